From an optimization exercise on the open Yosys and OpenROAD flow, aimed at small area and a short achievable clock period; shortcuts taken in it are not production practice.
Where RTL was checked, it was by simulation tests only, not by an equivalence proof against the original.
Runs are listed by start time; runs that overlapped did not see each other's results, and the first one shown may already differ from the original design.
Some runs may be left out. An edit can pass the tests and still lose a function that they never use.
The RTL of runs 2 to 5, 9 and 10 was laid out without a check of its function.
Power is estimated from default activity; no workload was simulated.

### flow/config.mk
export PLATFORM = sky130hd
export DESIGN_NAME = monitor_top
export DESIGN_NICKNAME = monitor_top
export VERILOG_FILES = /design/flow/design.v
export SDC_FILE = /design/flow/constraint.sdc
export NUM_CORES = 4
export LEC_CHECK = 0
export CAP_MARGIN = 20
export CORE_MARGIN = 2
export CORE_UTILIZATION = 40
export SLEW_MARGIN = 20
### flow/design.v
package monitor_pkg;
    typedef enum logic [1:0] {
        OP_PUSH  = 2'd0,     
        OP_LOGIC = 2'd1,     
        OP_EDIT  = 2'd2,     
        OP_TIMER = 2'd3      
    } op_t;
    typedef struct packed {
        op_t        op;      
        logic       flag;    
        logic [4:0] arg;     
    } insn_t;
    typedef logic [12-1:0] timer_t;
    typedef logic [32-1:0] vec_t;
    typedef logic [8-1:0] pc_t;
endpackage
module scan_config #(
    parameter int mem_len = 32   
) (
    input  logic                      clk,
    input  logic                      scan_reset,       
    input  logic                      scan_en,          
    input  logic                      scan_in,
    input  monitor_pkg::pc_t          pc,
    output logic                      scan_out,
    output monitor_pkg::pc_t          cfg_prog_len,
    output logic [16-1:0] cfg_tick_len,
    output monitor_pkg::vec_t         cfg_check_mask,   
    output monitor_pkg::insn_t        insn,             
    output logic [7:0]                imm               
);
    localparam int tick_lsb  = 8;
    localparam int mask_lsb  = tick_lsb + 16;
    localparam int mem_lsb   = mask_lsb + 32;
    localparam int chain_len = mem_lsb + 8 * mem_len;
    logic [chain_len-1:0]     chain;
    logic [8:0]    addr_insn;   
    logic [8:0]    addr_imm;
    function automatic [7:0] read_byte(input [8:0] addr);
        logic [7:0] data;
        data = 8'h00;
        if (addr < mem_len) begin
            data = chain[mem_lsb + 8 * addr +: 8];
        end
        read_byte = data;
    endfunction
    always_ff @(posedge clk) begin
        if (scan_reset) begin
            chain <= '0;
        end else if (scan_en) begin
            chain <= {chain[chain_len-2:0], scan_in};   
        end
    end
    assign scan_out       = chain[chain_len-1];
    assign cfg_prog_len   = chain[tick_lsb-1:0];
    assign cfg_tick_len   = chain[mask_lsb-1:tick_lsb];
    assign cfg_check_mask = chain[mem_lsb-1:mask_lsb];
    assign addr_insn = {1'b0, pc};
    assign addr_imm  = {1'b0, pc} + 1'b1;
    always_comb begin
        insn = monitor_pkg::insn_t'(read_byte(addr_insn));   
        imm  = read_byte(addr_imm);             
    end
endmodule
module tick_sequencer (
    input  logic                      clk,
    input  logic                      reset,
    input  logic                      scan_en,          
    input  monitor_pkg::pc_t          cfg_prog_len,
    input  logic [16-1:0] cfg_tick_len,
    input  monitor_pkg::insn_t        insn,
    output monitor_pkg::pc_t          pc,
    output logic                      event_setup,      
    output logic                      event_flush,      
    output logic                      push_en,
    output logic                      logic_en,
    output logic                      edit_en,
    output logic                      timer_cmp_en,
    output logic                      timer_reset_en,
    output logic                      pop_en
);
    logic                      running;       
    logic [16-1:0] tick_cnt;      
    logic                      tick_last;
    logic                      prog_active;   
    logic                      two_byte;      
    monitor_pkg::pc_t                       pc_step;
    assign tick_last   = tick_cnt == cfg_tick_len - 1'b1;
    assign event_setup = running && tick_cnt == '0;
    assign event_flush = running && tick_last;
    assign prog_active = running && tick_cnt != '0 && pc < cfg_prog_len;
    assign two_byte = insn.op == monitor_pkg::OP_TIMER && !insn.flag;
    assign pc_step  = two_byte ? monitor_pkg::pc_t'(2) : monitor_pkg::pc_t'(1);
    always_ff @(posedge clk) begin
        if (reset || scan_en) begin
            running  <= 1'b0;
            tick_cnt <= '0;
            pc       <= '0;
        end else begin
            running <= 1'b1;   
            if (running) begin
                tick_cnt <= tick_last ? '0 : tick_cnt + 1'b1;
            end
            if (event_setup) begin
                pc <= '0;
            end else if (prog_active) begin
                pc <= pc + pc_step;
            end
        end
    end
    always_comb begin
        push_en        = 1'b0;
        logic_en       = 1'b0;
        edit_en        = 1'b0;
        timer_cmp_en   = 1'b0;
        timer_reset_en = 1'b0;
        pop_en         = 1'b0;
        if (prog_active) begin
            case (insn.op)
                monitor_pkg::OP_PUSH:  push_en  = 1'b1;
                monitor_pkg::OP_LOGIC: logic_en = 1'b1;
                monitor_pkg::OP_EDIT:  edit_en  = 1'b1;   
                monitor_pkg::OP_TIMER: begin
                    if (insn.flag) begin
                        timer_reset_en = 1'b1;   
                        pop_en         = 1'b1;
                    end else begin
                        timer_cmp_en = 1'b1;
                        push_en      = 1'b1;   
                    end
                end
                default: ;
            endcase
        end
    end
endmodule
module timer_bank (
    input  logic       clk,
    input  logic       reset,
    input  logic       tick,         
    input  logic       cmp_en,
    input  logic [4:0] insn_arg,     
    input  logic [7:0] imm,
    input  logic       reset_en,
    input  logic       stack_top,    
    output logic       cmp_result
);
    monitor_pkg::timer_t timers [4];   
    monitor_pkg::timer_t sel_timer;
    monitor_pkg::timer_t limit;
    logic   cmp_eq;
    logic   cmp_lt;
    logic   do_reset;
    assign sel_timer = timers[insn_arg[1:0]];
    assign limit     = monitor_pkg::timer_t'(imm);   
    assign cmp_eq    = sel_timer == limit;
    assign cmp_lt    = sel_timer < limit;
    assign cmp_result = cmp_en && (insn_arg[2] ? cmp_eq : cmp_lt);
    assign do_reset = reset_en && stack_top;
    always_ff @(posedge clk) begin
        for (int i = 0; i < 4; i++) begin
            if (reset) begin
                timers[i] <= '0;
            end else if (do_reset && insn_arg[i]) begin
                timers[i] <= '0;   
            end else if (tick && timers[i] != '1) begin
                timers[i] <= timers[i] + 1'b1;   
            end
        end
    end
endmodule
module eval_stack (
    input  logic       clk,
    input  logic       reset,
    input  logic       clear,       
    input  logic       push_en,
    input  logic       push_val,
    input  logic       logic_en,    
    input  logic [3:0] lut,
    input  logic       pop_en,
    output logic       stack_top
);
    localparam int depth = 6;
    logic [depth-1:0] stack;    
    logic             s0;       
    logic             s1;       
    logic             lut_bit;
    assign s0        = stack[0];
    assign s1        = stack[1];
    assign lut_bit   = lut[{s1, s0}];
    assign stack_top = stack[0];
    always_ff @(posedge clk) begin
        if (reset || clear) begin
            stack <= '0;
        end else if (push_en) begin
            stack <= {stack[depth-2:0], push_val};   
        end else if (logic_en) begin
            stack <= {1'b0, stack[depth-1:2], lut_bit};   
        end else if (pop_en) begin
            stack <= {1'b0, stack[depth-1:1]};   
        end
    end
endmodule
module io_frame (
    input  logic                      clk,
    input  logic                      reset,
    input  monitor_pkg::vec_t         inputs,
    input  logic                      setup,            
    input  logic                      flush,            
    input  logic [5-1:0] rd_addr,          
    input  logic                      edit_en,
    input  logic                      edit_val,
    input  logic                      stack_top,        
    input  monitor_pkg::vec_t         cfg_check_mask,
    output logic                      input_bit,
    output monitor_pkg::vec_t         outputs,
    output logic                      violation
);
    monitor_pkg::vec_t snapshot;   
    monitor_pkg::vec_t out_buf;    
    monitor_pkg::vec_t mismatch;
    assign input_bit = snapshot[rd_addr];
    assign mismatch  = (out_buf ^ snapshot) & cfg_check_mask;
    always_ff @(posedge clk) begin
        if (reset) begin
            snapshot <= '0;
            out_buf  <= '0;
        end else if (setup) begin
            snapshot <= inputs;
            out_buf  <= inputs;
        end else if (edit_en && stack_top) begin
            out_buf[rd_addr] <= edit_val;
        end
    end
    always_ff @(posedge clk) begin
        if (reset) begin
            outputs   <= '0;
            violation <= 1'b0;
        end else if (flush) begin
            outputs   <= out_buf;
            violation <= |mismatch;   
        end
    end
endmodule
module monitor_top (
    input  logic              clk,
    input  logic              reset,
    input  logic              scan_in,
    input  logic              scan_en,
    input  logic              scan_reset,   
    input  monitor_pkg::vec_t inputs,
    output logic              scan_out,
    output monitor_pkg::vec_t outputs,
    output logic              violation,
    output logic              event_setup,
    output logic              event_flush
);
    monitor_pkg::pc_t                       cfg_prog_len;
    logic [16-1:0] cfg_tick_len;
    monitor_pkg::vec_t                      cfg_check_mask;
    monitor_pkg::insn_t                     insn;
    logic [7:0]                imm;
    monitor_pkg::pc_t                       pc;
    logic                      push_en;
    logic                      logic_en;
    logic                      edit_en;
    logic                      timer_cmp_en;
    logic                      timer_reset_en;
    logic                      pop_en;
    logic                      cmp_result;
    logic                      input_bit;
    logic                      stack_top;
    logic                      push_val;
    assign push_val = timer_cmp_en ? cmp_result : input_bit;
    scan_config i_scan_config (
        .clk            (clk),
        .scan_reset     (scan_reset),
        .scan_en        (scan_en),
        .scan_in        (scan_in),
        .pc             (pc),
        .scan_out       (scan_out),
        .cfg_prog_len   (cfg_prog_len),
        .cfg_tick_len   (cfg_tick_len),
        .cfg_check_mask (cfg_check_mask),
        .insn           (insn),
        .imm            (imm)
    );
    tick_sequencer i_tick_sequencer (
        .clk            (clk),
        .reset          (reset),
        .scan_en        (scan_en),
        .cfg_prog_len   (cfg_prog_len),
        .cfg_tick_len   (cfg_tick_len),
        .insn           (insn),
        .pc             (pc),
        .event_setup    (event_setup),
        .event_flush    (event_flush),
        .push_en        (push_en),
        .logic_en       (logic_en),
        .edit_en        (edit_en),
        .timer_cmp_en   (timer_cmp_en),
        .timer_reset_en (timer_reset_en),
        .pop_en         (pop_en)
    );
    timer_bank i_timer_bank (
        .clk        (clk),
        .reset      (reset),
        .tick       (event_flush),   
        .cmp_en     (timer_cmp_en),
        .insn_arg   (insn.arg),
        .imm        (imm),
        .reset_en   (timer_reset_en),
        .stack_top  (stack_top),
        .cmp_result (cmp_result)
    );
    eval_stack i_eval_stack (
        .clk       (clk),
        .reset     (reset),
        .clear     (event_setup),
        .push_en   (push_en),
        .push_val  (push_val),
        .logic_en  (logic_en),
        .lut       (insn.arg[3:0]),
        .pop_en    (pop_en),
        .stack_top (stack_top)
    );
    io_frame i_io_frame (
        .clk            (clk),
        .reset          (reset),
        .inputs         (inputs),
        .setup          (event_setup),
        .flush          (event_flush),
        .rd_addr        (insn.arg),
        .edit_en        (edit_en),
        .edit_val       (insn.flag),   
        .stack_top      (stack_top),
        .cfg_check_mask (cfg_check_mask),
        .input_bit      (input_bit),
        .outputs        (outputs),
        .violation      (violation)
    );
endmodule
### flow/constraint.sdc
create_clock -name core_clock -period 6.0 [get_ports {clk}]
set_input_delay 1.2000 -clock core_clock [delete_from_list [all_inputs] [get_ports {clk}]]
set_output_delay 1.2000 -clock core_clock [all_outputs]
set_load 0.01 [all_outputs]
### flow/run.sh
#!/bin/bash
# synth_recipe.tcl (not shown) runs the flow's synth.tcl, then flattens the netlist and writes it again
# the make line also repeats each setting of config.mk as NAME=value (left out here)
make -C /OpenROAD-flow-scripts/flow DESIGN_CONFIG=/design/flow/config.mk WORK_HOME=/design/flow/orfs CLKGATE_MAP_FILE= SYNTH_SCRIPT=/design/flow/synth_recipe.tcl finish
==> summary.md, run 1 <==
| Metric | Value |
|---|---|
| Outcome | timing/DRC/antenna clean |
| Total congestion overflow | 0 |
| Vias after detailed routing | 19510 |
| Htree depth | 2 |
| Top_reg_cell synth | dfxtp_1 |
| Initial DRT Pass Iterations | 10 |
| CP Class | reg -> reg |
| Final worst slack | 762.2 ps |
| Yosys warnings | 6 |
| N_diodes | 0 |
| CTS tree | done |
| Vias per cell | 5.782 |
| Syn_area_per_cell | 9.645 um^2 |
| Initial drt markers | 2170 |
| Initial antenna violation count | 0 |
| Drt drc | 0 |
| Critical path startpoint category | flop |
| Slew Limit Fails | 0 |
| Gp weighted congestion | 0.9377 |
| CP max FO | 35 |
| M1 WL | 31700 um |
| CP most frequent cell | o21ai_0 |
| RSZ-0062 raised after global routing | false |
| CP max stage cell | dfxtp_4 |
| Die Ht | 253.0 um |
| Leakage power | 0.01070 uW |
| Final TNS setup | 0 ps |
| Most common cell after layout, fill and taps aside | dfxtp_1 |
| I/O Pins | 73 |
| CTS buffer count | 54 |
| Die area | 0.06403 mm^2 |
| Post-synth EDFFs | 0 |
| All-Layer GR Usage | 0.2154 |
| Antenna Violating Nets Remaining | 0 |
| WL met3 | 4210 um |
| Yosys reg bits | 488 |
| Mapped Cells | 2572 |
| Cts hold-fix bufs | 0 |
| Net Switching | 1614 uW |
| Cell Area, Placed | 0.02602 mm^2 |
| Core footprint | 0.06148 mm^2 |
| Layout area overhead | 12.76% |
| Fraction of layout instances using a drive strength above 1 | 0.1014 |
| Cell area after synthesis | 0.02481 mm^2 |
| Part of the power in combinational logic | 0.040 |
| Final WL | 70030 um |
| Clock power frac | 0.500 |
| Worst Tran Pin Value | 1002 ps |
| Pin count of the biggest net entering global routing | 178 |
| First-pass GRT wire length | 109500 um |
| Final setup viols | 0 |
| Layout Nets | 2609 |
| Cell area after layout | 0.02797 mm^2 |
| Sw Share | 0.2254 |
| Clock Latency Late Sink | 620 ps |
| Crit share post-route | 0.8730 |
| Number of global-route vias before repair | 18710 |
| Syn Nets | 2638 |
| Sequential share of the synthesized area | 0.3938 |
| Reg clk slew, reported paths | 60 ps |
| Max VDD drop | 197.4 uV |
| CTS Root Cell | clkbuf_16 |
| Data arrival time of the critical path | 5760 ps |
| Cells along the critical path | mux4_2 > a211o_1 > o311a_1 > nand2_1 > inv_1 > ha_1 > a222oi_1 > a21oi_1 > ha_1 > nor2b_1 > o21ai_0 > nand2b_1 > a21oi_1 > nor2b_1 > o21ai_0 > a31oi_1 > o41ai_1 > o21ai_0 > o31ai_1 |
| CP required | 6520 ps |
| Post-synth ARST share | 0 |
| Int Pwr | 5547 uW |
| Clock sink count | 488 |
| Hold crit path type | reg -> reg |
| Hpwl dp | 49320 um |
| Wire per inst | 20.75 um |
| Commonest non-fill, non-tap cells in the layout | 485 x dfxtp_1, 465 x nor2_1, 432 x mux2i_1 |
| Post-CTS setup buffer count | 0 |
| Max-slew headroom | 0.3226 |
| Max_cap viols | 0 |
| PortBufs | 72 |
| Netlist cell types | 78 |
| Post_cts resized | 0 |
| Starting density of the core | 0.4035 |
| CP Capture Type | flop |
| Setup Skew | 23.76 ps |
| Clock buffer depth | 3 |
| PwrDens | 256.0 mW/mm^2 |
| Worst stage delay on the critical path | 720 ps |
| Tmin final | 5238 ps |
| Std-Cell Rows | 91 |
| Die W | 253.0 um |
| Post-place setup slack | 895.1 ps |
| Hold Fails Final Rpt | 0 |
| Met2 wire length | 31810 um |
| FMAX | 190.9 MHz |
| Top Metal Used | met4 |
| Flop pwr share | 0.460 |
[layout make-up]
class,instances,area [um^2]
clock buffer,79,1628
clock inverter,19,297.8
fill,5743,33510
inverter,33,123.9
multi-input combinational,1863,14130
sequential,488,9778
tap,790,988.4
timing repair buffer,103,1031
[routing by layer]
metal,vias up,GRT usage
li1,9167,-
met5,-,0
met1,9522,0.2997
met2,679,0.3407
met3,145,0.02889
met4,0,0.07980
[synthesized netlist by cell type, drive strengths merged, types with 13 or more instances]
library cell / number / share of area
a21oi: 80 / 0.016
nand2b: 13 / 0.0033
mux4: 110 / 0.10
a31oi: 21 / 0.0055
nor2: 465 / 0.070
nand2: 182 / 0.028
and2: 15 / 0.0038
nor4: 15 / 0.0040
xnor2: 28 / 0.0099
nand3: 45 / 0.0091
o21ai: 42 / 0.0085
and3: 19 / 0.0048
dfxtp: 488 / 0.39
a22oi: 21 / 0.0064
clkbuf: 105 / 0.016
ha: 28 / 0.014
mux2i: 432 / 0.17
or3: 13 / 0.0033
o22ai: 24 / 0.0061
buf: 83 / 0.016
inv: 32 / 0.0048
nand4: 31 / 0.0084
nor3: 27 / 0.0056
xor2: 85 / 0.030
[power groups by stage]
stage               Clock (uW)  Combinational [uW]  Sequential [uW]
floorplan                    0                 202             3350
global placement             0                 279             3370
detailed placement           0                 279             3370
CTS                       3650                 280             3300
global route              3780                 303             3300
finish                    3580                 284             3300
[cell families (layout without fill, tap and decap cells)]
family | count (synthesis) | in the layout | synth area share
adder cells (fa/ha/maj) | 29 | 29 | 0.01493
buffers and inverters | 221 | 234 | 0.03692
flip-flops | 488 | 488 | 0.3938
AND/OR/NAND/NOR | 860 | 860 | 0.1516
AO/OA/AOI/OAI | 309 | 309 | 0.08413
XOR/XNOR | 113 | 113 | 0.03990
multiplexers | 552 | 552 | 0.2787
[final timing paths]
kind                                              start                 endpoint  slack, ps  depth (start not counted)
worst max-delay path             i_tick_sequencer.pc[0]    i_eval_stack.stack[0]        760                         19
worst min-delay path            i_io_frame.snapshot[12]  i_io_frame.snapshot[12]        480                          2
worst max register to register   i_tick_sequencer.pc[0]    i_eval_stack.stack[0]        760                         19
worst min register to register  i_io_frame.snapshot[12]  i_io_frame.snapshot[12]        480                          2
[through the flow]
| stage | power (uW) | util | std cells | hold slack [ps] |
|---|---|---|---|---|
| 3_5_place_dp | 3647 | 0.4232 | 3276 | 474.2 |
| 3_3_place_gp | 3646 | 0.4232 | 3276 | 466.8 |
| 2_1_floorplan | 3554 | - | 2572 | 456.3 |
| 6_report | 7161 | 0.4550 | 3375 | 483.2 |
| 5_1_grt | 7377 | 0.4550 | 3375 | 501.0 |
| 4_1_cts | 7222 | 0.4545 | 3374 | 483.8 |
[registers in the layout, indices dropped and copies added, names as in the netlist]
name and count:
i_eval_stack.stack 6, i_io_frame.out_buf 32, i_io_frame.outputs 32, i_io_frame.snapshot 32, i_io_frame.violation 1, i_scan_config.chain 312, i_tick_sequencer.pc 8, i_tick_sequencer.running 1
i_tick_sequencer.tick_cnt 16, i_timer_bank.timers 48
[critical path: cells and delay by family (launching register included)]
family	cells	cell delay, ps
multiplexers	1	590
adder cells (fa/ha/maj)	2	770
buffers and inverters	1	250
AND/OR/NAND/NOR	4	770
flip-flops	1	720
AO/OA/AOI/OAI	11	2020
==> inputs of run 2 (changes only) <==
==> flow/design.v (replaced) <==
package monitor_pkg;
    typedef enum logic [1:0] {
        OP_PUSH  = 2'd0,     
        OP_LOGIC = 2'd1,     
        OP_EDIT  = 2'd2,     
        OP_TIMER = 2'd3      
    } op_t;
    typedef struct packed {
        op_t        op;      
        logic       flag;    
        logic [4:0] arg;     
    } insn_t;
    typedef logic [12-1:0] timer_t;
    typedef logic [32-1:0] vec_t;
    typedef logic [8-1:0] pc_t;
endpackage
module scan_config #(
    parameter int mem_len = 32   
) (
    input  logic                      clk,
    input  logic                      scan_reset,       
    input  logic                      scan_en,          
    input  logic                      scan_in,
    input  monitor_pkg::pc_t          pc,
    output logic                      scan_out,
    output monitor_pkg::pc_t          cfg_prog_len,
    output logic [16-1:0] cfg_tick_len,
    output monitor_pkg::vec_t         cfg_check_mask,   
    output logic [15:0]               byte01,           
    output logic [15:0]               byte23            
);
    localparam int tick_lsb  = 8;
    localparam int mask_lsb  = tick_lsb + 16;
    localparam int mem_lsb   = mask_lsb + 32;
    localparam int chain_len = mem_lsb + 8 * mem_len;
    logic [chain_len-1:0] chain;
    logic                 do_shift;
    logic                 do_hold;
    assign do_shift = scan_en && !scan_reset;
    assign do_hold  = !scan_en && !scan_reset;
    always_ff @(posedge clk) begin
        chain <= ({chain[chain_len-2:0], scan_in} & {chain_len{do_shift}})
               | (chain & {chain_len{do_hold}});
    end
    assign scan_out       = chain[chain_len-1];
    assign cfg_prog_len   = chain[tick_lsb-1:0];
    assign cfg_tick_len   = chain[mask_lsb-1:tick_lsb];
    assign cfg_check_mask = chain[mem_lsb-1:mask_lsb];
    logic [8*mem_len+31:0] mem_ext;
    logic [mem_len-1:0]    sel;    
    assign mem_ext = {32'h0, chain[chain_len-1:mem_lsb]};
    assign byte01  = mem_ext[15:0];
    always_comb begin
        for (int i = 0; i < mem_len; i++) begin
            sel[i] = (pc == i);
        end
        byte23 = '0;
        for (int i = 0; i < mem_len; i++) begin
            byte23 = byte23 | (mem_ext[8*i+16 +: 16] & {16{sel[i]}});
        end
    end
endmodule
module tick_sequencer (
    input  logic                      clk,
    input  logic                      reset,
    input  logic                      scan_en,          
    input  logic                      scan_reset,       
    input  monitor_pkg::pc_t          cfg_prog_len,
    input  logic [16-1:0] cfg_tick_len,
    input  logic [15:0]               byte01,
    input  logic [15:0]               byte23,
    output monitor_pkg::pc_t          pc,
    output monitor_pkg::insn_t        insn,
    output logic [7:0]                imm,
    output logic                      event_setup,      
    output logic                      event_flush,      
    output logic                      prog_active
);
    logic                      running;
    logic [16-1:0] tick_cnt;
    logic                      hold;
    logic                      two_byte;
    monitor_pkg::pc_t          pc_next;
    logic [16-1:0] cnt_next;
    logic [16-1:0] last_next;    
    assign hold     = reset || scan_en;
    assign two_byte = insn.op == monitor_pkg::OP_TIMER && !insn.flag;
    always_comb begin
        if (event_setup) begin
            pc_next = '0;
        end else if (prog_active) begin
            pc_next = pc + (two_byte ? monitor_pkg::pc_t'(2) : monitor_pkg::pc_t'(1));
        end else begin
            pc_next = pc;
        end
        if (!running) begin
            cnt_next = tick_cnt;
        end else if (event_flush) begin
            cnt_next = '0;
        end else begin
            cnt_next = tick_cnt + 1'b1;
        end
        last_next = scan_reset ? '1 : cfg_tick_len - 1'b1;
    end
    always_ff @(posedge clk) begin
        if (hold) begin
            running     <= 1'b0;
            tick_cnt    <= '0;
            pc          <= '0;
            event_setup <= 1'b0;
            event_flush <= 1'b0;
            prog_active <= 1'b0;
        end else begin
            running     <= 1'b1;
            tick_cnt    <= cnt_next;
            pc          <= pc_next;
            event_setup <= cnt_next == '0;
            event_flush <= cnt_next == last_next;
            prog_active <= !scan_reset && cnt_next != '0 && pc_next < cfg_prog_len;
        end
    end
    always_ff @(posedge clk) begin
        if (event_setup) begin
            {imm, insn} <= byte01;
        end else if (prog_active) begin
            if (two_byte) begin
                {imm, insn} <= byte23;
            end else begin
                {imm, insn} <= {byte23[7:0], imm};
            end
        end
    end
endmodule
module timer_bank (
    input  logic       clk,
    input  logic       reset,
    input  logic       tick,         
    input  logic [4:0] insn_arg,     
    input  logic [7:0] imm,
    input  logic       reset_en,
    input  logic       stack_top,    
    output logic       cmp_result
);
    logic [8:0] timers [4];
    logic [8:0] sel_timer;
    logic       do_reset;
    assign sel_timer  = timers[insn_arg[1:0]];
    assign cmp_result = !sel_timer[8] &&
                        (insn_arg[2] ? sel_timer[7:0] == imm : sel_timer[7:0] < imm);
    assign do_reset = reset_en && stack_top;
    always_ff @(posedge clk) begin
        for (int i = 0; i < 4; i++) begin
            if (reset) begin
                timers[i] <= '0;
            end else if (do_reset && insn_arg[i]) begin
                timers[i] <= '0;
            end else if (tick && !timers[i][8]) begin
                timers[i] <= timers[i] + 1'b1;
            end
        end
    end
endmodule
module eval_stack (
    input  logic       clk,
    input  logic       clear,       
    input  logic       active,
    input  logic [7:0] insn,
    input  logic       input_bit,
    input  logic       cmp_result,
    output logic       stack_top
);
    localparam int depth = 6;
    logic [depth-1:0] stack;    
    logic             lut_bit;
    assign lut_bit   = insn[{stack[1], stack[0]}];
    assign stack_top = stack[0];
    always_ff @(posedge clk) begin
        if (clear) begin
            stack <= '0;
        end else if (active) begin
            case (insn[7:6])
                2'd0: stack <= {stack[depth-2:0], input_bit};
                2'd1: stack <= {1'b0, stack[depth-1:2], lut_bit};
                2'd2: ;
                2'd3: begin
                    if (insn[5]) begin
                        stack <= {1'b0, stack[depth-1:1]};
                    end else begin
                        stack <= {stack[depth-2:0], cmp_result};
                    end
                end
            endcase
        end
    end
endmodule
module io_frame (
    input  logic                      clk,
    input  logic                      reset,
    input  monitor_pkg::vec_t         inputs,
    input  logic                      setup,            
    input  logic                      flush,            
    input  logic [5-1:0] rd_addr,          
    input  logic                      edit_en,
    input  logic                      edit_val,
    input  logic                      stack_top,        
    input  monitor_pkg::vec_t         cfg_check_mask,
    output logic                      input_bit,
    output monitor_pkg::vec_t         outputs,
    output logic                      violation
);
    monitor_pkg::vec_t snapshot;   
    monitor_pkg::vec_t out_buf;    
    monitor_pkg::vec_t mismatch;
    assign input_bit = snapshot[rd_addr];
    assign mismatch  = (out_buf ^ snapshot) & cfg_check_mask;
    always_ff @(posedge clk) begin
        if (reset) begin
            snapshot <= '0;
            out_buf  <= '0;
        end else if (setup) begin
            snapshot <= inputs;
            out_buf  <= inputs;
        end else if (edit_en && stack_top) begin
            out_buf[rd_addr] <= edit_val;
        end
    end
    always_ff @(posedge clk) begin
        if (reset) begin
            outputs   <= '0;
            violation <= 1'b0;
        end else if (flush) begin
            outputs   <= out_buf;
            violation <= |mismatch;
        end
    end
endmodule
module monitor_top (
    input  logic              clk,
    input  logic              reset,
    input  logic              scan_in,
    input  logic              scan_en,
    input  logic              scan_reset,   
    input  monitor_pkg::vec_t inputs,
    output logic              scan_out,
    output monitor_pkg::vec_t outputs,
    output logic              violation,
    output logic              event_setup,
    output logic              event_flush
);
    monitor_pkg::pc_t          cfg_prog_len;
    logic [16-1:0] cfg_tick_len;
    monitor_pkg::vec_t         cfg_check_mask;
    logic [15:0]               byte01;
    logic [15:0]               byte23;
    monitor_pkg::insn_t        insn;
    logic [7:0]                imm;
    monitor_pkg::pc_t          pc;
    logic                      prog_active;
    logic                      edit_en;
    logic                      timer_reset_en;
    logic                      cmp_result;
    logic                      input_bit;
    logic                      stack_top;
    assign edit_en        = prog_active && insn.op == monitor_pkg::OP_EDIT;
    assign timer_reset_en = prog_active && insn.op == monitor_pkg::OP_TIMER && insn.flag;
    scan_config i_scan_config (
        .clk            (clk),
        .scan_reset     (scan_reset),
        .scan_en        (scan_en),
        .scan_in        (scan_in),
        .pc             (pc),
        .scan_out       (scan_out),
        .cfg_prog_len   (cfg_prog_len),
        .cfg_tick_len   (cfg_tick_len),
        .cfg_check_mask (cfg_check_mask),
        .byte01         (byte01),
        .byte23         (byte23)
    );
    tick_sequencer i_tick_sequencer (
        .clk          (clk),
        .reset        (reset),
        .scan_en      (scan_en),
        .scan_reset   (scan_reset),
        .cfg_prog_len (cfg_prog_len),
        .cfg_tick_len (cfg_tick_len),
        .byte01       (byte01),
        .byte23       (byte23),
        .pc           (pc),
        .insn         (insn),
        .imm          (imm),
        .event_setup  (event_setup),
        .event_flush  (event_flush),
        .prog_active  (prog_active)
    );
    timer_bank i_timer_bank (
        .clk        (clk),
        .reset      (reset),
        .tick       (event_flush),
        .insn_arg   (insn.arg),
        .imm        (imm),
        .reset_en   (timer_reset_en),
        .stack_top  (stack_top),
        .cmp_result (cmp_result)
    );
    eval_stack i_eval_stack (
        .clk        (clk),
        .clear      (event_setup),
        .active     (prog_active),
        .insn       (insn),
        .input_bit  (input_bit),
        .cmp_result (cmp_result),
        .stack_top  (stack_top)
    );
    io_frame i_io_frame (
        .clk            (clk),
        .reset          (reset),
        .inputs         (inputs),
        .setup          (event_setup),
        .flush          (event_flush),
        .rd_addr        (insn.arg),
        .edit_en        (edit_en),
        .edit_val       (insn.flag),
        .stack_top      (stack_top),
        .cfg_check_mask (cfg_check_mask),
        .input_bit      (input_bit),
        .outputs        (outputs),
        .violation      (violation)
    );
endmodule
--- a/flow/config.mk
+++ b/flow/config.mk
@@ -8,4 +8,5 @@
 export CAP_MARGIN = 20
 export CORE_MARGIN = 2
 export CORE_UTILIZATION = 40
+export SETUP_SLACK_MARGIN = 3.5
 export SLEW_MARGIN = 20
==> run 2 against run 1 <==
Against the previous run:
- clock power down 2%
- synthesized cell count rose by 6.1%
- flip-flop and latch count rose by 7
- largest cell class unchanged
==> summary.md, run 2 <==
| Metric | Value |
|---|---|
| Final setup viols | 0 (unchanged) |
| Max VDD drop | 288.8 uV (+46%) |
| Post-synth ARST share | 0 (unchanged) |
| Sequential share of the synthesized area | 0.4119 (+0.01809) |
| Largest Register | i_scan_config.chain |
| Setup Skew | 36.39 ps (+12.63 ps) |
| Die Ht | 251.2 um (-0.72%) |
| Synth top area cells | dfxtp_1 39%, mux2i_1 17%, nor2_1 7.9%, a22oi_1 2.9%, nand2_1 2.3% |
| N_diodes | 0 (unchanged) |
| FF-to-FF path depth | 12 (-7) |
| Reg clk slew, reported paths | 60 ps (about the same) |
| Layout Nets | 2941 (+13%) |
| Crit share post-route | 0.4719 (-0.4010) |
| Number of global-route vias before repair | 21530 (+15%) |
| Cell area after layout | 0.03062 mm^2 (+9.5%) |
| Syn Nets | 2796 (+6.0%) |
| Std-Cell Rows | 90 (-1.1%) |
| Wire per inst | 26.76 um (+29%) |
| Vias after detailed routing | 23010 (+18%) |
| Commonest non-fill, non-tap cells in the layout | 489 x nor2_1, 462 x dfxtp_1, 404 x mux2i_1 |
| Cts hold-fix bufs | 0 (unchanged) |
| CTS Root Cell | clkbuf_16 |
| CP required | 6600 ps (+80 ps) |
| Max-slew headroom | 0.3376 (+0.01498) |
| Cell taking the most area after synthesis | dfxtp_1 |
| Gp weighted congestion | 0.9928 (+5.9%) |
| Cell Area, Placed | 0.02582 mm^2 (-0.77%) |
| Leakage power | 0.01208 uW (+13%) |
| Largest registers | i_scan_config.chain (312), i_timer_bank.timers (36) |
| Yosys warnings | 6 (unchanged) |
| Clock sink count | 495 (+1.4%) |
| Layout area overhead | 25.24% |
| Tmin final | 2832 ps (-2406 ps) |
| Count leader, synth | nor2_1 |
| Flip-flop count of the largest register after layout | 312 (unchanged) |
| PortBufs | 72 (unchanged) |
| Hpwl dp | 65850 um (+34%) |
| Initial DRT Pass Iterations | 10 (unchanged) |
| Die area | 0.06311 mm^2 (-1.4%) |
| Starting density of the core | 0.4050 (+0.001557) |
| Initial drt markers | 2789 (+29%) |
| Data arrival time of the critical path | 3430 ps (-2330 ps) |
| Clock Latency Late Sink | 650 ps (+30 ps) |
| PwrDens | 238.1 mW/mm^2 (-7.0%) |
| Post-Layout Cell Count | 3703 (+9.7%) |
| Most common cell after layout, fill and taps aside | nor2_1 |
| Netlist cell types | 90 (+15%) |
| Drt drc | 0 (unchanged) |
| Final WL | 99090 um (+41%) |
| CP Class | reg -> reg |
| Syn_area_per_cell | 8.955 um^2 (-7.2%) |
| Top_reg_cell synth | dfxtp_1 |
| Pin count of the biggest net entering global routing | 207 (+16%) |
| Die W | 251.2 um (-0.72%) |
| Antenna Violating Nets Remaining | 0 (unchanged) |
| Final TNS setup | 0 ps (unchanged) |
| Critical path startpoint category | flop |
| Yosys reg bits | 495 (+1.4%) |
| Post-synth EDFFs | 16 (+16) |
| Hold crit path type | reg -> reg |
| CP max FO | 6 (-83%) |
| Commonest cells in the netlist | 513 x nor2_1, 479 x dfxtp_1, 407 x mux2i_1 |
| Mapped Cells | 2730 (+6.1%) |
| RSZ-0062 raised after global routing | true |
| Core footprint | 0.06036 mm^2 (-1.8%) |
| Total congestion overflow | 0 (unchanged) |
| Total power | 7289 uW (+1.8%) |
| Hold depth | 2 (unchanged) |
| Hold Fails Final Rpt | 0 (unchanged) |
| I/O Pins | 73 (unchanged) |
| Vias per cell | 6.214 (+7.5%) |
| CTS tree | done |
| Worst Tran Pin Value | 993.6 ps (-8.359 ps) |
| Synth top area share | 0.3922 (-0.001565) |
| CTS buffer count | 55 (+1.9%) |
| Cell area after synthesis | 0.02445 mm^2 (-1.5%) |
| FMAX | 353.2 MHz (+85%) |
| Outcome | timing/DRC/antenna clean |
| All-Layer GR Usage | 0.3020 (+0.08660) |
| First-pass GRT wire length | 144100 um (+32%) |
| Htree depth | 2 (unchanged) |
| Initial antenna violation count | 0 (unchanged) |
| Placed Instances | 3429 (+4.7%) |
| Fraction of layout instances using a drive strength above 1 | 0.1814 (+0.08009) |
| Max_cap viols | 0 (unchanged) |
| # fillers | 5532 (-3.7%) |
| Clock buffer depth | 3 (unchanged) |
| CP Capture Type | flop |
| Slew Limit Fails | 0 (unchanged) |
==> run 2: cells by family (layout without fill, tap and decap cells) <==
family,count (synthesis),count (layout),synth area share
AOI/OAI and AO/OA,483,483,0.1424
xor gates and xnor gates,90,90,0.03224
adders and majority gates,29,29,0.01515
buffers and inverters,242,432,0.04048
DFF,495,495,0.4119
muxes,420,420,0.1749
and+or+nand+nor,971,972,0.1829
==> run 2: power breakdown <==
| part | internal [uW] | switching, uW | leakage, uW |
|---|---|---|---|
| registers | 3330 | 34.3 | 0.00403 |
| clock network | 2040 | 1460 | 0.000921 |
| logic | 165 | 260 | 0.00713 |
| total | 5540 | 1750 | 0.0121 |
==> run 2: worst max-delay path: stages, from the launching register on <==
cell	delay, ps
edfxtp_1	420
buf_12	170
ha_4	190
a222oi_1	380
mux2i_1	140
ha_1	300
nor2b_1	130
o21a_1	160
o21a_1	170
o21ai_2	130
nand3_1	110
a21oi_2	240
o221a_2	220
==> run 2: cell type report <==
class | instances | area, um^2 | share of cell area
clock buffers | 83 | 1612 | 0.05264
repair buffers | 287 | 2994 | 0.09779
clock inverters | 20 | 267.8 | 0.008745
inverters | 42 | 175.2 | 0.005721
flip-flops and latches | 495 | 10120 | 0.3306
multi-input cells | 1994 | 14470 | 0.4726
well taps | 782 | 978.4 | 0.03196
==> run 2: per-layer routing <==
metal | up-vias | track usage | routed length [um]
li1 | 10210 | - | -
met1 | 11110 | 0.4064 | 41390
met2 | 1310 | 0.4598 | 42460
met3 | 384 | 0.05840 | 9139
met4 | 0 | 0.1553 | 6092
met5 | - | 0 | 0
==> run 2: repair_timing <==
item / in CTS / in global routing
endpoints found under the setup margin: 127 / 95
pin swaps: 62 / 45
gates resized for setup: 284 / 96
gates cloned: 10 / 5
setup buffers: 104 / 52
==> run 2: final timing paths <==
| check | slack, ps | from | endpoint |
|---|---|---|---|
| setup / recovery | 3170 | i_tick_sequencer.insn[0] | i_eval_stack.stack[0] |
| hold / removal | 490 | i_io_frame.outputs[20] | i_io_frame.outputs[20] |
| setup reg to reg | 3170 | i_tick_sequencer.insn[0] | i_eval_stack.stack[0] |
| hold reg to reg | 490 | i_io_frame.outputs[20] | i_io_frame.outputs[20] |
==> run 2: stage by stage <==
step | util | setup WS, ps | hold slack, ps
floorplan | - | 3316 | 444.5
global placement | 0.4277 | 2414 | 455.9
detailed placement | 0.4278 | 2412 | 481.7
CTS | 0.4918 | 3190 | 488.7
global route | 0.5073 | 2943 | 514.2
finish | 0.5073 | 3168 | 486.3
==> inputs of run 3 (changes only) <==
--- a/flow/design.v
+++ b/flow/design.v
@@ -23,9 +23,12 @@
     input  logic                      scan_in,
     input  monitor_pkg::pc_t          pc,
     output logic                      scan_out,
-    output monitor_pkg::pc_t          cfg_prog_len,
+    output logic                      cleared,          
+    output logic                      shifted,          
+    output monitor_pkg::pc_t          cfg_prog_len,     
     output logic [16-1:0] cfg_tick_len,
-    output monitor_pkg::vec_t         cfg_check_mask,   
+    output logic [16-1:0] cfg_tick_len_sh,  
+    output monitor_pkg::vec_t         cfg_check_mask,
     output logic [15:0]               byte01,           
     output logic [15:0]               byte23            
 );
@@ -33,22 +36,39 @@
     localparam int mask_lsb  = tick_lsb + 16;
     localparam int mem_lsb   = mask_lsb + 32;
     localparam int chain_len = mem_lsb + 8 * mem_len;
-    logic [chain_len-1:0] chain;
-    logic                 do_shift;
-    logic                 do_hold;
-    assign do_shift = scan_en && !scan_reset;
-    assign do_hold  = !scan_en && !scan_reset;
+    logic [chain_len-2:0] lag;        
+    logic                 top;        
+    logic                 lag_in;     
+    logic                 do_shift;   
+    logic                 do_hold;    
+    logic                 next_below_top;
     always_ff @(posedge clk) begin
-        chain <= ({chain[chain_len-2:0], scan_in} & {chain_len{do_shift}})
-               | (chain & {chain_len{do_hold}});
+        cleared <= scan_reset;
+        shifted <= scan_en;
+        lag_in  <= scan_in;
     end
-    assign scan_out       = chain[chain_len-1];
-    assign cfg_prog_len   = chain[tick_lsb-1:0];
-    assign cfg_tick_len   = chain[mask_lsb-1:tick_lsb];
-    assign cfg_check_mask = chain[mem_lsb-1:mask_lsb];
+    assign do_shift = shifted && !cleared;
+    assign do_hold  = !shifted && !cleared;
+    always_ff @(posedge clk) begin
+        lag <= ({lag[chain_len-3:0], lag_in} & {(chain_len-1){do_shift}})
+             | (lag & {(chain_len-1){do_hold}});
+    end
+    assign next_below_top = (lag[chain_len-3] & do_shift) | (lag[chain_len-2] & do_hold);
+    always_ff @(posedge clk) begin
+        if (scan_reset) begin
+            top <= 1'b0;
+        end else if (scan_en) begin
+            top <= next_below_top;
+        end
+    end
+    assign scan_out        = top;
+    assign cfg_prog_len    = lag[tick_lsb-1:0];
+    assign cfg_tick_len    = lag[mask_lsb-1:tick_lsb];
+    assign cfg_tick_len_sh = lag[mask_lsb-2:tick_lsb-1];
+    assign cfg_check_mask  = lag[mem_lsb-1:mask_lsb];
     logic [8*mem_len+31:0] mem_ext;
     logic [mem_len-1:0]    sel;    
-    assign mem_ext = {32'h0, chain[chain_len-1:mem_lsb]};
+    assign mem_ext = {32'h0, top, lag[chain_len-2:mem_lsb]};
     assign byte01  = mem_ext[15:0];
     always_comb begin
         for (int i = 0; i < mem_len; i++) begin
@@ -65,8 +85,11 @@
     input  logic                      reset,
     input  logic                      scan_en,          
     input  logic                      scan_reset,       
+    input  logic                      cleared,          
+    input  logic                      shifted,          
     input  monitor_pkg::pc_t          cfg_prog_len,
     input  logic [16-1:0] cfg_tick_len,
+    input  logic [16-1:0] cfg_tick_len_sh,
     input  logic [15:0]               byte01,
     input  logic [15:0]               byte23,
     output monitor_pkg::pc_t          pc,
@@ -80,27 +103,40 @@
     logic [16-1:0] tick_cnt;
     logic                      hold;
     logic                      two_byte;
-    monitor_pkg::pc_t          pc_next;
-    logic [16-1:0] cnt_next;
-    logic [16-1:0] last_next;    
+    logic                      cnt_max;       
+    logic [16-1:0] tick_len_m2;
+    logic                      eq_len1, eq_len1_sh, eq_m1, eq_m2;
+    logic                      last_keep;     
+    logic                      last_clr;      
+    logic                      lt_now, lt_1, lt_2, lt_next;
     assign hold     = reset || scan_en;
     assign two_byte = insn.op == monitor_pkg::OP_TIMER && !insn.flag;
+    assign cnt_max  = &tick_cnt;
+    assign tick_len_m2 = cfg_tick_len - 2'd2;
+    assign eq_len1     = cfg_tick_len == 16'd1;
+    assign eq_len1_sh  = cfg_tick_len_sh == 16'd1;
+    assign eq_m2       = tick_cnt == tick_len_m2;           
+    assign eq_m1       = tick_cnt + 1'b1 == cfg_tick_len;   
     always_comb begin
-        if (event_setup) begin
-            pc_next = '0;
-        end else if (prog_active) begin
-            pc_next = pc + (two_byte ? monitor_pkg::pc_t'(2) : monitor_pkg::pc_t'(1));
+        if (running) begin
+            last_keep = event_flush ? eq_len1 : eq_m2;
+            last_clr  = event_flush ? 1'b0 : (tick_cnt == 16'hfffe);
         end else begin
-            pc_next = pc;
+            last_keep = shifted ? (eq_len1_sh && tick_cnt == '0) : eq_m1;
+            last_clr  = cnt_max;
         end
-        if (!running) begin
-            cnt_next = tick_cnt;
-        end else if (event_flush) begin
-            cnt_next = '0;
+    end
+    assign lt_now  = pc < cfg_prog_len;
+    assign lt_1    = monitor_pkg::pc_t'(pc + 1'b1) < cfg_prog_len;
+    assign lt_2    = monitor_pkg::pc_t'(pc + 2'd2) < cfg_prog_len;
+    always_comb begin
+        if (event_setup) begin
+            lt_next = cfg_prog_len != '0;
+        end else if (prog_active) begin
+            lt_next = two_byte ? lt_2 : lt_1;
         end else begin
-            cnt_next = tick_cnt + 1'b1;
+            lt_next = lt_now;
         end
-        last_next = scan_reset ? '1 : cfg_tick_len - 1'b1;
     end
     always_ff @(posedge clk) begin
         if (hold) begin
@@ -111,12 +147,19 @@
             event_flush <= 1'b0;
             prog_active <= 1'b0;
         end else begin
-            running     <= 1'b1;
-            tick_cnt    <= cnt_next;
-            pc          <= pc_next;
-            event_setup <= cnt_next == '0;
-            event_flush <= cnt_next == last_next;
-            prog_active <= !scan_reset && cnt_next != '0 && pc_next < cfg_prog_len;
+            running <= 1'b1;
+            if (running) begin
+                tick_cnt <= event_flush ? '0 : tick_cnt + 1'b1;
+            end
+            if (event_setup) begin
+                pc <= '0;
+            end else if (prog_active) begin
+                pc <= pc + (two_byte ? monitor_pkg::pc_t'(2) : monitor_pkg::pc_t'(1));
+            end
+            event_setup <= running ? (event_flush || cnt_max) : (tick_cnt == '0);
+            event_flush <= (scan_reset || cleared) ? last_clr : last_keep;
+            prog_active <= !scan_reset && !cleared && running && !event_flush && !cnt_max
+                           && !shifted && lt_next;
         end
     end
     always_ff @(posedge clk) begin
@@ -143,10 +186,22 @@
 );
     logic [8:0] timers [4];
     logic [8:0] sel_timer;
+    logic [7:0] gt_bit;      
+    logic [7:0] eq_bit;
+    logic       cmp_lt;
+    logic       cmp_eq;
     logic       do_reset;
-    assign sel_timer  = timers[insn_arg[1:0]];
-    assign cmp_result = !sel_timer[8] &&
-                        (insn_arg[2] ? sel_timer[7:0] == imm : sel_timer[7:0] < imm);
+    assign sel_timer = timers[insn_arg[1:0]];
+    assign gt_bit    = imm & ~sel_timer[7:0];
+    assign eq_bit    = ~(imm ^ sel_timer[7:0]);
+    always_comb begin
+        cmp_lt = 1'b0;
+        for (int i = 0; i < 8; i++) begin
+            cmp_lt = gt_bit[i] | (eq_bit[i] & cmp_lt);
+        end
+    end
+    assign cmp_eq     = &eq_bit;
+    assign cmp_result = !sel_timer[8] && (insn_arg[2] ? cmp_eq : cmp_lt);
     assign do_reset = reset_en && stack_top;
     always_ff @(posedge clk) begin
         for (int i = 0; i < 4; i++) begin
@@ -204,6 +259,7 @@
     input  logic                      edit_val,
     input  logic                      stack_top,        
     input  monitor_pkg::vec_t         cfg_check_mask,
+    input  logic                      cleared,          
     output logic                      input_bit,
     output monitor_pkg::vec_t         outputs,
     output logic                      violation
@@ -230,7 +286,7 @@
             violation <= 1'b0;
         end else if (flush) begin
             outputs   <= out_buf;
-            violation <= |mismatch;
+            violation <= |mismatch && !cleared;
         end
     end
 endmodule
@@ -249,7 +305,10 @@
 );
     monitor_pkg::pc_t          cfg_prog_len;
     logic [16-1:0] cfg_tick_len;
+    logic [16-1:0] cfg_tick_len_sh;
     monitor_pkg::vec_t         cfg_check_mask;
+    logic                      cleared;
+    logic                      shifted;
     logic [15:0]               byte01;
     logic [15:0]               byte23;
     monitor_pkg::insn_t        insn;
@@ -264,33 +323,39 @@
     assign edit_en        = prog_active && insn.op == monitor_pkg::OP_EDIT;
     assign timer_reset_en = prog_active && insn.op == monitor_pkg::OP_TIMER && insn.flag;
     scan_config i_scan_config (
-        .clk            (clk),
-        .scan_reset     (scan_reset),
-        .scan_en        (scan_en),
-        .scan_in        (scan_in),
-        .pc             (pc),
-        .scan_out       (scan_out),
-        .cfg_prog_len   (cfg_prog_len),
-        .cfg_tick_len   (cfg_tick_len),
-        .cfg_check_mask (cfg_check_mask),
-        .byte01         (byte01),
-        .byte23         (byte23)
+        .clk             (clk),
+        .scan_reset      (scan_reset),
+        .scan_en         (scan_en),
+        .scan_in         (scan_in),
+        .pc              (pc),
+        .scan_out        (scan_out),
+        .cleared         (cleared),
+        .shifted         (shifted),
+        .cfg_prog_len    (cfg_prog_len),
+        .cfg_tick_len    (cfg_tick_len),
+        .cfg_tick_len_sh (cfg_tick_len_sh),
+        .cfg_check_mask  (cfg_check_mask),
+        .byte01          (byte01),
+        .byte23          (byte23)
     );
     tick_sequencer i_tick_sequencer (
-        .clk          (clk),
-        .reset        (reset),
-        .scan_en      (scan_en),
-        .scan_reset   (scan_reset),
-        .cfg_prog_len (cfg_prog_len),
-        .cfg_tick_len (cfg_tick_len),
-        .byte01       (byte01),
-        .byte23       (byte23),
-        .pc           (pc),
-        .insn         (insn),
-        .imm          (imm),
-        .event_setup  (event_setup),
-        .event_flush  (event_flush),
-        .prog_active  (prog_active)
+        .clk             (clk),
+        .reset           (reset),
+        .scan_en         (scan_en),
+        .scan_reset      (scan_reset),
+        .cleared         (cleared),
+        .shifted         (shifted),
+        .cfg_prog_len    (cfg_prog_len),
+        .cfg_tick_len    (cfg_tick_len),
+        .cfg_tick_len_sh (cfg_tick_len_sh),
+        .byte01          (byte01),
+        .byte23          (byte23),
+        .pc              (pc),
+        .insn            (insn),
+        .imm             (imm),
+        .event_setup     (event_setup),
+        .event_flush     (event_flush),
+        .prog_active     (prog_active)
     );
     timer_bank i_timer_bank (
         .clk        (clk),
@@ -322,6 +387,7 @@
         .edit_val       (insn.flag),
         .stack_top      (stack_top),
         .cfg_check_mask (cfg_check_mask),
+        .cleared        (cleared),
         .input_bit      (input_bit),
         .outputs        (outputs),
         .violation      (violation)
==> run 3 against run 2 <==
Against the previous run:
- sequential share of layout area is 0.15 points higher
- clock power hardly changed
- sequential power is 1% higher
- setup slack better by 58 ps
- wire length is 0.19% higher
- clock skew is 6.4 ps lower
- non-clock buffer count is 45 lower
- register-to-register slack better by 60 ps
- critical endpoint is now i_tick_sequencer.insn[2]
- highest routed layer unchanged
==> summary.md, run 3 <==
| Metric | Value |
|---|---|
| Crit share post-route | 0.4623 (-0.009633) |
| FF-to-FF Start | i_tick_sequencer.pc[1] |
| Sequential share of the synthesized area | 0.3974 (-0.01449) |
| Gp weighted congestion | 0.9725 (-2.0%) |
| Hold endpoint | i_eval_stack.stack[5] |
| Cell Area, Placed | 0.02668 mm^2 (+3.3%) |
| CP Capture Type | flop |
| R2R Path End | i_tick_sequencer.insn[2] |
| Final Core Density | 0.4862 (-0.02108) |
| Antenna Violating Nets Remaining | 0 (unchanged) |
| Die area | 0.06576 mm^2 (+4.2%) |
| M1 WL | 40400 um (-2.4%) |
| Outcome | timing/DRC/antenna clean |
| Largest Register | i_scan_config.lag |
| Layout Nets | 3015 (+2.5%) |
| Worst hold margin | 452.9 ps (-33.45 ps) |
| Max VDD drop | 185.6 uV (-36%) |
| First-pass GRT wire length | 145400 um (+0.93%) |
| Cell area after layout | 0.03067 mm^2 (+0.17%) |
| Clock sink count | 498 (+0.61%) |
| Slew Limit Fails | 0 (unchanged) |
| Leakage power | 0.01198 uW (-0.80%) |
| Worst path bufs/invs | 4 (+3) |
| Top Metal Used | met4 |
| Hpwl dp | 65390 um (-0.69%) |
| Post-synth EDFFs | 16 (unchanged) |
| Net Switching | 1760 uW (+0.38%) |
| Cts hold-fix bufs | 0 (unchanged) |
| Flip-flop count of the largest register after layout | 311 (-0.32%) |
| Netlist cell types | 87 (-3.3%) |
| Flop pwr share | 0.464 (+0.002) |
| CP max FO | 5 (-1) |
| Vias after detailed routing | 23540 (+2.3%) |
| Sw Share | 0.2403 (-0.0002826) |
| Core footprint | 0.06308 mm^2 (+4.5%) |
| Clock Latency Late Sink | 630 ps (-20 ps) |
| Top_reg_cell synth | dfxtp_1 |
| Mapped Cells | 2852 (+4.5%) |
| Number of global-route vias before repair | 22230 (+3.2%) |
| Pin count of the biggest net entering global routing | 131 (-37%) |
| Total congestion overflow | 0 (unchanged) |
| Final TNS setup | 0 ps (unchanged) |
| Syn Nets | 2939 (+5.1%) |
| Hold Fails Final Rpt | 0 (unchanged) |
| Syn_area_per_cell | 8.937 um^2 (-0.20%) |
| Int Pwr | 5565 uW (+0.53%) |
| Most common cell after layout, fill and taps aside | nor2_1 |
| CTS Root Cell | clkbuf_16 |
| Clock power frac | 0.479 (about the same) |
| Clock buffer depth | 3 (unchanged) |
| RSZ-0062 raised after global routing | true |
| Initial DRT Pass Iterations | 10 (unchanged) |
| N_diodes | 0 (unchanged) |
| Starting density of the core | 0.4041 (-0.0009593) |
| Yosys warnings | 6 (unchanged) |
| # fillers | 6061 (+9.6%) |
| Die Ht | 256.4 um (+2.1%) |
| Drt drc | 0 (unchanged) |
| Hold_sp | i_eval_stack.stack[5] |
| Cell taking the most area after synthesis | dfxtp_1 |
| I/O Pins | 73 (unchanged) |
| Count leader, synth | nor2_1 |
| Initial drt markers | 2927 (+4.9%) |
| Layout area overhead | 20.32% |
| Vias per cell | 6.164 (-0.80%) |
| Std-Cell Rows | 92 (+2.2%) |
| Fraction of layout instances using a drive strength above 1 | 0.1497 (-0.03176) |
| CP required | 6380 ps (-220 ps) |
| Cell area after synthesis | 0.02549 mm^2 (+4.3%) |
| Final WL | 99280 um (+0.19%) |
| Hold depth | 2 (unchanged) |
| Die W | 256.4 um (+2.1%) |
| WL met3 | 8299 um (-9.2%) |
| All-Layer GR Usage | 0.2884 (-0.01353) |
| Flop-to-flop setup slack | 3230 ps (+60 ps) |
| Final setup viols | 0 (unchanged) |
| Synth top area share | 0.3786 (-0.01368) |
| Commonest non-fill, non-tap cells in the layout | 483 x nor2_1, 465 x dfxtp_1, 397 x mux2i_1 |
| Post-synth ARST share | 0 (unchanged) |
| Largest registers | i_scan_config.lag (311), i_timer_bank.timers (36) |
| PortBufs | 72 (unchanged) |
| CP Class | reg -> reg |
| Reg clk slew, reported paths | 60 ps (about the same) |
| Max-slew headroom | 0.2170 (-0.1206) |
| Worst stage delay on the critical path | 600 ps (+180 ps) |
| PwrDens | 238.8 mW/mm^2 (+0.33%) |
| CP most frequent cell | buf_6 |
| Max_cap viols | 0 (unchanged) |
| Data arrival time of the critical path | 3160 ps (-270 ps) |
| Synth top area cells | dfxtp_1 38%, mux2i_1 16%, nor2_1 7.3%, xor2_1 2.7%, a22oi_1 2.6% |
| Cells along the critical path | inv_4 > ha_4 > nor3b_4 > buf_6 > and2_4 > buf_12 > buf_6 > a32oi_1 > nand4_1 > or4_4 > a221o_1 |
| Met2 wire length | 43470 um (+2.4%) |
| Critical path startpoint category | flop |
| CTS tree | done |
| Crit-path leading delay family | simple AND/OR/NAND/NOR gates |
| Htree depth | 2 (unchanged) |
| Setup Skew | 29.95 ps (-6.438 ps) |
| Wire per inst | 26.00 um (-2.8%) |
| CP max stage cell | or4_4 |
| Part of the power in combinational logic | 0.057 (about the same) |
| Yosys reg bits | 498 (+0.61%) |
| FF-to-FF path depth | 11 (-1) |
| Hold crit path type | reg -> reg |
| CTS buffer count | 54 (-1.8%) |
| FMAX | 360.5 MHz (+2.1%) |
| Commonest cells in the netlist | 494 x nor2_1, 482 x dfxtp_1, 397 x mux2i_1 |
| Initial antenna violation count | 0 (unchanged) |
| Worst Tran Pin Value | 1174 ps (+180.9 ps) |
| Tmin final | 2774 ps (-57.80 ps) |
## run 3: cell types whose count changed after synthesis, moves of 13 or more
cell / before / now
a31oi_1: 18 / 34
ha_1: 28 / 49
xor2_1: 63 / 79
a22o_1: 23 / 10
nand2_1: 150 / 172
inv_1: 40 / 27
buf_1: 22 / 44
nor2_1: 513 / 494
## run 3: repair_timing
item | in CTS | in global routing
gates cloned | 5 | 2
setup buffers | 97 | 32
gates resized for setup | 183 | 83
pin swaps | 41 | 44
setup endpoints to repair | 160 | 126
## run 3: how the worst max path moves through the flow
stage | to | depth (start not counted) | startpoint
after floorplan | i_eval_stack.stack[0] | 16 | i_tick_sequencer.insn[0]
after global placement | i_tick_sequencer.insn[2] | 8 | i_tick_sequencer.pc[4]
after detailed placement | i_tick_sequencer.insn[2] | 8 | i_tick_sequencer.pc[4]
after CTS | i_tick_sequencer.insn[2] | 11 | i_tick_sequencer.pc[1]
after global routing | i_tick_sequencer.insn[2] | 11 | i_tick_sequencer.pc[1]
final | i_tick_sequencer.insn[2] | 11 | i_tick_sequencer.pc[1]
## run 3: cell families after synthesis
family | synth area share
DFF | 0.3974
adders and majority gates | 0.02484
xor gates and xnor gates | 0.04020
buffers and inverters | 0.04295
AOI/OAI and AO/OA | 0.1431
muxes | 0.1727
and+or+nand+nor | 0.1788
## run 3: area by class of cell
type	instances	area, um^2	share of cell area
Timing Repair Buffer	242	2354	0.07674
Inverter	30	146.4	0.004773
Clock inverter	24	284.0	0.009261
Sequential cell	498	10180	0.3321
Tap cell	846	1059	0.03452
Clock buffer	77	1602	0.05222
Multi-Input combinational cell	2102	15040	0.4904
## run 3: metrics by stage
stage | cells | power, uW | worst slack, ps
global placement | 3582 | 3844 | 2368
global route | 3819 | 7552 | 3170
detailed placement | 3582 | 3849 | 2324
floorplan | 2852 | 3729 | 3462
finish | 3819 | 7325 | 3226
CTS | 3785 | 7364 | 3255
## run 3: power groups by stage
stage / Clock [uW] / Sequential (uW) / Combinational [uW]
3_5_place_dp: 0 / 3480 / 369
3_3_place_gp: 0 / 3480 / 364
2_1_floorplan: 0 / 3450 / 280
4_1_cts: 3570 / 3400 / 395
6_report: 3510 / 3400 / 415
5_1_grt: 3710 / 3400 / 440
## run 3: worst register-to-register path, cell delays in order, from the launching register on
cell	delay (ps)
dfxtp_4	400
inv_4	60
ha_4	160
nor3b_4	150
buf_6	140
and2_4	200
buf_12	140
buf_6	110
a32oi_1	160
nand4_1	120
or4_4	600
a221o_1	310
## run 3: metal layers
| metal | GRT usage | vias up |
|---|---|---|
| met3 | 0.05101 | 428 |
| li1 | - | 10520 |
| met5 | 0 | - |
| met4 | 0.1725 | 0 |
| met2 | 0.4516 | 1282 |
| met1 | 0.3717 | 11310 |
==> inputs of run 4 (changes only) <==
--- a/flow/design.v
+++ b/flow/design.v
@@ -43,12 +43,12 @@
     logic                 do_hold;    
     logic                 next_below_top;
     always_ff @(posedge clk) begin
-        cleared <= scan_reset;
-        shifted <= scan_en;
-        lag_in  <= scan_in;
+        do_shift <= scan_en && !scan_reset;
+        do_hold  <= !scan_en && !scan_reset;
+        lag_in   <= scan_in;
     end
-    assign do_shift = shifted && !cleared;
-    assign do_hold  = !shifted && !cleared;
+    assign cleared = !do_shift && !do_hold;
+    assign shifted = do_shift;
     always_ff @(posedge clk) begin
         lag <= ({lag[chain_len-3:0], lag_in} & {(chain_len-1){do_shift}})
              | (lag & {(chain_len-1){do_hold}});
@@ -105,10 +105,10 @@
     logic                      two_byte;
     logic                      cnt_max;       
     logic [16-1:0] tick_len_m2;
-    logic                      eq_len1, eq_len1_sh, eq_m1, eq_m2;
+    logic                      eq_len1, eq_len1_sh, eq_m2;
     logic                      last_keep;     
     logic                      last_clr;      
-    logic                      lt_now, lt_1, lt_2, lt_next;
+    logic                      lt_next;
     assign hold     = reset || scan_en;
     assign two_byte = insn.op == monitor_pkg::OP_TIMER && !insn.flag;
     assign cnt_max  = &tick_cnt;
@@ -116,26 +116,23 @@
     assign eq_len1     = cfg_tick_len == 16'd1;
     assign eq_len1_sh  = cfg_tick_len_sh == 16'd1;
     assign eq_m2       = tick_cnt == tick_len_m2;           
-    assign eq_m1       = tick_cnt + 1'b1 == cfg_tick_len;   
     always_comb begin
         if (running) begin
             last_keep = event_flush ? eq_len1 : eq_m2;
-            last_clr  = event_flush ? 1'b0 : (tick_cnt == 16'hfffe);
+            last_clr  = !event_flush && tick_cnt == 16'hfffe;
         end else begin
-            last_keep = shifted ? (eq_len1_sh && tick_cnt == '0) : eq_m1;
-            last_clr  = cnt_max;
+            last_keep = shifted ? eq_len1_sh : eq_len1;
+            last_clr  = 1'b0;
         end
     end
-    assign lt_now  = pc < cfg_prog_len;
-    assign lt_1    = monitor_pkg::pc_t'(pc + 1'b1) < cfg_prog_len;
-    assign lt_2    = monitor_pkg::pc_t'(pc + 2'd2) < cfg_prog_len;
     always_comb begin
         if (event_setup) begin
             lt_next = cfg_prog_len != '0;
         end else if (prog_active) begin
-            lt_next = two_byte ? lt_2 : lt_1;
+            lt_next = two_byte ? monitor_pkg::pc_t'(pc + 2'd2) < cfg_prog_len
+                               : monitor_pkg::pc_t'(pc + 1'b1) < cfg_prog_len;
         end else begin
-            lt_next = lt_now;
+            lt_next = 1'b0;
         end
     end
     always_ff @(posedge clk) begin
@@ -156,10 +153,10 @@
             end else if (prog_active) begin
                 pc <= pc + (two_byte ? monitor_pkg::pc_t'(2) : monitor_pkg::pc_t'(1));
             end
-            event_setup <= running ? (event_flush || cnt_max) : (tick_cnt == '0);
+            event_setup <= !running || event_flush || cnt_max;
             event_flush <= (scan_reset || cleared) ? last_clr : last_keep;
             prog_active <= !scan_reset && !cleared && running && !event_flush && !cnt_max
-                           && !shifted && lt_next;
+                           && lt_next;
         end
     end
     always_ff @(posedge clk) begin
@@ -185,23 +182,20 @@
     output logic       cmp_result
 );
     logic [8:0] timers [4];
-    logic [8:0] sel_timer;
-    logic [7:0] gt_bit;      
-    logic [7:0] eq_bit;
-    logic       cmp_lt;
-    logic       cmp_eq;
+    logic [4-1:0] cmp_lt;    
+    logic [4-1:0] cmp_eq;    
     logic       do_reset;
-    assign sel_timer = timers[insn_arg[1:0]];
-    assign gt_bit    = imm & ~sel_timer[7:0];
-    assign eq_bit    = ~(imm ^ sel_timer[7:0]);
     always_comb begin
-        cmp_lt = 1'b0;
-        for (int i = 0; i < 8; i++) begin
-            cmp_lt = gt_bit[i] | (eq_bit[i] & cmp_lt);
+        for (int t = 0; t < 4; t++) begin
+            cmp_lt[t] = 1'b0;
+            for (int i = 0; i < 8; i++) begin
+                cmp_lt[t] = (imm[i] & ~timers[t][i]) | (~(imm[i] ^ timers[t][i]) & cmp_lt[t]);
+            end
+            cmp_lt[t] = cmp_lt[t] & !timers[t][8];
+            cmp_eq[t] = timers[t] == {1'b0, imm};
         end
     end
-    assign cmp_eq     = &eq_bit;
-    assign cmp_result = !sel_timer[8] && (insn_arg[2] ? cmp_eq : cmp_lt);
+    assign cmp_result = insn_arg[2] ? cmp_eq[insn_arg[1:0]] : cmp_lt[insn_arg[1:0]];
     assign do_reset = reset_en && stack_top;
     always_ff @(posedge clk) begin
         for (int i = 0; i < 4; i++) begin
==> run 4 against run 3 <==
Against the previous run:
- utilization rose by 1.4 points
- synthesized area is 7.7% lower
- maximum frequency rose by 0.38%
- total power down 3.2%
- critical path depth is 1 higher
- setup slack better by 10 ps
- die area fell by 7.5%
- clock power down 5%
- final cell count is 11% lower
- combinational power down 17%
- synthesized cell count down 12%
==> summary.md, run 4 <==
| Metric | Value |
|---|---|
| Post-Layout Cell Count | 3415 (-11%) |
| Clock Latency Late Sink | 620 ps (about the same) |
| Cell area after layout | 0.02895 mm^2 (-5.6%) |
| Initial drt markers | 2705 (-7.6%) |
| Total congestion overflow | 0 (unchanged) |
| Hold_sp | i_scan_config.lag_in |
| Compound-cell area share of the yosys netlist | 0.2621 (+0.1190) |
| Top_reg_cell synth | dfxtp_1 |
| Cell area after synthesis | 0.02354 mm^2 (-7.7%) |
| CP Capture Type | flop |
| Final Core Density | 0.4998 (+0.01363) |
| Final worst slack | 3237 ps (+10.49 ps) |
| CTS Root Cell | clkbuf_16 |
| Die area | 0.06079 mm^2 (-7.5%) |
| PortBufs | 72 (unchanged) |
| Max-slew headroom | 0.3580 (+0.1410) |
| Sequential share of the synthesized area | 0.4304 (+0.03300) |
| All-Layer GR Usage | 0.3019 (+0.01351) |
| Cells along the critical path | clkinvlp_4 > ha_4 > and2_4 > buf_4 > buf_6 > buf_16 > buf_4 > nand3_1 > o21ai_0 > nor4_1 > nand2_1 > o221a_2 |
| FMAX | 361.9 MHz (+0.38%) |
| CP max stage cell | dfxtp_4 |
| Yosys warnings | 6 (unchanged) |
| Synth top area share | 0.4100 (+0.03144) |
| Gp weighted congestion | 0.9544 (-1.9%) |
| FF-to-FF Start | i_tick_sequencer.pc[0] |
| Number of global-route vias before repair | 21200 (-4.7%) |
| Hold depth | 1 (-1) |
| R2R Path End | i_tick_sequencer.imm[1] |
| CTS buffer count | 54 (unchanged) |
| Yosys reg bits | 498 (unchanged) |
| Crit share post-route | 0.4606 (-0.001748) |
| Htree depth | 2 (unchanged) |
| Largest registers | i_scan_config.lag (311), i_timer_bank.timers (36) |
| Hold Fails Final Rpt | 0 (unchanged) |
| Reg clk slew, reported paths | 70 ps (about the same) |
| Most common cell after layout, fill and taps aside | dfxtp_1 |
| Main combinational cell family by area after synthesis | compound AO/OA/AOI/OAI gates |
| Vias per cell | 6.434 (+4.4%) |
| Worst Tran Pin Value | 963.0 ps (-211.5 ps) |
| Adder-Cell Fraction of Synth Area | 0.03488 (+0.01004) |
| Clock buffer depth | 3 (unchanged) |
| Post-synth EDFFs | 16 (unchanged) |
| Tmin final | 2763 ps (-10.49 ps) |
| Cts hold-fix bufs | 0 (unchanged) |
| CP most frequent cell | buf_4 |
| Largest Register | i_scan_config.lag |
| Final WL | 94550 um (-4.8%) |
| Die Ht | 246.6 um (-3.8%) |
| Commonest cells in the netlist | 482 x dfxtp_1, 321 x a22o_1, 225 x nor2_1 |
| Post-synthesis xor/xnor area fraction | 0.04094 (+0.0007334) |
| Critical path startpoint category | flop |
| N_diodes | 0 (unchanged) |
| Mux cell area share after synthesis | 0.05263 (-0.1201) |
| Syn_area_per_cell | 9.358 um^2 (+4.7%) |
| Worst stage delay on the critical path | 390 ps (-210 ps) |
| Mapped Cells | 2515 (-12%) |
| Fraction of layout instances using a drive strength above 1 | 0.1623 (+0.01258) |
| CP required | 6370 ps (about the same) |
| Std-Cell Rows | 88 (-4.3%) |
| Initial antenna violation count | 0 (unchanged) |
| I/O Pins | 73 (unchanged) |
| Flop-to-flop setup slack | 3240 ps (about the same) |
| CP max FO | 7 (+2) |
| Commonest non-fill, non-tap cells in the layout | 469 x dfxtp_1, 320 x a22o_1, 210 x nor2_1 |
| Starting density of the core | 0.4064 (+0.002291) |
| Hpwl dp | 58940 um (-9.9%) |
| Final setup viols | 0 (unchanged) |
| Setup Skew | 25.93 ps (-4.021 ps) |
| Die W | 246.6 um (-3.8%) |
| Wire per inst | 27.69 um (+6.5%) |
| Core footprint | 0.05792 mm^2 (-8.2%) |
| Layout Nets | 2709 (-10%) |
| Drt drc | 0 (unchanged) |
| FF-to-FF path depth | 12 (+1) |
| PwrDens | 245.0 mW/mm^2 (+2.6%) |
| Synth top area cells | dfxtp_1 41%, a22o_1 12%, mux2i_1 3.8%, a22oi_1 3.6%, nor2_1 3.6% |
| Initial DRT Pass Iterations | 10 (unchanged) |
| Max VDD drop | 208.1 uV (+12%) |
| Layout area overhead | 22.99% |
| CP Class | reg -> reg |
| Final TNS setup | 0 ps (unchanged) |
| Leakage power | 0.01061 uW (-11%) |
| Netlist cell types | 69 (-21%) |
| Hold crit path type | reg -> reg |
| Placed Instances | 3173 (-11%) |
| Cell Area, Placed | 0.02461 mm^2 (-7.8%) |
| Count leader, synth | dfxtp_1 |
| Post-synth ARST share | 0 (unchanged) |
| Clock sink count | 498 (unchanged) |
| Max_cap viols | 0 (unchanged) |
| Cell taking the most area after synthesis | dfxtp_1 |
| Post-synthesis simple-gate area fraction | 0.1329 (-0.04592) |
| Flip-flop count of the largest register after layout | 311 (unchanged) |
| Data arrival time of the critical path | 3130 ps (-30 ps) |
| Syn Nets | 2617 (-11%) |
| Slew Limit Fails | 0 (unchanged) |
| Pin count of the biggest net entering global routing | 180 (+37%) |
| Outcome | timing/DRC/antenna clean |
| CTS tree | done |
| Hold endpoint | i_scan_config.lag[0] |
| Vias after detailed routing | 21970 (-6.7%) |
| First-pass GRT wire length | 138400 um (-4.8%) |
| Antenna Violating Nets Remaining | 0 (unchanged) |
| Post-place setup slack | 2299 ps (-24.97 ps) |
| RSZ-0062 raised after global routing | true |
-- run 4: cell types whose count changed in the layout (fill, tap and decap cells not counted), moves of 17 or more --
cell and change:
a22o_1 +310, mux2i_1 -307, nor2_1 -273, nand2_1 -39, inv_1 +33, xor2_1 -23, nand2b_1 +22, ha_1 +20
a22oi_1 +19, and3_1 -17
-- run 4: critical path, delay by kind of cell (launching register included) --
kind	cells	cell delay, ps
flops	1	390
fa+ha+maj	1	230
buf+inv	5	750
compound gates	2	270
simple gates	4	870
-- run 4: logic make-up after synthesis --
| logic type | after synthesis |
|---|---|
| compound gates | 816 |
| xor+xnor | 110 |
| flops | 498 |
| fa+ha+maj | 65 |
| mux | 109 |
| buf+inv | 266 |
| simple gates | 651 |
-- run 4: worst max-delay path by stage --
| stage | startpoint | end | slack, ps |
|---|---|---|---|
| 5_1_grt | i_tick_sequencer.pc[0] | i_tick_sequencer.insn[1] | 3230 |
| 3_3_place_gp | i_tick_sequencer.pc[4] | i_tick_sequencer.imm[7] | 2460 |
| 2_1_floorplan | i_tick_sequencer.pc[2] | i_tick_sequencer.prog_active | 3490 |
| 3_5_place_dp | i_tick_sequencer.pc[4] | i_tick_sequencer.imm[7] | 2300 |
| 4_1_cts | i_tick_sequencer.pc[0] | i_tick_sequencer.insn[1] | 3300 |
| 6_report | i_tick_sequencer.pc[0] | i_tick_sequencer.imm[1] | 3240 |
-- run 4: area by class of cell --
type,instances,area (um^2)
inverter,59,239.0
fill,5368,28970
clock buffer,74,1496
sequential,498,10180
timing repair buffer,239,2590
multi-input combinational,1755,13220
clock inverter,25,261.5
tap,765,957.2
-- run 4: metrics by stage --
step	total power, uW	hold WS [ps]
2_1_floorplan	3652	415.9
5_1_grt	7291	471.2
3_5_place_dp	3766	433.8
6_report	7093	441.7
3_3_place_gp	3760	431.3
4_1_cts	7117	448.0
-- run 4: routing by layer --
metal  GRT usage  share of wire  routed length, um
met1      0.3848           0.40              37450
met2      0.4596           0.43              40600
met4      0.1797          0.071               6688
met5           0              0                  0
met3     0.07669           0.10               9818
-- run 4: power by group --
group	internal, uW	total (uW)	switching [uW]
logic	124	343	219
clock network	1920	3350	1430
registers	3350	3400	48.4
total	5400	7090	1700
-- run 4: timing repair --
item | 4_1_cts | 5_1_grt
setup buffers | 94 | 31
resized for setup | 223 | 89
pin swaps | 48 | 47
endpoints found under the hold margin | 0 | 0
cloned | 15 | 3
setup endpoints to repair | 109 | 47
==> inputs of run 5 (changes only) <==
--- a/flow/config.mk
+++ b/flow/config.mk
@@ -8,5 +8,7 @@
 export CAP_MARGIN = 20
 export CORE_MARGIN = 2
 export CORE_UTILIZATION = 40
+export CTS_BUF_LIST = sky130_fd_sc_hd__clkbuf_4 sky130_fd_sc_hd__clkbuf_8
+export CTS_CLUSTER_SIZE = 25
 export SETUP_SLACK_MARGIN = 3.5
 export SLEW_MARGIN = 20
==> run 5 against run 4 <==
Against the previous run:
- still clean
- clock skew increased by 9.9 ps
- non-clock buffer count decreased by 26
- synthesized area stayed put
- global-route usage is 0.10 points lower
- sequential share of layout area up 0.34 points
- combinational power decreased by 3%
- first-iteration DRC count grew 3.3%
- utilization decreased by 0.43 points
- maximum frequency up 3.3%
- total power increased by 1.3%
- critical path type unchanged
- critical endpoint is now i_tick_sequencer.insn[3]
==> summary.md, run 5 <==
| Metric | Value |
|---|---|
| Count leader, synth | dfxtp_1 |
| Die area | 0.06079 mm^2 (unchanged) |
| Part of the power in combinational logic | 0.046 (-0.002) |
| CP Capture Type | flop |
| Gp weighted congestion | 0.9544 (unchanged) |
| Pin count of the biggest net entering global routing | 180 (unchanged) |
| Hpwl dp | 58940 um (unchanged) |
| Cell area after synthesis | 0.02354 mm^2 (unchanged) |
| Top_reg_cell synth | dfxtp_1 |
| Final TNS setup | 0 ps (unchanged) |
| FMAX | 373.8 MHz (+3.3%) |
| Post-synth EDFFs | 16 (unchanged) |
| Worst Setup EP | i_tick_sequencer.insn[3] |
| Die W | 246.6 um (unchanged) |
| Initial drt markers | 2794 (+3.3%) |
| Cell taking the most area after synthesis | dfxtp_1 |
| Syn Nets | 2617 (unchanged) |
| Wire per inst | 27.18 um (-1.8%) |
| Clock Latency Late Sink | 710 ps (+90 ps) |
| Sw Share | 0.2444 (+0.005238) |
| R2R Path End | i_tick_sequencer.insn[3] |
| Fraction of layout instances using a drive strength above 1 | 0.1908 (+0.02857) |
| RSZ-0062 raised after global routing | true |
| Post-synth ARST share | 0 (unchanged) |
| FF-to-FF path depth | 8 (-4) |
| Commonest non-fill, non-tap cells in the layout | 460 x dfxtp_1, 320 x a22o_1, 210 x nor2_1 |
| Max_cap viols | 0 (unchanged) |
| Critical Path Source | i_tick_sequencer.pc[0] |
| Outcome | timing/DRC/antenna clean |
| Syn_area_per_cell | 9.358 um^2 (unchanged) |
| CTS buffer count | 88 (+63%) |
| Antenna Violating Nets Remaining | 0 (unchanged) |
| Initial DRT Pass Iterations | 7 (-3) |
| Layout Nets | 2716 (+0.26%) |
| Vias per cell | 6.380 (-0.85%) |
| CTS tree | done |
| Crit share post-route | 0.4459 (-0.01468) |
| Synth top area share | 0.4100 (unchanged) |
| Starting density of the core | 0.4064 (unchanged) |
| Yosys reg bits | 498 (unchanged) |
| I/O Pins | 73 (unchanged) |
| Total congestion overflow | 0 (unchanged) |
| Total power | 7183 uW (+1.3%) |
| Core footprint | 0.05792 mm^2 (unchanged) |
| Number of global-route vias before repair | 21080 (-0.56%) |
| Reg clk slew, reported paths | 60 ps (about the same) |
| Max VDD drop | 161.2 uV (-23%) |
| Synth top area cells | dfxtp_1 41%, a22o_1 12%, mux2i_1 3.8%, a22oi_1 3.6%, nor2_1 3.6% |
| Largest registers | i_scan_config.lag (311), i_timer_bank.timers (36) |
| Critical path startpoint category | flop |
| PwrDens | 250.3 mW/mm^2 (+2.1%) |
| Initial antenna violation count | 3 (+3) |
| Clock buffer depth | 3 (unchanged) |
| All-Layer GR Usage | 0.3009 (-0.001038) |
| Hold Fails Final Rpt | 0 (unchanged) |
| Final setup viols | 0 (unchanged) |
| Layout area overhead | 21.95% |
| Worst Tran Pin Value | 1015 ps (+51.84 ps) |
| Std-Cell Rows | 88 (unchanged) |
| First-pass GRT wire length | 137600 um (-0.60%) |
| Sequential share of the synthesized area | 0.4304 (unchanged) |
| Drt drc | 0 (unchanged) |
| Slew Limit Fails | 0 (unchanged) |
| Clock power frac | 0.480 (+0.007) |
| Leakage power | 0.01048 uW (-1.2%) |
| Tmin final | 2675 ps (-88.07 ps) |
| Clock sink count | 498 (unchanged) |
| Final WL | 93760 um (-0.83%) |
| CTS Root Cell | clkbuf_8 |
| Hold crit path type | reg -> reg |
| Yosys warnings | 6 (unchanged) |
| CP max FO | 17 (+10) |
| Flop pwr share | 0.473 (-0.006) |
| Commonest cells in the netlist | 482 x dfxtp_1, 321 x a22o_1, 225 x nor2_1 |
| Largest Register | i_scan_config.lag |
| Flop-to-flop setup slack | 3320 ps (+90 ps) |
| FF-to-FF Start | i_tick_sequencer.pc[0] |
| Htree depth | 3 (+1) |
| Data arrival time of the critical path | 3130 ps (about the same) |
| Die Ht | 246.6 um (unchanged) |
| Setup Skew | 35.80 ps (+9.867 ps) |
| Most common cell after layout, fill and taps aside | dfxtp_1 |
| Netlist cell types | 69 (unchanged) |
| CP Class | reg -> reg |
| Max-slew headroom | 0.3234 (-0.03456) |
| CP required | 6450 ps (+80 ps) |
| Vias after detailed routing | 22000 (+0.14%) |
| Int Pwr | 5428 uW (+0.57%) |
| Flip-flop count of the largest register after layout | 311 (unchanged) |
| Mapped Cells | 2515 (unchanged) |
| PortBufs | 72 (unchanged) |
| Net Switching | 1756 uW (+3.5%) |
[run 5: cell counts after synthesis]
Identical to the previous run, type by type.
[run 5: logic make-up after synthesis]
group                    count (synthesis)  synth area share
XOR/XNOR                               110           0.04094
adder cells (fa/ha/maj)                 65           0.03488
AND/OR/NAND/NOR                        651            0.1329
AO/OA/AOI/OAI                          816            0.2621
buffers and inverters                  266           0.04620
multiplexers                           109           0.05263
flip-flops                             498            0.4304
[run 5: layout make-up]
cell class	count	area, um^2
clock inverters	20	197.7
diodes	1	2.502
flip-flops and latches	498	10190
repair buffers	213	2273
fillers	5451	29220
well taps	765	957.2
inverters	59	236.5
clock buffers	139	1725
multi-input cells	1754	13120
[run 5: through the flow]
step	hold WS [ps]	util	area [um^2]	worst slack (ps)	instances
finish	440.6	0.4956	28700	3325	3449
global route	471.2	0.4956	28700	3266	3449
CTS	448.2	0.4857	28130	3374	3422
detailed placement	433.8	0.4249	24610	2299	3173
global placement	431.3	0.4249	24610	2464	3173
floorplan	415.9	-	23590	3491	2515
[run 5: routing by layer]
layer | global-route usage | up-vias | part of all wire
met2 | 0.4560 | 1374 | 0.43
met3 | 0.07702 | 389 | 0.11
li1 | - | 9687 | -
met1 | 0.3878 | 10550 | 0.39
met5 | 0 | - | 0
met4 | 0.1712 | 0 | 0.065
[run 5: what timing repair did]
action / CTS / global route
endpoints found under the setup margin: 109 / 61
cloned: 12 / 3
hold buffers: 0 / 0
hold endpoints to repair: 0 / 0
gates resized for setup: 313 / 74
setup buffers: 78 / 23
pin swaps: 46 / 45
[run 5: critical path, stage by stage, from the launching register on]
cell	delay, ps
dfxtp_4	360
ha_2	320
and2_4	230
buf_4	230
a222oi_1	470
nor2_1	110
nor4_2	150
nand3_1	190
a221o_1	360
[run 5: how the worst min path moves through the flow]
stage	start	to	slack (ps)	cells after the start
after floorplan	i_scan_config.lag_in	i_scan_config.lag[0]	420	1
after global placement	i_scan_config.lag_in	i_scan_config.lag[0]	430	1
after detailed placement	i_scan_config.lag_in	i_scan_config.lag[0]	430	1
after CTS	i_scan_config.lag_in	i_scan_config.lag[0]	450	1
after global routing	i_scan_config.lag_in	i_scan_config.lag[0]	470	1
final	i_scan_config.lag_in	i_scan_config.lag[0]	440	1
[run 5: power groups by stage]
stage / clock (uW) / sequential [uW] / combinational (uW)
after global routing: 3640 / 3400 / 357
final: 3450 / 3400 / 334
after detailed placement: 0 / 3480 / 286
after floorplan: 0 / 3450 / 207
after CTS: 3500 / 3400 / 319
after global placement: 0 / 3480 / 281
==> inputs of run 6 (changes only) <==
--- a/flow/design.v
+++ b/flow/design.v
@@ -21,7 +21,7 @@
     input  logic                      scan_reset,       
     input  logic                      scan_en,          
     input  logic                      scan_in,
-    input  monitor_pkg::pc_t          pc,
+    input  logic [mem_len-1:0]        pc_hot,           
     output logic                      scan_out,
     output logic                      cleared,          
     output logic                      shifted,          
@@ -67,16 +67,12 @@
     assign cfg_tick_len_sh = lag[mask_lsb-2:tick_lsb-1];
     assign cfg_check_mask  = lag[mem_lsb-1:mask_lsb];
     logic [8*mem_len+31:0] mem_ext;
-    logic [mem_len-1:0]    sel;    
     assign mem_ext = {32'h0, top, lag[chain_len-2:mem_lsb]};
     assign byte01  = mem_ext[15:0];
     always_comb begin
-        for (int i = 0; i < mem_len; i++) begin
-            sel[i] = (pc == i);
-        end
         byte23 = '0;
         for (int i = 0; i < mem_len; i++) begin
-            byte23 = byte23 | (mem_ext[8*i+16 +: 16] & {16{sel[i]}});
+            byte23 = byte23 | (mem_ext[8*i+16 +: 16] & {16{pc_hot[i]}});
         end
     end
 endmodule
@@ -92,11 +88,13 @@
     input  logic [16-1:0] cfg_tick_len_sh,
     input  logic [15:0]               byte01,
     input  logic [15:0]               byte23,
-    output monitor_pkg::pc_t          pc,
+    output logic [32-1:0]   pc_hot,           
     output monitor_pkg::insn_t        insn,
     output logic [7:0]                imm,
     output logic                      event_setup,      
     output logic                      event_flush,      
+    output logic                      setup,            
+    output logic                      flush,
     output logic                      prog_active
 );
     logic                      running;
@@ -118,56 +116,64 @@
     assign eq_m2       = tick_cnt == tick_len_m2;           
     always_comb begin
         if (running) begin
-            last_keep = event_flush ? eq_len1 : eq_m2;
-            last_clr  = !event_flush && tick_cnt == 16'hfffe;
+            last_keep = flush ? eq_len1 : eq_m2;
+            last_clr  = !flush && tick_cnt == 16'hfffe;
         end else begin
             last_keep = shifted ? eq_len1_sh : eq_len1;
             last_clr  = 1'b0;
         end
     end
+    logic [5:0] pc_left;      
     always_comb begin
-        if (event_setup) begin
+        if (setup) begin
             lt_next = cfg_prog_len != '0;
         end else if (prog_active) begin
-            lt_next = two_byte ? monitor_pkg::pc_t'(pc + 2'd2) < cfg_prog_len
-                               : monitor_pkg::pc_t'(pc + 1'b1) < cfg_prog_len;
+            lt_next = two_byte ? pc_left > 6'd2 : pc_left > 6'd1;
         end else begin
             lt_next = 1'b0;
         end
     end
     always_ff @(posedge clk) begin
+        if (setup) begin
+            pc_hot  <= 32'(1);
+            pc_left <= (cfg_prog_len > 8'd32) ? 6'd32 : 6'(cfg_prog_len);
+        end else if (two_byte) begin
+            pc_hot  <= pc_hot << 2;
+            pc_left <= pc_left - 6'd2;
+        end else begin
+            pc_hot  <= pc_hot << 1;
+            pc_left <= pc_left - 6'd1;
+        end
+    end
+    always_ff @(posedge clk) begin
         if (hold) begin
             running     <= 1'b0;
             tick_cnt    <= '0;
-            pc          <= '0;
-            event_setup <= 1'b0;
-            event_flush <= 1'b0;
+            setup       <= 1'b0;
+            flush       <= 1'b0;
             prog_active <= 1'b0;
         end else begin
             running <= 1'b1;
             if (running) begin
-                tick_cnt <= event_flush ? '0 : tick_cnt + 1'b1;
+                tick_cnt <= flush ? '0 : tick_cnt + 1'b1;
             end
-            if (event_setup) begin
-                pc <= '0;
-            end else if (prog_active) begin
-                pc <= pc + (two_byte ? monitor_pkg::pc_t'(2) : monitor_pkg::pc_t'(1));
-            end
-            event_setup <= !running || event_flush || cnt_max;
-            event_flush <= (scan_reset || cleared) ? last_clr : last_keep;
-            prog_active <= !scan_reset && !cleared && running && !event_flush && !cnt_max
+            setup       <= !running || flush || cnt_max;
+            flush       <= (scan_reset || cleared) ? last_clr : last_keep;
+            prog_active <= !scan_reset && !cleared && running && !flush && !cnt_max
                            && lt_next;
         end
     end
     always_ff @(posedge clk) begin
-        if (event_setup) begin
+        event_setup <= !reset && !scan_en && (!running || flush || cnt_max);
+        event_flush <= !reset && !scan_en && ((scan_reset || cleared) ? last_clr : last_keep);
+    end
+    always_ff @(posedge clk) begin
+        if (setup) begin
             {imm, insn} <= byte01;
-        end else if (prog_active) begin
-            if (two_byte) begin
-                {imm, insn} <= byte23;
-            end else begin
-                {imm, insn} <= {byte23[7:0], imm};
-            end
+        end else if (two_byte) begin
+            {imm, insn} <= byte23;
+        end else begin
+            {imm, insn} <= {byte23[7:0], imm};
         end
     end
 endmodule
@@ -307,8 +313,10 @@
     logic [15:0]               byte23;
     monitor_pkg::insn_t        insn;
     logic [7:0]                imm;
-    monitor_pkg::pc_t          pc;
+    logic [32-1:0]   pc_hot;
     logic                      prog_active;
+    logic                      setup;
+    logic                      flush;
     logic                      edit_en;
     logic                      timer_reset_en;
     logic                      cmp_result;
@@ -321,7 +329,7 @@
         .scan_reset      (scan_reset),
         .scan_en         (scan_en),
         .scan_in         (scan_in),
-        .pc              (pc),
+        .pc_hot          (pc_hot),
         .scan_out        (scan_out),
         .cleared         (cleared),
         .shifted         (shifted),
@@ -344,17 +352,19 @@
         .cfg_tick_len_sh (cfg_tick_len_sh),
         .byte01          (byte01),
         .byte23          (byte23),
-        .pc              (pc),
+        .pc_hot          (pc_hot),
         .insn            (insn),
         .imm             (imm),
         .event_setup     (event_setup),
         .event_flush     (event_flush),
+        .setup           (setup),
+        .flush           (flush),
         .prog_active     (prog_active)
     );
     timer_bank i_timer_bank (
         .clk        (clk),
         .reset      (reset),
-        .tick       (event_flush),
+        .tick       (flush),
         .insn_arg   (insn.arg),
         .imm        (imm),
         .reset_en   (timer_reset_en),
@@ -363,7 +373,7 @@
     );
     eval_stack i_eval_stack (
         .clk        (clk),
-        .clear      (event_setup),
+        .clear      (setup),
         .active     (prog_active),
         .insn       (insn),
         .input_bit  (input_bit),
@@ -374,8 +384,8 @@
         .clk            (clk),
         .reset          (reset),
         .inputs         (inputs),
-        .setup          (event_setup),
-        .flush          (event_flush),
+        .setup          (setup),
+        .flush          (flush),
         .rd_addr        (insn.arg),
         .edit_en        (edit_en),
         .edit_val       (insn.flag),
--- a/flow/config.mk
+++ b/flow/config.mk
@@ -7,8 +7,8 @@
 export LEC_CHECK = 0
 export CAP_MARGIN = 20
 export CORE_MARGIN = 2
-export CORE_UTILIZATION = 40
-export CTS_BUF_LIST = sky130_fd_sc_hd__clkbuf_4 sky130_fd_sc_hd__clkbuf_8
-export CTS_CLUSTER_SIZE = 25
+export CORE_UTILIZATION = 65
+export CTS_CLUSTER_DIAMETER = 80
+export CTS_CLUSTER_SIZE = 30
 export SETUP_SLACK_MARGIN = 3.5
 export SLEW_MARGIN = 20
==> run 6 against run 5 <==
Against the previous run:
- total power down 17%
- via count fell by 8.6%
- largest power group is now registers
- sequential share of layout area grew 7.9 points
- final cell count is 19% lower
==> summary.md, run 6 <==
| Metric | Value |
|---|---|
| Worst Setup EP | i_tick_sequencer.imm[3] |
| Gp weighted congestion | 0.9467 (-0.81%) |
| GR Util met2 | 0.5748 (+0.1189) |
| PortBufs | 72 (unchanged) |
| CP Capture Type | flop |
| CTS tree | done |
| Data arrival time of the critical path | 2990 ps (-140 ps) |
| Worst Tran Pin Value | 1053 ps (+38.07 ps) |
| Post-place setup slack | 2485 ps (+185.9 ps) |
| Post-synth EDFFs | 1 (-15) |
| Post-synth ARST share | 0 (unchanged) |
| Leakage power | 0.009069 uW (-13%) |
| Main combinational cell family by area after synthesis | compound AO/OA/AOI/OAI gates |
| Largest Register | i_scan_config.lag |
| Top_reg_cell synth | dfxtp_1 |
| Hold crit path type | reg -> reg |
| Total power | 5981 uW (-17%) |
| Total congestion overflow | 0 (unchanged) |
| Max VDD drop | 277.7 uV (+72%) |
| Setup Skew | 26.81 ps (-8.990 ps) |
| Hpwl dp | 47660 um (-19%) |
| First-pass GRT wire length | 111000 um (-19%) |
| Die W | 190.8 um (-23%) |
| R2R Path End | i_tick_sequencer.imm[3] |
| Final WL | 72330 um (-23%) |
| Flop-to-flop setup slack | 3490 ps (+160 ps) |
| RSZ-0062 raised after global routing | false |
| Initial drt markers | 2988 (+6.9%) |
| Sequential share of the synthesized area | 0.4663 (+0.03590) |
| Critical path startpoint category | flop |
| Cell area after synthesis | 0.02269 mm^2 (-3.6%) |
| Crit share post-route | 0.4187 (-0.02714) |
| CTS buffer count | 24 (-73%) |
| Antenna Violating Nets Remaining | 0 (unchanged) |
| Std-Cell Rows | 68 (-23%) |
| Slew Limit Fails | 0 (unchanged) |
| Clock Latency Late Sink | 600 ps (-110 ps) |
| Clock buffer depth | 3 (unchanged) |
| Most common cell after layout, fill and taps aside | dfxtp_1 |
| Count leader, synth | dfxtp_1 |
| Commonest cells in the netlist | 527 x dfxtp_1, 339 x a22o_1, 192 x nand2_1 |
| Die Ht | 190.8 um (-23%) |
| Max_cap viols | 0 (unchanged) |
| Post-Layout Cell Count | 2785 (-19%) |
| Die area | 0.03642 mm^2 (-40%) |
| Synth top area cells | dfxtp_1 46%, a22o_1 13%, a22oi_1 5.9%, nand2_1 3.2%, clkbuf_1 2.9% |
| Flip-flop count of the largest register after layout | 311 (unchanged) |
| # fillers | 2659 (-51%) |
| Post-synthesis xor/xnor area fraction | 0.03397 (-0.006966) |
| Mux cell area share after synthesis | 0.03353 (-0.01910) |
| Placed Instances | 2744 (-14%) |
| CP max FO | 18 (+1) |
| Syn_area_per_cell | 9.521 um^2 (+1.7%) |
| Met3 Usage GRT | 0.09367 (+0.01665) |
| Commonest non-fill, non-tap cells in the layout | 520 x dfxtp_1, 339 x a22o_1, 192 x nand2_1 |
| Tmin final | 2512 ps (-162.8 ps) |
| Largest registers | i_scan_config.lag (311), i_timer_bank.timers (36) |
| Hold Fails Final Rpt | 0 (unchanged) |
| PwrDens | 245.1 mW/mm^2 (-2.1%) |
| Layout area overhead | 7.566% |
| Adder-Cell Fraction of Synth Area | 0.02702 (-0.007854) |
| CP Class | reg -> reg |
| Post-synthesis simple-gate area fraction | 0.1190 (-0.01385) |
| FF-to-FF path depth | 5 (-3) |
| Cell area after layout | 0.02441 mm^2 (-15%) |
| Final TNS setup | 0 ps (unchanged) |
| Core footprint | 0.03446 mm^2 (-41%) |
| Pin count of the biggest net entering global routing | 161 (-11%) |
| Vias after detailed routing | 20100 (-8.6%) |
| Cts hold-fix bufs | 0 (unchanged) |
| I/O Pins | 73 (unchanged) |
| Netlist cell types | 65 (-5.8%) |
| Cell Area, Placed | 0.02352 mm^2 (-4.4%) |
| All-Layer GR Usage | 0.3897 (+0.08878) |
| GRT Max-Usage Layer | met2 |
| Yosys reg bits | 528 (+6.0%) |
| Final setup viols | 0 (unchanged) |
| Htree depth | 1 (-2) |
| CTS Root Cell | clkbuf_16 |
| Fraction of layout instances using a drive strength above 1 | 0.05236 (-0.1385) |
| FF-to-FF Start | i_tick_sequencer.pc_hot[21] |
| Compound-cell area share of the yosys netlist | 0.2773 (+0.01523) |
| Initial antenna violation count | 0 (-3) |
| Clock sink count | 528 (+6.0%) |
| Wire per inst | 25.97 um (-4.5%) |
| CP required | 6480 ps (+30 ps) |
| Drt drc | 0 (unchanged) |
| Met1 GRT Util | 0.5362 (+0.1483) |
| Initial DRT Pass Iterations | 8 (+1) |
| Mapped Cells | 2383 (-5.2%) |
| Vias per cell | 7.218 (+13%) |
| Synth top area share | 0.4650 (+0.05499) |
| Starting density of the core | 0.6585 (+0.2521) |
| N_diodes | 0 (-1) |
| Outcome | timing/DRC/antenna clean |
| Syn Nets | 2469 (-5.7%) |
| FMAX | 398.0 MHz (+6.5%) |
| Yosys warnings | 6 (unchanged) |
| Final worst slack | 3488 ps (+162.8 ps) |
| Layout Nets | 2404 (-11%) |
| Cell taking the most area after synthesis | dfxtp_1 |
| Reg clk slew, reported paths | 110 ps (+50 ps) |
| Critical Path Source | i_tick_sequencer.pc_hot[21] |
| Max-slew headroom | 0.2916 (-0.03186) |
| Number of global-route vias before repair | 18650 (-12%) |
## run 6: metrics by stage
stage,hold slack (ps),utilization
finish,476.3,0.7083
CTS,476.2,0.7064
global placement,430.6,0.6826
detailed placement,458.3,0.6826
global route,500.6,0.7083
floorplan,374.1,-
## run 6: layout make-up
| cell class | count | area (um^2) | area share |
|---|---|---|---|
| multi-input cells | 1601 | 11220 | 0.4599 |
| flip-flops and latches | 528 | 10600 | 0.4345 |
| repair buffers | 117 | 1039 | 0.04255 |
| clock buffers | 27 | 631.9 | 0.02589 |
| well taps | 455 | 569.3 | 0.02333 |
| inverters | 46 | 175.2 | 0.007177 |
| clock inverters | 11 | 163.9 | 0.006716 |
## run 6: cells by family (layout without fill, tap and decap cells)
kind of cell / Yosys count / after routing
AOI/OAI and AO/OA: 822 / 822
and+or+nand+nor: 576 / 576
DFF: 528 / 528
buffers and inverters: 254 / 201
xor gates and xnor gates: 88 / 88
muxes: 66 / 66
adders and majority gates: 49 / 49
## run 6: worst min-delay path by stage
stage / cells past startpoint / slack [ps] / from / endpoint
6_report: 2 / 480 / i_eval_stack.stack[5] / i_eval_stack.stack[5]
5_1_grt: 2 / 500 / i_eval_stack.stack[5] / i_eval_stack.stack[5]
4_1_cts: 2 / 480 / i_eval_stack.stack[5] / i_eval_stack.stack[5]
3_5_place_dp: 2 / 460 / i_eval_stack.stack[5] / i_eval_stack.stack[5]
3_3_place_gp: 1 / 430 / i_scan_config.lag_in / i_scan_config.lag[0]
2_1_floorplan: 0 / 370 / i_tick_sequencer.setup / i_tick_sequencer.pc_hot[0]
## run 6: what timing repair did
action	CTS	global route
gates resized for setup	49	15
gates cloned	0	0
pin swaps	0	1
endpoints found under the setup margin	136	39
setup buffers	2	1
## run 6: worst max-delay path, cell delays in order (launching register included)
cell and delay, ps:
dfxtp_1 650, a22oi_1 310, nand4_1 140, nor4_1 920
a211oi_1 190, a21o_1 190
## run 6: power by group
group	switching [uW]	internal [uW]	total, uW
clock network	1200	844	2050
logic	215	107	322
registers	62.2	3550	3610
total	1480	4500	5980
## run 6: routing by layer
layer  wire, um  share of wire
met3       8740           0.12
met5          0              0
met4       3991          0.055
met2      30590           0.42
met1      29000           0.40
==> inputs of run 7 (changes only) <==
==> flow/flow/run.sh (new file) <==
#!/bin/bash
# Own layout flow: the standard flow (standard.sh, unchanged synthesis)
# with plain buffers instead of delay cells on the ports.
set -euo pipefail
export BUFFER_PORTS_ARGS="-buffer_cell sky130_fd_sc_hd__buf_2"
bash standard.sh finish > flow_make.log 2>&1
==> flow/standard.sh (new file) <==
#!/bin/bash
# synth_recipe.tcl (not shown) runs the flow's synth.tcl, then flattens the netlist and writes it again
# the make line also repeats each setting of config.mk as NAME=value (left out here)
make -C /OpenROAD-flow-scripts/flow DESIGN_CONFIG=/design/flow/config.mk WORK_HOME=/design/flow/orfs CLKGATE_MAP_FILE= SYNTH_SCRIPT=/design/flow/synth_recipe.tcl "${@:-finish}"
--- a/flow/config.mk
+++ b/flow/config.mk
@@ -10,5 +10,5 @@
 export CORE_UTILIZATION = 65
 export CTS_CLUSTER_DIAMETER = 80
 export CTS_CLUSTER_SIZE = 30
-export SETUP_SLACK_MARGIN = 3.5
+export SETUP_SLACK_MARGIN = 3.6
 export SLEW_MARGIN = 20
removed: flow/run.sh
==> run 7 against run 6 <==
Against the previous run:
- setup slack better by 140 ps
- synthesized cell count is the same
- critical path depth is 2 higher
- total power up 2.1%
- count of clock-buffer cells in the layout is 1 higher
- final cell count grew 0.65%
- largest cell class unchanged
- highest routed layer unchanged
==> summary.md, run 7 <==
| Metric | Value |
|---|---|
| Setup Skew | 24.02 ps (-2.785 ps) |
| Cells along the critical path | buf_4 > a22oi_1 > nand4_1 > nor4_2 > nor2_1 > a21oi_1 > o21ai_0 |
| Layout Nets | 2416 (+0.50%) |
| Yosys warnings | 6 (unchanged) |
| Data arrival time of the critical path | 2820 ps (-170 ps) |
| Count leader, synth | dfxtp_1 |
| CTS Root Cell | clkbuf_16 |
| Flip-flop count of the largest register after layout | 311 (unchanged) |
| Die Ht | 190.8 um (unchanged) |
| Mux cell area share after synthesis | 0.03353 (unchanged) |
| Cell taking the most area after synthesis | dfxtp_1 |
| N_diodes | 0 (unchanged) |
| First-pass GRT wire length | 110400 um (-0.57%) |
| Layout area overhead | 7.483% (about the same) |
| CP max FO | 11 (-7) |
| Met2 wire length | 31010 um (+1.4%) |
| Post-synthesis simple-gate area fraction | 0.1190 (unchanged) |
| Initial drt markers | 2779 (-7.0%) |
| Netlist cell types | 65 (unchanged) |
| M1 WL | 28890 um (-0.41%) |
| CP Capture Type | flop |
| Post-place setup slack | 2706 ps (+221.0 ps) |
| Hold Fails Final Rpt | 0 (unchanged) |
| Clock buffer depth | 3 (unchanged) |
| CP required | 6450 ps (-30 ps) |
| Crit share post-route | 0.3953 (-0.02340) |
| Yosys reg bits | 528 (unchanged) |
| Syn Nets | 2469 (unchanged) |
| # fillers | 2712 (+2.0%) |
| Total congestion overflow | 0 (unchanged) |
| Pin count of the biggest net entering global routing | 262 (+63%) |
| Vias after detailed routing | 20150 (+0.22%) |
| Clock sink count | 528 (unchanged) |
| Final worst slack | 3628 ps (+140.4 ps) |
| Critical path startpoint category | flop |
| Leakage power | 0.009088 uW (+0.21%) |
| Post-synthesis xor/xnor area fraction | 0.03397 (unchanged) |
| Cts hold-fix bufs | 0 (unchanged) |
| Number of global-route vias before repair | 18690 (+0.25%) |
| Hold endpoint | i_scan_config.lag[0] |
| Post-synth ARST share | 0 (unchanged) |
| Clock Latency Late Sink | 600 ps (about the same) |
| Main combinational cell family by area after synthesis | compound AO/OA/AOI/OAI gates |
| Slew Limit Fails | 0 (unchanged) |
| CP Class | reg -> reg |
| I/O Pins | 73 (unchanged) |
| Largest Register | i_scan_config.lag |
| Max_cap viols | 0 (unchanged) |
| Reg clk slew, reported paths | 110 ps (about the same) |
| Htree depth | 1 (unchanged) |
| FF-to-FF Start | i_tick_sequencer.pc_hot[0] |
| Syn_area_per_cell | 9.521 um^2 (unchanged) |
| Top Metal Used | met4 |
| PortBufs | 72 (unchanged) |
| All-Layer GR Usage | 0.3867 (-0.002981) |
| Worst stage delay on the critical path | 700 ps (-220 ps) |
| Post-synth EDFFs | 1 (unchanged) |
| Worst Tran Pin Value | 1201 ps (+147.9 ps) |
| Final setup viols | 0 (unchanged) |
| RSZ-0062 raised after global routing | true |
| Max VDD drop | 284.6 uV (+2.5%) |
| Hpwl dp | 47130 um (-1.1%) |
| Drt drc | 0 (unchanged) |
| Final WL | 72040 um (-0.40%) |
| Cell area after synthesis | 0.02269 mm^2 (unchanged) |
| WL met3 | 8241 um (-5.7%) |
| FMAX | 421.6 MHz (+5.9%) |
| Hold depth | 1 (-1) |
| FF-to-FF path depth | 7 (+2) |
| CP max stage cell | nor4_2 |
| Synth top area cells | dfxtp_1 46%, a22o_1 13%, a22oi_1 5.9%, nand2_1 3.2%, clkbuf_1 2.9% |
| Initial antenna violation count | 0 (unchanged) |
| Flop-to-flop setup slack | 3630 ps (+140 ps) |
| Starting density of the core | 0.6585 (unchanged) |
| Outcome | timing/DRC/antenna clean |
| Hold_sp | i_scan_config.lag_in |
| Synth top area share | 0.4650 (unchanged) |
| Gp weighted congestion | 0.9655 (+2.0%) |
| Vias per cell | 7.188 (-0.42%) |
| Mapped Cells | 2383 (unchanged) |
| Fraction of layout instances using a drive strength above 1 | 0.09838 (+0.04602) |
| Sequential share of the synthesized area | 0.4663 (unchanged) |
| Die area | 0.03642 mm^2 (unchanged) |
| Total power | 6108 uW (+2.1%) |
| Hold crit path type | reg -> reg |
| Core footprint | 0.03446 mm^2 (unchanged) |
| Commonest non-fill, non-tap cells in the layout | 515 x dfxtp_1, 339 x a22o_1, 192 x nand2_1 |
| Std-Cell Rows | 68 (unchanged) |
| Compound-cell area share of the yosys netlist | 0.2773 (unchanged) |
| Final TNS setup | 0 ps (unchanged) |
| Max-slew headroom | 0.1994 (-0.09212) |
| Commonest cells in the netlist | 527 x dfxtp_1, 339 x a22o_1, 192 x nand2_1 |
| Initial DRT Pass Iterations | 8 (unchanged) |
| Most common cell after layout, fill and taps aside | dfxtp_1 |
| Cell Area, Placed | 0.02315 mm^2 (-1.6%) |
| Die W | 190.8 um (unchanged) |
| CTS buffer count | 27 (+13%) |
| Cell area after layout | 0.02439 mm^2 (about the same) |
| CTS tree | done |
| R2R Path End | i_tick_sequencer.insn[3] |
| Antenna Violating Nets Remaining | 0 (unchanged) |
| Top_reg_cell synth | dfxtp_1 |
| PwrDens | 250.5 mW/mm^2 (+2.2%) |
| Largest registers | i_scan_config.lag (311), i_timer_bank.timers (36) |
| Wire per inst | 25.70 um (-1.0%) |
| Adder-Cell Fraction of Synth Area | 0.02702 (unchanged) |
| Tmin final | 2372 ps (-140.4 ps) |
run 7: changes by cell type in the layout (fill, tap and decap cells not counted), sizes merged:
| cell | previous run | this run |
|---|---|---|
| buf | 46 | 126 |
| dlygate4sd2 | 36 | 0 |
| clkdlybuf4s50 | 35 | 0 |
| inv | 50 | 57 |
| bufinv | 1 | 0 |
| clkbuf | 27 | 28 |
| clkinv | 6 | 7 |
| clkinvlp | 0 | 1 |
run 7: final cells by class:
cell class | instances | area, um^2 | share of cell area
clock buffer | 28 | 679.4 | 0.02786
tap | 455 | 569.3 | 0.02334
timing repair buffer | 126 | 793.3 | 0.03253
inverter | 46 | 175.2 | 0.007183
sequential | 528 | 10610 | 0.4350
multi-input combinational | 1601 | 11330 | 0.4648
clock inverter | 19 | 227.7 | 0.009338
run 7: per-layer routing:
| metal | GRT usage | vias up |
|---|---|---|
| li1 | - | 8869 |
| met1 | 0.5289 | 9596 |
| met2 | 0.5828 | 1348 |
| met3 | 0.09257 | 334 |
| met4 | 0.1679 | 0 |
| met5 | 0 | - |
run 7: logic make-up after synthesis:
group / Yosys count
XOR/XNOR: 88
multiplexers: 66
buffers and inverters: 254
flip-flops: 528
adder cells (fa/ha/maj): 49
AND/OR/NAND/NOR: 576
AO/OA/AOI/OAI: 822
run 7: worst max-delay path by stage:
stage,from,endpoint,slack (ps),cells after the start
2_1_floorplan,i_tick_sequencer.insn[1],i_io_frame.out_buf[2],3660,10
3_3_place_gp,i_tick_sequencer.insn[1],i_io_frame.out_buf[23],2760,8
3_5_place_dp,i_tick_sequencer.insn[1],i_io_frame.out_buf[23],2710,8
4_1_cts,i_tick_sequencer.insn[1],i_io_frame.out_buf[23],3590,8
5_1_grt,i_scan_config.lag[13],i_tick_sequencer.flush,3530,7
6_report,i_tick_sequencer.pc_hot[0],i_tick_sequencer.insn[3],3630,7
run 7: metrics by stage:
stage / util / hold WS (ps) / std cells
2_1_floorplan: - / 374.1 / 2383
3_3_place_gp: 0.6720 / 432.2 / 2741
3_5_place_dp: 0.6720 / 448.9 / 2741
4_1_cts: 0.7006 / 473.6 / 2791
5_1_grt: 0.7077 / 480.2 / 2803
6_report: 0.7077 / 471.2 / 2803
run 7: repair_timing:
item / 4_1_cts / 5_1_grt
endpoints found under the setup margin: 38 / 41
gates cloned: 0 / 0
hold endpoints to repair: 0 / 0
pin swaps: 1 / 7
resized for setup: 12 / 36
setup buffers: 3 / 12
run 7: where the power goes:
| group | leakage (uW) | total, uW | internal [uW] | switching, uW |
|---|---|---|---|---|
| clock | 0.000439 | 2190 | 901 | 1290 |
| combinational | 0.00438 | 295 | 92.8 | 202 |
| sequential | 0.00427 | 3620 | 3550 | 71.6 |
run 7: worst max-delay path, delay by kind of cell, from the launching register on:
family	cells	cell delay, ps
flops	1	560
buf+inv	1	310
compound gates	3	410
simple gates	3	940
==> inputs of run 8 (changes only) <==
--- a/flow/design.v
+++ b/flow/design.v
@@ -61,7 +61,9 @@
             top <= next_below_top;
         end
     end
-    assign scan_out        = top;
+    always_ff @(posedge clk) begin
+        scan_out <= !scan_reset && (scan_en ? next_below_top : top);
+    end
     assign cfg_prog_len    = lag[tick_lsb-1:0];
     assign cfg_tick_len    = lag[mask_lsb-1:tick_lsb];
     assign cfg_tick_len_sh = lag[mask_lsb-2:tick_lsb-1];
--- a/flow/config.mk
+++ b/flow/config.mk
@@ -10,5 +10,5 @@
 export CORE_UTILIZATION = 65
 export CTS_CLUSTER_DIAMETER = 80
 export CTS_CLUSTER_SIZE = 30
-export SETUP_SLACK_MARGIN = 3.6
+export SETUP_SLACK_MARGIN = 3.7
 export SLEW_MARGIN = 20
==> run 8 against run 7 <==
Against the previous run:
- design area increased by 1.3%
- synthesized area is 1.8% higher
- synthesized cell count up 0.71%
- clock skew is 2.2 ps higher
- flip-flop and latch count up 1
- count of clock-buffer cells in the layout is 1 lower
- global-route usage down 0.53 points
- non-clock buffer count is 9 lower
- die area up 1.7%
- critical path type is now reg -> out
- largest cell class unchanged
==> summary.md, run 8 <==
| Metric | Value |
|---|---|
| Final Core Density | 0.6998 (-0.007971) |
| Final setup viols | 0 (unchanged) |
| I/O Pins | 73 (unchanged) |
| CTS Root Cell | clkbuf_16 |
| Vias per cell | 7.192 (about the same) |
| Data arrival time of the critical path | 1070 ps (-1750 ps) |
| Cell taking the most area after synthesis | dfxtp_1 |
| Sequential share of the synthesized area | 0.4591 (-0.007219) |
| Initial drt markers | 2840 (+2.2%) |
| Layout area overhead | 7.012% |
| Hold Fails Final Rpt | 0 (unchanged) |
| Post-synth ARST share | 0 (unchanged) |
| Clock sink count | 529 (+0.19%) |
| Final TNS setup | 0 ps (unchanged) |
| Worst path bufs/invs | 1 (unchanged) |
| CTS buffer count | 25 (-7.4%) |
| CP Class | reg -> out |
| Antenna Violating Nets Remaining | 0 (unchanged) |
| Initial antenna violation count | 0 (unchanged) |
| Die area | 0.03705 mm^2 (+1.7%) |
| Critical path startpoint category | flop |
| Count leader, synth | dfxtp_1 |
| PortBufs | 72 (unchanged) |
| Clock buffer depth | 3 (unchanged) |
| Hpwl dp | 47450 um (+0.68%) |
| Max VDD drop | 317.6 uV (+12%) |
| Cell area after synthesis | 0.02309 mm^2 (+1.8%) |
| Final WL | 72410 um (+0.51%) |
| Top_reg_cell synth | dfxtp_1 |
| Vias after detailed routing | 20180 (+0.16%) |
| Pin count of the biggest net entering global routing | 230 (-12%) |
| Largest registers | i_scan_config.lag (311), i_timer_bank.timers (36) |
| Number of global-route vias before repair | 18540 (-0.80%) |
| Largest Register | i_scan_config.lag |
| Tmin final | 2275 ps (-97.14 ps) |
| Core footprint | 0.03531 mm^2 (+2.5%) |
| Post-synth EDFFs | 1 (unchanged) |
| Wire per inst | 25.80 um (+0.40%) |
| Layout Nets | 2417 (+0.041%) |
| Die W | 192.5 um (+0.86%) |
| CTS tree | done |
| CP max FO | 2 (-9) |
| Flop-to-flop setup slack | 3780 ps (+150 ps) |
| CP required | 4800 ps (-1650 ps) |
| Cells along the critical path | buf_2 |
| Total congestion overflow | 0 (unchanged) |
| Commonest cells in the netlist | 528 x dfxtp_1, 339 x a22o_1, 183 x a22oi_1 |
| Most common cell after layout, fill and taps aside | dfxtp_1 |
| Post-place setup slack | 2930 ps (+224.2 ps) |
| Clock Latency Late Sink | 590 ps (about the same) |
| Syn_area_per_cell | 9.621 um^2 (+1.0%) |
| Flip-flop count of the largest register after layout | 311 (unchanged) |
| FMAX | 439.6 MHz (+4.3%) |
| Mapped Cells | 2400 (+0.71%) |
| Yosys reg bits | 529 (+0.19%) |
| Htree depth | 1 (unchanged) |
| Syn Nets | 2486 (+0.69%) |
| Crit-path leading delay family | flip-flops |
| Cts hold-fix bufs | 0 (unchanged) |
| Synth top area cells | dfxtp_1 46%, a22o_1 13%, a22oi_1 5.9%, mux2i_1 3.4%, nor2_1 2.9% |
| Commonest non-fill, non-tap cells in the layout | 481 x dfxtp_1, 339 x a22o_1, 183 x a22oi_1 |
| Std-Cell Rows | 69 (+1.5%) |
| Yosys warnings | 6 (unchanged) |
| All-Layer GR Usage | 0.3814 (-0.005325) |
| N_diodes | 0 (unchanged) |
| Max-slew headroom | 0.3316 (+0.1321) |
| Starting density of the core | 0.6539 (-0.004550) |
| CP max stage cell | dfxtp_1 |
| Hold crit path type | reg -> reg |
| Crit share post-route | 0.3791 (-0.01619) |
| Initial DRT Pass Iterations | 9 (+1) |
| Reg clk slew, reported paths | 120 ps (about the same) |
| Worst Tran Pin Value | 1003 ps (-198.2 ps) |
| RSZ-0062 raised after global routing | false |
| Die Ht | 192.5 um (+0.86%) |
| Leakage power | 0.009462 uW (+4.1%) |
| Worst stage delay on the critical path | 350 ps (-350 ps) |
| Netlist cell types | 74 (+14%) |
| Max_cap viols | 0 (unchanged) |
| Final worst slack | 3725 ps (+97.14 ps) |
| Slew Limit Fails | 0 (unchanged) |
| Drt drc | 0 (unchanged) |
| First-pass GRT wire length | 109700 um (-0.59%) |
| Setup Skew | 26.23 ps (+2.205 ps) |
| PwrDens | 246.5 mW/mm^2 (-1.6%) |
| CP Capture Type | primary output |
| Fraction of layout instances using a drive strength above 1 | 0.1062 (+0.007802) |
| Outcome | timing/DRC/antenna clean |
| Synth top area share | 0.4578 (-0.007196) |
| Gp weighted congestion | 0.9473 (-1.9%) |
run 8: logic make-up (layout without fill, tap and decap cells):
family                     count (synthesis)  count (layout)  share of synthesized area
muxes                                     89              89                    0.04351
adders and majority gates                 49              49                    0.02655
DFF                                      529             529                     0.4591
xor gates and xnor gates                  88              88                    0.03463
AOI/OAI and AO/OA                        806             806                     0.2729
and+or+nand+nor                          560             560                     0.1163
buffers and inverters                    279             224                    0.04704
run 8: where the power goes:
group / internal [uW] / switching [uW] / total [uW]
Clock: 913 / 1220 / 2130
Combinational: 107 / 210 / 317
Sequential: 3560 / 83.8 / 3640
Total: 4580 / 1510 / 6090
run 8: per-layer routing:
layer | wire [um] | global-route usage
met5 | 0 | 0
met4 | 3008 | 0.1512
met3 | 8455 | 0.08056
met2 | 31530 | 0.5730
met1 | 29420 | 0.5360
run 8: repair_timing:
| item | in CTS | in global routing |
|---|---|---|
| pin swaps | 0 | 3 |
| resized for setup | 23 | 58 |
| setup buffers | 5 | 6 |
| endpoints found under the setup margin | 239 | 244 |
run 8: final cells by class:
| type | count | area (um^2) |
|---|---|---|
| sequential | 529 | 10670 |
| inverter | 66 | 254.0 |
| fill | 2698 | 10600 |
| clock buffer | 27 | 643.1 |
| timing repair buffer | 117 | 799.5 |
| clock inverter | 14 | 205.2 |
| multi-input combinational | 1592 | 11560 |
| tap | 461 | 576.8 |
run 8: worst paths after layout:
check | endpoint | cells past startpoint | startpoint
worst max-delay path | outputs[4] | 1 | i_io_frame.outputs[4]
worst min register to register | i_eval_stack.stack[5] | 2 | i_eval_stack.stack[5]
worst max register to register | i_tick_sequencer.imm[5] | 6 | i_tick_sequencer.pc_hot[8]
worst min-delay path | i_eval_stack.stack[5] | 2 | i_eval_stack.stack[5]
run 8: stage by stage:
step	total power, uW	hold slack [ps]	instances	cell area [um^2]
4_1_cts	6096	462.3	2800	24520
5_1_grt	6256	487.8	2806	24710
3_5_place_dp	4019	434.0	2754	23490
3_3_place_gp	4007	431.0	2754	23490
6_report	6090	460.9	2806	24710
2_1_floorplan	3911	329.0	2400	23100
==> inputs of run 9 (changes only) <==
--- a/flow/design.v
+++ b/flow/design.v
@@ -100,26 +100,26 @@
     output logic                      prog_active
 );
     logic                      running;
-    logic [16-1:0] tick_cnt;
+    logic [16-1:0] tick_pos;      
+    logic [16-1:0] tick_pos_inc;
     logic                      hold;
     logic                      two_byte;
     logic                      cnt_max;       
-    logic [16-1:0] tick_len_m2;
     logic                      eq_len1, eq_len1_sh, eq_m2;
     logic                      last_keep;     
     logic                      last_clr;      
     logic                      lt_next;
     assign hold     = reset || scan_en;
     assign two_byte = insn.op == monitor_pkg::OP_TIMER && !insn.flag;
-    assign cnt_max  = &tick_cnt;
-    assign tick_len_m2 = cfg_tick_len - 2'd2;
-    assign eq_len1     = cfg_tick_len == 16'd1;
-    assign eq_len1_sh  = cfg_tick_len_sh == 16'd1;
-    assign eq_m2       = tick_cnt == tick_len_m2;           
+    assign cnt_max  = tick_pos == '0;
+    assign tick_pos_inc = tick_pos + 1'b1;
+    assign eq_len1      = cfg_tick_len == 16'd1;
+    assign eq_len1_sh   = cfg_tick_len_sh == 16'd1;
+    assign eq_m2        = tick_pos_inc == cfg_tick_len;     
     always_comb begin
         if (running) begin
             last_keep = flush ? eq_len1 : eq_m2;
-            last_clr  = !flush && tick_cnt == 16'hfffe;
+            last_clr  = !flush && tick_pos == 16'hffff;
         end else begin
             last_keep = shifted ? eq_len1_sh : eq_len1;
             last_clr  = 1'b0;
@@ -150,14 +150,14 @@
     always_ff @(posedge clk) begin
         if (hold) begin
             running     <= 1'b0;
-            tick_cnt    <= '0;
+            tick_pos    <= 16'd1;
             setup       <= 1'b0;
             flush       <= 1'b0;
             prog_active <= 1'b0;
         end else begin
             running <= 1'b1;
             if (running) begin
-                tick_cnt <= flush ? '0 : tick_cnt + 1'b1;
+                tick_pos <= flush ? 16'd1 : tick_pos_inc;
             end
             setup       <= !running || flush || cnt_max;
             flush       <= (scan_reset || cleared) ? last_clr : last_keep;
@@ -269,15 +269,22 @@
     monitor_pkg::vec_t snapshot;   
     monitor_pkg::vec_t out_buf;    
     monitor_pkg::vec_t mismatch;
+    logic              fresh;      
     assign input_bit = snapshot[rd_addr];
     assign mismatch  = (out_buf ^ snapshot) & cfg_check_mask;
     always_ff @(posedge clk) begin
+        fresh <= reset || (fresh && !setup);
+    end
+    always_ff @(posedge clk) begin
+        if (setup) begin
+            snapshot <= inputs;
+        end
+    end
+    always_ff @(posedge clk) begin
         if (reset) begin
-            snapshot <= '0;
-            out_buf  <= '0;
+            out_buf <= '0;
         end else if (setup) begin
-            snapshot <= inputs;
-            out_buf  <= inputs;
+            out_buf <= inputs;
         end else if (edit_en && stack_top) begin
             out_buf[rd_addr] <= edit_val;
         end
@@ -288,7 +295,7 @@
             violation <= 1'b0;
         end else if (flush) begin
             outputs   <= out_buf;
-            violation <= |mismatch && !cleared;
+            violation <= |mismatch && !cleared && !fresh;
         end
     end
 endmodule
==> run 9 against run 8 <==
Against the previous run:
- sequential power barely moved
- total power rose by 4.0%
- register-to-register slack got worse by 150 ps
- count of clock-buffer cells in the layout rose by 5
- still clean
- final cell count fell by 1.3%
- via count barely moved
- die area fell by 1.3%
==> summary.md, run 9 <==
| Metric | Value |
|---|---|
| CTS Root Cell | clkbuf_16 |
| Final setup viols | 0 (unchanged) |
| Total power | 6334 uW (+4.0%) |
| Final TNS setup | 0 ps (unchanged) |
| Largest Register | i_scan_config.lag |
| Tmin final | 2369 ps (+94.28 ps) |
| Critical path startpoint category | flop |
| Initial antenna violation count | 1 (+1) |
| Total congestion overflow | 0 (unchanged) |
| All-Layer GR Usage | 0.3956 (+0.01421) |
| Count leader, synth | dfxtp_1 |
| Clock Latency Late Sink | 640 ps (+50 ps) |
| Flip-flop count of the largest register after layout | 311 (unchanged) |
| Commonest non-fill, non-tap cells in the layout | 440 x dfxtp_1, 340 x a22o_1, 180 x a22oi_1 |
| First-pass GRT wire length | 111800 um (+1.9%) |
| Worst Tran Pin Value | 982.0 ps (-20.65 ps) |
| Reg clk slew, reported paths | 100 ps (-20 ps) |
| Crit share post-route | 0.3949 (+0.01571) |
| Final Core Density | 0.7334 (+0.03361) |
| Leakage power | 0.009316 uW (-1.5%) |
| Post-synth EDFFs | 33 (+32) |
| Wire per inst | 26.91 um (+4.3%) |
| Max-slew headroom | 0.3453 (+0.01376) |
| Max_cap viols | 0 (unchanged) |
| Die area | 0.03657 mm^2 (-1.3%) |
| Mapped Cells | 2327 (-3.0%) |
| Hold Fails Final Rpt | 0 (unchanged) |
| Placed Instances | 2691 (-2.3%) |
| Starting density of the core | 0.6596 (+0.005717) |
| Gp weighted congestion | 0.9905 (+4.6%) |
| Number of global-route vias before repair | 18610 (+0.36%) |
| Syn Nets | 2411 (-3.0%) |
| CP required | 6470 ps (+1670 ps) |
| Core footprint | 0.03454 mm^2 (-2.2%) |
| Cts hold-fix bufs | 0 (unchanged) |
| Hpwl dp | 47640 um (+0.41%) |
| CP max FO | 4 (+2) |
| Synth top area share | 0.4367 (-0.02113) |
| Most common cell after layout, fill and taps aside | dfxtp_1 |
| RSZ-0062 raised after global routing | true |
| Antenna Violating Nets Remaining | 0 (unchanged) |
| Post-Layout Cell Count | 2770 (-1.3%) |
| Data arrival time of the critical path | 2840 ps (+1770 ps) |
| FMAX | 422.1 MHz (-4.0%) |
| Die W | 191.2 um (-0.65%) |
| Vias per cell | 7.288 (+1.3%) |
| Vias after detailed routing | 20190 (+0.040%) |
| Layout Nets | 2378 (-1.6%) |
| I/O Pins | 73 (unchanged) |
| Slew Limit Fails | 0 (unchanged) |
| Syn_area_per_cell | 9.792 um^2 (+1.8%) |
| Initial DRT Pass Iterations | 10 (+1) |
| Setup Skew | 56.76 ps (+30.54 ps) |
| Pin count of the biggest net entering global routing | 271 (+18%) |
| Netlist cell types | 67 (-9.5%) |
| CP Class | reg -> reg |
| CTS tree | done |
| Cell taking the most area after synthesis | dfxtp_1 |
| Clock sink count | 530 (+0.19%) |
| Cell area after synthesis | 0.02279 mm^2 (-1.3%) |
| PwrDens | 250.0 mW/mm^2 (+1.4%) |
| Fraction of layout instances using a drive strength above 1 | 0.1456 (+0.03939) |
| Initial drt markers | 3585 (+26%) |
| Die Ht | 191.2 um (-0.65%) |
| CTS buffer count | 28 (+12%) |
| Post-synth ARST share | 0 (unchanged) |
| Clock buffer depth | 3 (unchanged) |
| Largest registers | i_scan_config.lag (311), i_timer_bank.timers (36) |
| Drt drc | 0 (unchanged) |
| Synth top area cells | dfxtp_1 44%, a22o_1 13%, a22oi_1 5.9%, edfxtp_1 4.3%, clkbuf_1 2.8% |
| Std-Cell Rows | 68 (-1.4%) |
| Hold crit path type | reg -> reg |
| PortBufs | 72 (unchanged) |
| Commonest cells in the netlist | 497 x dfxtp_1, 340 x a22o_1, 180 x a22oi_1 |
| Top_reg_cell synth | dfxtp_1 |
| CP Capture Type | flop |
| Yosys reg bits | 530 (+0.19%) |
| Outcome | timing/DRC/antenna clean |
| Sequential share of the synthesized area | 0.4801 (+0.02106) |
| Yosys warnings | 6 (unchanged) |
| Max VDD drop | 268.7 uV (-15%) |
| Htree depth | 1 (unchanged) |
| N_diodes | 0 (unchanged) |
| Final WL | 74530 um (+2.9%) |
| Layout area overhead | 11.18% |
run 9: layout make-up:
class                   instances  area (um^2)
flip-flops and latches        530        11040
fillers                      2539         9210
clock buffers                  32        737.0
multi-input cells            1526        11270
repair buffers                136         1159
clock inverters                19        280.3
repair inverters                1        5.005
inverters                      71        276.5
well taps                     455        569.3
run 9: report_power, final:
part	internal, uW	switching [uW]	total (uW)	leakage (uW)
clock	979	1350	2330	0.000486
combinational	108	227	335	0.00448
sequential	3600	67.1	3670	0.00435
run 9: path summary, 6_finish.rpt:
check	cells after the start	start	to	slack [ps]
worst min-delay path	1	i_io_frame.fresh	i_io_frame.fresh	470
worst max-delay path	10	i_tick_sequencer.insn[0]	i_eval_stack.stack[0]	3630
worst min register to register	1	i_io_frame.fresh	i_io_frame.fresh	470
worst max register to register	10	i_tick_sequencer.insn[0]	i_eval_stack.stack[0]	3630
run 9: cell families (layout without fill, tap and decap cells):
kind of cell	Yosys count	after routing	share of synthesized area
and+or+nand+nor	510	512	0.1039
xor gates and xnor gates	94	94	0.03613
DFF	530	530	0.4801
adders and majority gates	47	47	0.02581
buffers and inverters	273	259	0.04635
AOI/OAI and AO/OA	818	818	0.2780
muxes	55	55	0.02965
run 9: through the flow:
stage | setup slack, ps | instance area [um^2] | hold slack, ps
after floorplan | 3707 | 22840 | 416.1
after global placement | 3283 | 23300 | 440.2
after detailed placement | 3193 | 23300 | 446.3
after CTS | 3531 | 24690 | 471.7
after global routing | 3510 | 25330 | 497.0
final | 3631 | 25330 | 466.7
run 9: repair_timing:
item | CTS | global route
setup endpoints to repair | 160 | 175
setup buffers | 12 | 11
pin swaps | 9 | 33
cloned | 2 | 2
resized for setup | 72 | 114
run 9: routing by layer:
metal  track usage  vias up  share of wire  wire [um]
li1              -     8741              -          -
met4        0.1692        2          0.049       3676
met2        0.5816     1554           0.43      32010
met1        0.5506     9555           0.39      29060
met5       0.01374        -        0.00064         48
met3        0.1002      336           0.13       9727
run 9: critical path, stage by stage, from the launching register on:
cell and delay (ps):
dfxtp_4 370, buf_12 120, buf_12 120, buf_4 130, mux4_2 500, mux2i_1 200, nor2_1 130, a21oi_1 180
a21oi_1 100, o31ai_1 290, o41ai_1 120
==> inputs of run 10 (changes only) <==
--- a/flow/design.v
+++ b/flow/design.v
@@ -100,26 +100,26 @@
     output logic                      prog_active
 );
     logic                      running;
-    logic [16-1:0] tick_pos;      
-    logic [16-1:0] tick_pos_inc;
+    logic [16-1:0] tick_cnt;
     logic                      hold;
     logic                      two_byte;
     logic                      cnt_max;       
+    logic [16-1:0] tick_len_m2;
     logic                      eq_len1, eq_len1_sh, eq_m2;
     logic                      last_keep;     
     logic                      last_clr;      
     logic                      lt_next;
     assign hold     = reset || scan_en;
     assign two_byte = insn.op == monitor_pkg::OP_TIMER && !insn.flag;
-    assign cnt_max  = tick_pos == '0;
-    assign tick_pos_inc = tick_pos + 1'b1;
-    assign eq_len1      = cfg_tick_len == 16'd1;
-    assign eq_len1_sh   = cfg_tick_len_sh == 16'd1;
-    assign eq_m2        = tick_pos_inc == cfg_tick_len;     
+    assign cnt_max  = &tick_cnt;
+    assign tick_len_m2 = cfg_tick_len - 2'd2;
+    assign eq_len1     = cfg_tick_len == 16'd1;
+    assign eq_len1_sh  = cfg_tick_len_sh == 16'd1;
+    assign eq_m2       = tick_cnt == tick_len_m2;           
     always_comb begin
         if (running) begin
             last_keep = flush ? eq_len1 : eq_m2;
-            last_clr  = !flush && tick_pos == 16'hffff;
+            last_clr  = !flush && tick_cnt == 16'hfffe;
         end else begin
             last_keep = shifted ? eq_len1_sh : eq_len1;
             last_clr  = 1'b0;
@@ -150,14 +150,14 @@
     always_ff @(posedge clk) begin
         if (hold) begin
             running     <= 1'b0;
-            tick_pos    <= 16'd1;
+            tick_cnt    <= '0;
             setup       <= 1'b0;
             flush       <= 1'b0;
             prog_active <= 1'b0;
         end else begin
             running <= 1'b1;
             if (running) begin
-                tick_pos <= flush ? 16'd1 : tick_pos_inc;
+                tick_cnt <= flush ? '0 : tick_cnt + 1'b1;
             end
             setup       <= !running || flush || cnt_max;
             flush       <= (scan_reset || cleared) ? last_clr : last_keep;
@@ -190,20 +190,23 @@
     output logic       cmp_result
 );
     logic [8:0] timers [4];
-    logic [4-1:0] cmp_lt;    
-    logic [4-1:0] cmp_eq;    
+    logic [8:0] sel_timer;
+    logic [7:0] gt_bit;      
+    logic [7:0] eq_bit;
+    logic       cmp_lt;
+    logic       cmp_eq;
     logic       do_reset;
+    assign sel_timer = timers[insn_arg[1:0]];
+    assign gt_bit    = imm & ~sel_timer[7:0];
+    assign eq_bit    = ~(imm ^ sel_timer[7:0]);
     always_comb begin
-        for (int t = 0; t < 4; t++) begin
-            cmp_lt[t] = 1'b0;
-            for (int i = 0; i < 8; i++) begin
-                cmp_lt[t] = (imm[i] & ~timers[t][i]) | (~(imm[i] ^ timers[t][i]) & cmp_lt[t]);
-            end
-            cmp_lt[t] = cmp_lt[t] & !timers[t][8];
-            cmp_eq[t] = timers[t] == {1'b0, imm};
+        cmp_lt = 1'b0;
+        for (int i = 0; i < 8; i++) begin
+            cmp_lt = gt_bit[i] | (eq_bit[i] & cmp_lt);
         end
     end
-    assign cmp_result = insn_arg[2] ? cmp_eq[insn_arg[1:0]] : cmp_lt[insn_arg[1:0]];
+    assign cmp_eq     = &eq_bit;
+    assign cmp_result = !sel_timer[8] && (insn_arg[2] ? cmp_eq : cmp_lt);
     assign do_reset = reset_en && stack_top;
     always_ff @(posedge clk) begin
         for (int i = 0; i < 4; i++) begin
@@ -269,22 +272,15 @@
     monitor_pkg::vec_t snapshot;   
     monitor_pkg::vec_t out_buf;    
     monitor_pkg::vec_t mismatch;
-    logic              fresh;      
     assign input_bit = snapshot[rd_addr];
     assign mismatch  = (out_buf ^ snapshot) & cfg_check_mask;
     always_ff @(posedge clk) begin
-        fresh <= reset || (fresh && !setup);
-    end
-    always_ff @(posedge clk) begin
-        if (setup) begin
-            snapshot <= inputs;
-        end
-    end
-    always_ff @(posedge clk) begin
         if (reset) begin
-            out_buf <= '0;
+            snapshot <= '0;
+            out_buf  <= '0;
         end else if (setup) begin
-            out_buf <= inputs;
+            snapshot <= inputs;
+            out_buf  <= inputs;
         end else if (edit_en && stack_top) begin
             out_buf[rd_addr] <= edit_val;
         end
@@ -295,7 +291,7 @@
             violation <= 1'b0;
         end else if (flush) begin
             outputs   <= out_buf;
-            violation <= |mismatch && !cleared && !fresh;
+            violation <= |mismatch && !cleared;
         end
     end
 endmodule
==> run 10 against run 9 <==
Against the previous run:
- register-to-register slack got worse by 110 ps
- largest cell class unchanged
- still clean
- critical path depth increased by 2
- sequential power about the same
- non-clock buffer count decreased by 9
==> summary.md, run 10 <==
| Metric | Value |
|---|---|
| Synth top area cells | dfxtp_1 47%, a22o_1 13%, a22oi_1 5.9%, clkbuf_1 3.0%, nand2_1 2.7% |
| CTS Root Cell | clkbuf_16 |
| # fillers | 2538 (-0.039%) |
| Initial drt markers | 3265 (-8.9%) |
| N_diodes | 0 (unchanged) |
| CTS buffer count | 27 (-3.6%) |
| Worst path bufs/invs | 1 (-2) |
| Worst Tran Pin Value | 1051 ps (+68.68 ps) |
| Die Ht | 189.1 um (-1.1%) |
| Clock buffer depth | 3 (unchanged) |
| Initial antenna violation count | 0 (-1) |
| Number of global-route vias before repair | 18300 (-1.7%) |
| CP max stage cell | dfxtp_4 |
| Setup Skew | 23.11 ps (-33.65 ps) |
| Sequential share of the synthesized area | 0.4759 (-0.004248) |
| FMAX | 403.1 MHz (-4.5%) |
| Most common cell after layout, fill and taps aside | dfxtp_1 |
| I/O Pins | 73 (unchanged) |
| Fraction of layout instances using a drive strength above 1 | 0.1167 (-0.02883) |
| Hold crit path type | reg -> reg |
| CP required | 6480 ps (about the same) |
| Die W | 189.1 um (-1.1%) |
| Crit-path leading delay family | compound AO/OA/AOI/OAI gates |
| Hold Fails Final Rpt | 0 (unchanged) |
| Critical path startpoint category | flop |
| Cell Area, Placed | 0.02276 mm^2 (-2.3%) |
| FF-to-FF path depth | 12 (+2) |
| Drt drc | 0 (unchanged) |
| Commonest non-fill, non-tap cells in the layout | 495 x dfxtp_1, 341 x a22o_1, 173 x a22oi_1 |
| Leakage power | 0.008998 uW (-3.4%) |
| Clock sink count | 529 (-0.19%) |
| Worst stage delay on the critical path | 390 ps (-110 ps) |
| Largest Register | i_scan_config.lag |
| Yosys reg bits | 529 (-0.19%) |
| PortBufs | 72 (unchanged) |
| Vias per cell | 7.297 (+0.13%) |
| Largest registers | i_scan_config.lag (311), i_timer_bank.timers (36) |
| Flip-flop count of the largest register after layout | 311 (unchanged) |
| Outcome | timing/DRC/antenna clean |
| Clock Latency Late Sink | 600 ps (-40 ps) |
| Cells along the critical path | clkinvlp_4 > ha_4 > a222oi_1 > nand2_1 > o21ai_0 > ha_1 > a21o_1 > a21oi_1 > o221ai_1 > o2111ai_1 > o2111ai_1 > o211a_1 |
| Crit share post-route | 0.4134 (+0.01858) |
| Syn Nets | 2366 (-1.9%) |
| Htree depth | 1 (unchanged) |
| Syn_area_per_cell | 9.672 um^2 (-1.2%) |
| PwrDens | 254.8 mW/mm^2 (+1.9%) |
| Tmin final | 2481 ps (+111.5 ps) |
| All-Layer GR Usage | 0.3874 (-0.008233) |
| First-pass GRT wire length | 109100 um (-2.4%) |
| Commonest cells in the netlist | 528 x dfxtp_1, 343 x a22o_1, 179 x clkbuf_1 |
| Max VDD drop | 307.8 uV (+15%) |
| Synth top area share | 0.4746 (+0.03789) |
| Post-Layout Cell Count | 2718 (-1.9%) |
| Std-Cell Rows | 67 (-1.5%) |
| Post-synth EDFFs | 1 (-97%) |
| Cell taking the most area after synthesis | dfxtp_1 |
| Top_reg_cell synth | dfxtp_1 |
| CP Class | reg -> reg |
| Pin count of the biggest net entering global routing | 218 (-20%) |
| Starting density of the core | 0.6626 (+0.002970) |
| Layout Nets | 2316 (-2.6%) |
| Final Core Density | 0.7186 (-0.01476) |
| WP depth | 12 (+2) |
| CP most frequent cell | o2111ai_1 |
| Initial DRT Pass Iterations | 8 (-2) |
| Cell area after synthesis | 0.02227 mm^2 (-2.2%) |
| CTS tree | done |
| Final WL | 71660 um (-3.8%) |
| Antenna Violating Nets Remaining | 0 (unchanged) |
| Gp weighted congestion | 0.9589 (-3.2%) |
| Hpwl dp | 45760 um (-3.9%) |
| Final setup viols | 0 (unchanged) |
| Max_cap viols | 0 (unchanged) |
| Yosys warnings | 6 (unchanged) |
| Worst hold margin | 445.3 ps (-21.45 ps) |
| Max-slew headroom | 0.2996 (-0.04579) |
| Placed Instances | 2652 (-1.4%) |
| Post-synth ARST share | 0 (unchanged) |
| Wire per inst | 26.36 um (-2.0%) |
| Netlist cell types | 65 (-3.0%) |
| Vias after detailed routing | 19830 (-1.8%) |
| Total congestion overflow | 0 (unchanged) |
| Final TNS setup | 0 ps (unchanged) |
| RSZ-0062 raised after global routing | true |
| Count leader, synth | dfxtp_1 |
| Die area | 0.03576 mm^2 (-2.2%) |
| Hold depth | 1 (unchanged) |
| Cell area after layout | 0.02416 mm^2 (-4.6%) |
| Layout area overhead | 8.454% |
| Data arrival time of the critical path | 2960 ps (+120 ps) |
| Reg clk slew, reported paths | 100 ps (about the same) |
| Core footprint | 0.03362 mm^2 (-2.7%) |
| CP Capture Type | flop |
| Slew Limit Fails | 0 (unchanged) |
| CP max FO | 8 (+4) |
| Mapped Cells | 2303 (-1.0%) |
==> run 10: path summary, 6_finish.rpt <==
| kind | startpoint | to | slack (ps) |
|---|---|---|---|
| setup / recovery | i_tick_sequencer.insn[1] | i_eval_stack.stack[0] | 3520 |
| hold / removal | i_scan_config.lag_in | i_scan_config.lag[0] | 450 |
| setup reg to reg | i_tick_sequencer.insn[1] | i_eval_stack.stack[0] | 3520 |
| hold reg to reg | i_scan_config.lag_in | i_scan_config.lag[0] | 450 |
==> run 10: per-layer routing <==
| metal | vias up | wire [um] | global-route usage |
|---|---|---|---|
| met1 | 9364 | 28640 | 0.5419 |
| met3 | 346 | 9522 | 0.1097 |
| met4 | 0 | 3480 | 0.1632 |
| met2 | 1498 | 30020 | 0.5606 |
| met5 | - | 0 | 0.004121 |
| li1 | 8626 | - | - |
==> run 10: cell families (layout without fill, tap and decap cells) <==
logic type / count (synthesis) / in the layout / share of synthesized area
and+or+nand+nor: 520 / 520 / 0.1100
buffers and inverters: 242 / 209 / 0.04089
xor gates and xnor gates: 92 / 92 / 0.03618
adders and majority gates: 27 / 27 / 0.01505
muxes: 67 / 67 / 0.03629
DFF: 529 / 529 / 0.4759
AOI/OAI and AO/OA: 826 / 826 / 0.2857
==> run 10: worst register-to-register path: cells and delay by family, from the launching register on <==
family                   cells  cell delay (ps)
buffers and inverters        1              150
AND/OR/NAND/NOR              1               90
adder cells (fa/ha/maj)      2              500
flip-flops                   1              390
AO/OA/AOI/OAI                8             1250
==> run 10: per-stage QoR <==
| stage | setup WS, ps | total power, uW |
|---|---|---|
| 2_1_floorplan | 3399 | 3915 |
| 3_3_place_gp | 2616 | 4009 |
| 3_5_place_dp | 2516 | 4019 |
| 4_1_cts | 3528 | 6157 |
| 6_report | 3519 | 6155 |
| 5_1_grt | 3361 | 6328 |
==> run 10: what timing repair did <==
item | CTS | global route
endpoints found under the setup margin | 69 | 60
resized for setup | 31 | 38
hold buffers | 0 | 0
setup buffers | 15 | 5
pin swaps | 5 | 1
==> run 10: power breakdown <==
group	switching [uW]	internal [uW]
clock network	1280	903
logic	218	111
registers	77.6	3560
==> run 10: cell type report <==
class | count | area (um^2) | share of cell area
flip-flops and latches | 529 | 10650 | 0.4410
repair buffers | 127 | 867.1 | 0.03589
well taps | 448 | 560.5 | 0.02320
inverters | 36 | 141.4 | 0.005853
clock buffers | 28 | 679.4 | 0.02812
multi-input cells | 1532 | 11020 | 0.4560
clock inverters | 18 | 239.0 | 0.009893

[re-timing with driven ports]
In the flow no input, the clock included, has a driving cell. The finished layouts below were timed again as built, in two steps.
Step 1 assumes that a clkbuf_16 drives the clock port and a buf_2 every other input.
Step 2 adds t to the input delays and takes it off the output delays; t is the mean of the earliest and latest rising clock arrival at the registers after step 1. Input paths then give back, and output paths get back, about the clock's delay inside the block.
Three values: ideal, step 1, step 2; two values: the first two.
| run | t (ns) | slack for setup (ns) | worst data-port slew with drivers (ns) |
|---|---|---|---|
| run 1 | 0.671 | 0.762 / 0.762 / 0.762 | 0.05 |
| run 2 | 0.693 | 3.168 / 3.168 / 2.793 | 0.06 |
| run 3 | 0.685 | 3.226 / 3.226 / 2.970 | 0.05 |
| run 4 | 0.665 | 3.237 / 3.237 / 3.007 | 0.05 |
| run 5 | 0.748 | 3.325 / 3.325 / 3.000 | 0.05 |
| run 6 | 0.645 | 3.488 / 3.476 / 3.128 | 0.05 |
| run 7 | 0.645 | 3.628 / 3.587 / 3.174 | 0.04 |
| run 8 | 0.635 | 3.725 / 3.672 / 3.340 | 0.05 |
| run 9 | 0.662 | 3.631 / 3.631 / 3.404 | 0.05 |
| run 10 | 0.647 | 3.519 / 3.519 / 3.167 | 0.04 |
After both steps every run listed still meets setup and hold. The setup slack of run 7, which loses most, moves by -0.041 ns with the drivers and by -0.454 ns with both steps.
